This is an optimization exercise on Yosys and OpenROAD, whose aim is small area and a short achievable clock period, not a production implementation. At most, simulation tests tie the RTL to the original design; equivalence was not proved. The runs stand in the order in which they began. Some may have run side by side, so a run need not build on the results above it, and the first need not be the original design. Some runs may be left out. An edit can pass the tests and still lose a function that they never use. Function not checked in runs 4 to 8: the RTL went through the layout flow alone. Power figures rest on the tool's default switching activity, not on a simulated workload.

==> design/flow/design.v <==
module simple_fifo_adapter #(
    parameter int DATA_IN_WIDTH  = 16,
    parameter int DATA_OUT_WIDTH = 128,
    parameter int ADDR_WIDTH     = 4,
    parameter int FULL_SLACK     = 1,
    parameter int USE_LAST       = 1
) (
    input  logic                      clk,
    input  logic                      rst,
    input  logic                      wr_ena,
    input  logic [DATA_IN_WIDTH-1:0]  wr_dat,
    input  logic                      wr_last,
    output logic                      wr_full,
    input  logic                      rd_ena,
    output logic [DATA_OUT_WIDTH-1:0] rd_dat,
    output logic                      rd_last,
    output logic                      rd_empty,
    output logic [ADDR_WIDTH:0]       rd_dat_cnt
);
    localparam int RATIO  = DATA_OUT_WIDTH / DATA_IN_WIDTH;
    localparam int DEPTH  = 1 << ADDR_WIDTH;
    localparam int LANE_W = (RATIO > 1) ? $clog2(RATIO) : 1;
    localparam logic [LANE_W-1:0]   LAST_LANE  = LANE_W'(RATIO - 1);
    localparam logic [ADDR_WIDTH:0] CNT_MAX    = (ADDR_WIDTH + 1)'(DEPTH);
    localparam logic [ADDR_WIDTH:0] FULL_LEVEL = (ADDR_WIDTH + 1)'(DEPTH - FULL_SLACK);
    logic [DATA_OUT_WIDTH-1:0] mem_data [DEPTH];
    logic                      mem_last [DEPTH];
    logic [ADDR_WIDTH-1:0]     wr_ptr, rd_ptr;
    logic [ADDR_WIDTH:0]       count, count_next;
    logic [LANE_W-1:0]         lane;
    logic [DATA_OUT_WIDTH-1:0] pack_reg, pack_merged;
    logic                      last_in, commit_req, commit_ok, wr_accept, rd_accept;
    assign last_in    = (USE_LAST != 0) && wr_last;
    assign rd_accept  = rd_ena && (count != '0);
    assign commit_req = wr_ena && ((lane == LAST_LANE) || last_in);
    assign commit_ok  = commit_req && ((count != CNT_MAX) || rd_accept);
    assign wr_accept  = wr_ena && (!commit_req || commit_ok);
    always_comb begin
        pack_merged = pack_reg;
        for (int k = 0; k < RATIO; k++) begin
            if (lane == LANE_W'(k)) begin
                pack_merged[k*DATA_IN_WIDTH +: DATA_IN_WIDTH] = wr_dat;
            end
        end
    end
    always_comb begin
        count_next = count;
        case ({commit_ok, rd_accept})
            2'b10:   count_next = count + 1'b1;
            2'b01:   count_next = count - 1'b1;
            default: count_next = count;
        endcase
    end
    always_ff @(posedge clk) begin
        if (rst) begin
            wr_ptr   <= '0;
            rd_ptr   <= '0;
            count    <= '0;
            lane     <= '0;
            pack_reg <= '0;
            wr_full  <= (FULL_LEVEL == '0);
        end else begin
            count   <= count_next;
            wr_full <= (count_next >= FULL_LEVEL);
            if (rd_accept) rd_ptr <= rd_ptr + 1'b1;
            if (commit_ok) wr_ptr <= wr_ptr + 1'b1;
            if (wr_accept) begin
                if (commit_req) begin
                    lane     <= '0;
                    pack_reg <= '0;
                end else begin
                    lane     <= lane + 1'b1;
                    pack_reg <= pack_merged;
                end
            end
        end
    end
    always_ff @(posedge clk) begin
        if (commit_ok) begin
            mem_data[wr_ptr] <= pack_merged;
            mem_last[wr_ptr] <= last_in;
        end
    end
    always_ff @(posedge clk) begin
        if (rst) begin
            rd_dat  <= '0;
            rd_last <= 1'b0;
        end else if (rd_accept) begin
            rd_dat  <= mem_data[rd_ptr];
            rd_last <= mem_last[rd_ptr];
        end
    end
    assign rd_empty   = (count == '0);
    assign rd_dat_cnt = count;
endmodule
==> design/flow/run.sh <==
#!/bin/bash
# synth_recipe.tcl (not shown) runs the flow's synth.tcl, then flattens the netlist and writes it again
# the make line also repeats each setting of config.mk as NAME=value (left out here)
make -C /OpenROAD-flow-scripts/flow DESIGN_CONFIG=/design/flow/config.mk WORK_HOME=/design/flow/orfs CLKGATE_MAP_FILE= SYNTH_SCRIPT=/design/flow/synth_recipe.tcl finish
==> design/flow/config.mk <==
export PLATFORM = sky130hd
export DESIGN_NAME = simple_fifo_adapter
export DESIGN_NICKNAME = simple_fifo_adapter
export VERILOG_FILES = /design/flow/design.v
export SDC_FILE = /design/flow/constraint.sdc
export NUM_CORES = 4
export LEC_CHECK = 0
export CAP_MARGIN = 20
export CORE_MARGIN = 2
export CORE_UTILIZATION = 40
export SLEW_MARGIN = 20
==> design/flow/constraint.sdc <==
create_clock -name core_clock -period 4.0 [get_ports {clk}]
set_input_delay 0.8000 -clock core_clock [delete_from_list [all_inputs] [get_ports {clk}]]
set_output_delay 0.8000 -clock core_clock [all_outputs]
set_load 0.01 [all_outputs]
==> notes.md, run 1 <==
Synth Instances=around 4.2k; CTS tree=done; Clk Latency, worst-skew pair=between 0.8 and 0.9 ns; area fraction in compound gates after synthesis=under 10%; Pleak=32.2 nW; IO Pins=157; adder-cell area share of the yosys netlist=0.220%; post-synthesis sequential area ratio=76.0%; core footprint=0.220 mm2; status=complete, no violations; GR peak layer=met2; commonest non-fill, non-tap cells in the layout=edfxtp_1 (2064), mux4_2 (516), dfxtp_1 (270); Max clock buf depth=3; Net Count, Synth=4282; largest net degree at the start of global routing=82; met2 Resource Use GR=between 30% and 40%; Worst setup SP type=flip-flop; Yosys warnings=1; most common cell after layout, fill and taps aside=edfxtp_1; initial antenna violation count=19; Worst Slack Setup Final=0.546 ns; mux cell area share after synthesis=approximately 16%; Pwr Density=567 mW/mm2; CP Cell Sequence=or4_4 > nor2_4 > clkdlybuf4s50_1; vias in the first global route=44.1k; site row count=roughly 170; DRT Pass-1 Iters=5; Slew @ Worst Pin=1.04 ns; CTS Root Cell=clkbuf_16; count of pins over their slew limit=0; Clock transition at path regs=around 0.060 ns; Worst Path Arrival=2.65 ns; post-route minimum period=3.45 ns; CTS sink count=2338; estimated wirelength of the detail-placed design=123 mm; Final Core Density=46.8%; worst vdd ir=476 uV; setup violators final=0; CP peak stage delay=0.62 ns; Synth cell types=46; final worst path period share=a little under nine tenths; Largest register FFs=2048; worst min path class=primary input to flip-flop; die extent in y=about 480 um; final antenna-violating net count=0; Avg Vias per Cell=5.61; DRC=0; CP max-delay cell=or4_4; H-tree Lvls=4; WP data required=between 3 and 4 ns; Max Cap Viol=0; die footprint=0.226 mm2; vias=43.2k; final hold violation count=0; synth-to-layout area growth=16.1%; top cells by area, synth=edfxtp_1 (70%), mux4_2 (13%), dfxtp_1 (6.2%); Synth async-reset ratio=0%; number of post-CTS setup repair buffers=0; fraction of layout cells with a size suffix above 1=25.8%; crit path launch=count[0]$_SDFF_PP0_; RR Startpoint=lane[0]$_SDFFE_PP0P_; Simple-Gate Fraction of Synth Area=1.49%; Fmax achieved=0.290 GHz; Reg power frac=46.9%; most used flip-flop cell after synthesis=edfxtp_1; Pint=~44 mW; hold_sp=rst; largest family of logic cells by synthesized area=multiplexers; Critical Path End Type=output port; cts bufs inserted=230; gpl congestion=0.771; Psw=14.6 mW; initial core utilization=40.3%; first-pass GRT wire length=314 mm; post-cts resize count=0; Post-synth EDFFs=2064; final WL=216 mm; area leader, netlist=edfxtp_1; die width=roughly 480 um; met1 Use GR=27.3%; clock share of power=37.3%; Clock Skews=0.0778 ns; hold buffers post-CTS=0; GRT Overall Usage=19.1%; Slew HR=30.2%; Synth top area share=between 60% and 70%; Crit Path Max Fanout=8; average wire per standard cell=28.0 um; Overflow after GRT=0; number of synthesized register bits=around 2.3k; met3 usage=2.81%; Comb power frac=15.8%; Mapped Area=0.0888 mm2; switch share=24.9%; final net count=approximately 4.6k; post-synthesis xor/xnor area fraction=0.0887%; DRT iter0 DRCs=4220; IO Port Bufs=156; dpl ws=0.442 ns; mean cell area of the mapped netlist=approximately 21 um2; RSZ-0062 raised after global routing=no; CP Class=flip-flop to output port
-- cell usage after synthesis (all sizes together), types with 2 or more instances --
master and n:
mux2i 134, nor2b 59, nand2b 2, nand4 2
dfxtp 274, ha 14, nand3 3, mux4 516
nand2 14, nor2 200, nor3 6, a21oi 77
inv 7, edfxtp 2064, a22o 110, and2 2
a22oi 136, a211oi 72, buf 178, a32oi 51
xor2 6, xnor2 3, mux2 147, clkbuf 96
o21ai 60
-- critical path, delay by kind of cell, from the launching register on --
kind / cells / cell delay, ns
simple gates: 2 / 0.79
flops: 1 / 0.42
buf+inv: 1 / 0.56
-- kinds of logic (layout without fill, tap and decap cells) --
logic type,after synthesis,after routing
AOI/OAI and AO/OA,513,513
xor gates and xnor gates,9,9
adders and majority gates,15,15
buffers and inverters,281,766
DFF,2338,2338
muxes,797,797
other,0,6
and+or+nand+nor,293,293
-- path summary, 6_finish.rpt --
check / endpoint / slack, ns / depth (start not counted)
max reg2reg: mem_data[1][80]$_DFFE_PP_ / 0.78 / 8
max: rd_empty / 0.55 / 3
min reg2reg: rd_dat[59]$_SDFFE_PP0P_ / 0.48 / 1
min: count[3]$_SDFF_PP0_ / 0.38 / 2
-- routing by layer --
| layer | share of wire, % | wire length (um) |
|---|---|---|
| met5 | 0.0084 | 18 |
| met4 | 2.0 | 4240 |
| met3 | 5.5 | 11800 |
| met2 | 49 | 105000 |
| met1 | 44 | 94500 |
-- area by class of cell --
cell class / count / area [um2]
well taps: 2958 / 3700
fillers: 18100 / 117000
clock buffers: 305 / 6300
diodes: 6 / 15.0
multi-input cells: 1627 / 20200
inverters: 7 / 26.3
flip-flops and latches: 2338 / 67500
clock inverters: 130 / 1420
repair buffers: 324 / 3970
-- power groups by stage --
stage,Combinational (mW),Clock [mW],Sequential (mW)
after global placement,9.49,0,27.9
after detailed placement,9.50,0,27.9
after floorplan,6.01,0,28.0
after CTS,9.53,22.2,27.4
after global routing,10.0,23.1,27.5
final,9.25,21.8,27.4
-- stage by stage --
stage               total power, mW  instances  setup TNS [ns]  hold slack (ns)  instance area (um2)
finish                         58.5       7695               0            0.379               103000
global route                   60.7       7695               0            0.376               103000
global placement               37.4       7254               0            0.459                95400
CTS                            59.2       7689               0            0.324               103000
detailed placement             37.4       7254               0            0.466                95400
floorplan                      34.0       4246         -526.74            0.448                89000
==> run 2: changes to the inputs <==
==> design/flow/design.v (replaced) <==
module simple_fifo_adapter #(
    parameter int DATA_IN_WIDTH  = 16,
    parameter int DATA_OUT_WIDTH = 128,
    parameter int ADDR_WIDTH     = 4,
    parameter int FULL_SLACK     = 1,
    parameter int USE_LAST       = 1
) (
    input  logic                      clk,
    input  logic                      rst,
    input  logic                      wr_ena,
    input  logic [DATA_IN_WIDTH-1:0]  wr_dat,
    input  logic                      wr_last,
    output logic                      wr_full,
    input  logic                      rd_ena,
    output logic [DATA_OUT_WIDTH-1:0] rd_dat,
    output logic                      rd_last,
    output logic                      rd_empty,
    output logic [ADDR_WIDTH:0]       rd_dat_cnt
);
    localparam int RATIO  = DATA_OUT_WIDTH / DATA_IN_WIDTH;
    localparam int DEPTH  = 1 << ADDR_WIDTH;
    localparam int W      = DATA_IN_WIDTH;
    localparam logic [ADDR_WIDTH:0] CNT_MAX    = (ADDR_WIDTH + 1)'(DEPTH);
    localparam logic [ADDR_WIDTH:0] FULL_LEVEL = (ADDR_WIDTH + 1)'(DEPTH - FULL_SLACK);
    logic [DATA_OUT_WIDTH:0] mem [DEPTH];
    logic [W-1:0]            pack [RATIO-1];
    logic [DEPTH-1:0]        wsel, rsel;           
    logic [RATIO-1:0]        lane_eq;              
    logic [RATIO-1:0]        lane_lt;              
    logic [ADDR_WIDTH:0]     count;
    logic                    empty, full;          
    logic                    last_in, commit_req, commit_ok, wr_adv, rd_accept, slot_free;
    logic [ADDR_WIDTH:0]     count_next;
    logic [DATA_OUT_WIDTH:0] wword, rword;
    assign last_in    = (USE_LAST != 0) && wr_last;
    assign rd_accept  = rd_ena && !empty;
    assign commit_req = wr_ena && (lane_eq[RATIO-1] || last_in);
    assign commit_ok  = commit_req && (!full || rd_accept);
    assign wr_adv     = wr_ena && !commit_req;
    assign slot_free  = !full || rd_ena;
    always_comb begin
        for (int k = 0; k < RATIO; k++) begin
            if (k < RATIO - 1)
                wword[k*W +: W] = ({W{lane_lt[k]}} & pack[k]) | ({W{lane_eq[k]}} & wr_dat);
            else
                wword[k*W +: W] = {W{lane_eq[k]}} & wr_dat;
        end
        wword[DATA_OUT_WIDTH] = last_in;
    end
    always_comb begin
        count_next = count;
        case ({commit_ok, rd_accept})
            2'b10:   count_next = count + 1'b1;
            2'b01:   count_next = count - 1'b1;
            default: count_next = count;
        endcase
    end
    always_ff @(posedge clk) begin
        if (rst) begin
            wsel     <= DEPTH'(1);
            rsel     <= DEPTH'(1);
            count    <= '0;
            empty    <= 1'b1;
            full     <= 1'b0;
            lane_eq  <= RATIO'(1);
            lane_lt  <= '0;
            wr_full  <= (FULL_LEVEL == '0);
        end else begin
            count   <= count_next;
            empty   <= (count_next == '0);
            full    <= (count_next == CNT_MAX);
            wr_full <= (count_next >= FULL_LEVEL);
            if (rd_accept) rsel <= {rsel[DEPTH-2:0], rsel[DEPTH-1]};
            if (commit_ok) wsel <= {wsel[DEPTH-2:0], wsel[DEPTH-1]};
            if (commit_ok) begin
                lane_eq <= RATIO'(1);
                lane_lt <= '0;
            end else if (wr_adv) begin
                lane_eq <= {lane_eq[RATIO-2:0], 1'b0};
                lane_lt <= {lane_lt[RATIO-2:0], 1'b1};
            end
        end
    end
    always_ff @(posedge clk) begin
        for (int k = 0; k < RATIO - 1; k++)
            if (lane_eq[k]) pack[k] <= wr_dat;
    end
    always_ff @(posedge clk) begin
        for (int i = 0; i < DEPTH; i++)
            if (wsel[i] && slot_free) mem[i] <= wword;
    end
    always_comb begin
        rword = '0;
        for (int i = 0; i < DEPTH; i++)
            rword = rword | ({(DATA_OUT_WIDTH+1){rsel[i]}} & mem[i]);
    end
    always_ff @(posedge clk) begin
        if (rst) begin
            rd_dat  <= '0;
            rd_last <= 1'b0;
        end else if (rd_accept) begin
            rd_dat  <= rword[DATA_OUT_WIDTH-1:0];
            rd_last <= rword[DATA_OUT_WIDTH];
        end
    end
    assign rd_empty   = empty;
    assign rd_dat_cnt = count;
endmodule
==> run 2 against run 1 <==
Against the previous run:
- hold slack improved by 0.093 ns
- die area decreased by 5.1%
- still clean on timing, DRC and antenna
- non-clock buffer count rose by 68
- sequential power grew 3%
- power decreased by 9.5%
- count of clock-buffer cells in the layout up 1
- global-route usage up 4.1 points
- fmax rose by 14%
- via count increased by 13%
- design area is 5.4% lower
- highest routed layer is now met4
- sequential share of layout area rose by 5.4 points
- sequential cell count rose by 22
- critical path type is now primary input to flip-flop
==> notes.md, run 2 <==
DRC=0; count leader, synth=edfxtp_1; number of post-CTS setup repair buffers=0; largest register by flop count=mem; number of synthesized register bits=around 2.4k; cts bufs inserted=220; Synth top area share=77.6%; vias=a little under 50k; WP data required=4.81 ns; gpl congestion=0.805; Slew @ Worst Pin=1.13 ns; Synth cell types=45; total negative setup slack=0 ns; Worst Path Arrival=3.84 ns; post-synthesis sequential area ratio=82.0%; Synth async-reset ratio=0%; Clock transition at path regs=approximately 0.060 ns; Avg Vias per Cell=6.20; first-pass GRT wire length=360 mm; die footprint=0.214 mm2; Max clock buf depth=3; Worst setup SP type=primary input; hold buffers post-CTS=0; fraction of layout cells with a size suffix above 1=12.8%; final worst path period share=roughly 76%; site row count=168; area leader, netlist=edfxtp_1; Overflow after GRT=0; Pwr Density=543 mW/mm2; die extent in y=463 um; Mapped Area=0.0842 mm2; Synth top cells by count=edfxtp_1 (2176), a22oi_1 (775), dfxtp_1 (184); CTS sink count=2360; # fillers=17.6k; Largest register FFs=2064; initial antenna violation count=8; Yosys warnings=3; crit path launch=wr_last; Crit Path Max Fanout=4; RR Startpoint=rsel[14]$_SDFFE_PP0P_; CTS tree=done; post-cts resize count=0; worst min path class=flip-flop to flip-flop; synth-to-layout area growth=15.8%; initial core utilization=40.2%; DRT Pass-1 Iters=6; DRT iter0 DRCs=7421; estimated wirelength of the detail-placed design=133 mm; Max Cap Viol=0; Final Cell Area=0.0975 mm2; Fmax achieved=around 0.33 GHz; IO Pins=157; final net count=4885; Critical Path End Type=flip-flop; final antenna-violating net count=0; H-tree Lvls=4; GRT Overall Usage=23.2%; Synth Instances=4592; most common cell after layout, fill and taps aside=edfxtp_1; Post-synth EDFFs=2176; IO Port Bufs=156; Placement Cell Area=0.0904 mm2; post-route minimum period=3.03 ns; hold_sp=wsel[9]$_SDFFE_PP0P_; final WL=254 mm; most used flip-flop cell after synthesis=edfxtp_1; RSZ-0062 raised after global routing=no; final hold violation count=0; largest net degree at the start of global routing=146; worst vdd ir=roughly 500 uV; count of pins over their slew limit=0; CTS Root Cell=clkbuf_16; Slew HR=24.7%; Pleak=31.0 nW; core footprint=0.209 mm2; vias in the first global route=roughly 47k; commonest non-fill, non-tap cells in the layout=edfxtp_1 (2176), a22oi_1 (775), clkbuf_16 (224); average wire per standard cell=32.4 um; die width=around 460 um; Net Count, Synth=4616; setup violators final=0; CP Class=primary input to flip-flop; status=complete, no violations; mean cell area of the mapped netlist=18.3 um2; Clock Skews=around 0.046 ns; top cells by area, synth=edfxtp_1 (78%), a22oi_1 (6.9%), dfxtp_1 (4.4%); Clk Latency, worst-skew pair=0.88 ns; Total Power=52.9 mW
==> run 2: changes by cell type after synthesis, moves of 127 or more <==
| cell | delta |
|---|---|
| a222oi_1 | +129 |
| a22oi_1 | +639 |
| mux2_2 | -147 |
| mux2i_1 | -133 |
| mux4_2 | -516 |
| nand3_1 | +129 |
| nand4_1 | +127 |
| o21ai_0 | +128 |
==> run 2: worst paths after layout <==
kind | to | slack (ns) | cells past startpoint
hold / removal | wsel[9]$_SDFFE_PP0P_ | 0.47 | 2
setup reg to reg | rd_dat[68]$_SDFFE_PP0P_ | 1.33 | 6
hold reg to reg | wsel[9]$_SDFFE_PP0P_ | 0.47 | 2
setup / recovery | empty$_SDFF_PP1_ | 0.97 | 12
==> run 2: report_power, final <==
group / switching [mW] / internal [mW]
registers: 0.495 / 27.6
clock network: 9.08 / 11.6
logic: 2.58 / 1.57
total: 12.2 / 40.8
==> run 2: routing by layer <==
metal  global-route usage [%]  vias up  part of all wire (%)
met5                        0        -                     0
met4                     6.07        0                   2.3
met3                     4.13      336                    10
met2                     36.3     2965                    46
met1                     33.5    25600                    41
li1                         -    19800                     -
==> run 2: per-stage QoR <==
step	cells	hold slack [ns]	worst slack [ns]	utilization (%)
finish	7853	0.472	0.974	46.6
global route	7853	0.489	0.922	46.6
CTS	7852	0.465	1.01	46.6
detailed placement	7444	0.456	0.164	43.2
global placement	7444	0.453	0.125	43.2
floorplan	4592	0.440	0.760	-
==> run 2: cell families (layout without fill, tap and decap cells) <==
kind of cell / after synthesis / in the layout / share of synthesized area, %
buffers and inverters: 351 / 806 / 2.19
other: 0 / 1 / 0
AO/OA/AOI/OAI: 1333 / 1333 / 12.6
AND/OR/NAND/NOR: 539 / 539 / 3.14
adder cells (fa/ha/maj): 3 / 3 / 0.0446
flip-flops: 2360 / 2360 / 82.0
XOR/XNOR: 5 / 5 / 0.0520
multiplexers: 1 / 1 / 0.0119
==> run 2: area by class of cell <==
class	instances	area (um2)	share of cell area, %
well taps	2805	3510	3.60
clock inverters	102	1000	1.03
repair buffers	392	4410	4.52
multi-input cells	1881	13400	13.7
diodes	1	2.50	0.00257
flip-flops and latches	2360	69100	70.8
clock buffers	306	6100	6.26
inverters	6	32.5	0.0333
==> run 2: worst max-delay path: stages <==
cell	delay, ns
clkdlybuf4s50_1	0.64
nor2_1	0.46
and3b_1	0.26
inv_2	0.07
ha_1	0.18
xor2_1	0.16
ha_1	0.24
a21o_1	0.15
a22oi_1	0.09
o2111a_1	0.27
nor3_2	0.30
a21boi_1	0.21
==> run 3: changes to the inputs <==
--- a/design/flow/config.mk
+++ b/design/flow/config.mk
@@ -9,3 +9,4 @@
 export CORE_MARGIN = 2
 export CORE_UTILIZATION = 40
+export SETUP_SLACK_MARGIN = 1.8
 export SLEW_MARGIN = 20
==> run 3 against run 2 <==
Against the previous run:
- via count grew 1.2%
- register-to-register slack better by 0.32 ns
- count of clock-buffer cells in the layout decreased by 8
- highest routed layer unchanged
- critical path depth unchanged
- utilization is 0.16 points higher
- first-iteration DRC count is 10% higher
- worst setup slack improved by 0.68 ns
- area after synthesis stayed put
- clock skew decreased by 0.011 ns
==> notes.md, run 3 <==
Synth top cells by count=edfxtp_1 (2176), a22oi_1 (775), dfxtp_1 (184); RR Startpoint=empty$_SDFF_PP1_; RSZ-0062 raised after global routing=yes; estimated wirelength of the detail-placed design=135 mm; final hold violation count=0; WP data required=4.79 ns; Overflow after GRT=0; CP max-delay cell=dfxtp_2; Multi-input gate area=0.0136 mm2; most common cell after layout, fill and taps aside=edfxtp_1; Crit path buffers/inverters=1; initial antenna violation count=13; total negative setup slack=0 ns; Crit Path Max Fanout=4; CP Class=flip-flop to flip-flop; CTS sink count=2360; worst vdd ir=356 uV; reg-to-reg setup timing slack=1.65 ns; IO Pins=157; Synth top area share=77.6%; initial core utilization=40.2%; most used flip-flop cell after synthesis=edfxtp_1; DRT Pass-1 Iters=9; Yosys warnings=3; Synth async-reset ratio=0%; DRC=0; Slew @ Worst Pin=between 1 and 1.5 ns; Avg Vias per Cell=6.26; synth-to-layout area growth=16.2%; area leader, netlist=edfxtp_1; Max clock buf depth=3; Clock transition at path regs=around 0.06 ns; Fmax achieved=0.425 GHz; final net count=4891; largest register by flop count=mem; hold_sp=wsel[12]$_SDFFE_PP0P_; DRT iter0 DRCs=8169; cts bufs inserted=220; die footprint=roughly 0.21 mm2; CTS tree=done; final hold slack=0.469 ns; Critical Path End Type=flip-flop; Worst Slack Setup Final=1.65 ns; Slew HR=24.9%; Final Cell Area=0.0979 mm2; Net Count, Synth=4616; gpl congestion=0.774; worst r2r path cells=12; Synth Instances=roughly 4.6k; top cells by area, synth=edfxtp_1 (78%), a22oi_1 (6.9%), dfxtp_1 (4.4%); number of synthesized register bits=2360; fraction of layout cells with a size suffix above 1=18.3%; final antenna-violating net count=0; CTS Root Cell=clkbuf_16; count of pins over their slew limit=0; largest net degree at the start of global routing=82; vias=49.3k; average wire per standard cell=34.0 um; site row count=168; Pleak=31.5 nW; Worst Path Arrival=3.14 ns; # fillers=approximately 18k; mean cell area of the mapped netlist=approximately 18 um2; hold buffers post-CTS=0; Placement Cell Area=around 0.090 mm2; Mapped Area=between 0.08 and 0.09 mm2; Worst setup SP type=flip-flop; Synth cell types=45; Largest register FFs=just over 2k; CP peak stage delay=0.33 ns; Register Area=between 0.06 and 0.07 mm2; Final Core Density=46.8%; Max Cap Viol=0; CP most frequent cell=xor2_1; first-pass GRT wire length=371 mm; Largest delay share family, worst path=XOR/XNOR gates; status=complete, no violations; post-synthesis sequential area ratio=82.0%; dpl ws=0.394 ns; Worst R2R End=full$_SDFF_PP0_; die width=463 um; GRT Overall Usage=between 20% and 30%; IO Port Bufs=156; final WL=around 270 mm; final worst path period share=about 60%; worst min path class=flip-flop to flip-flop; die extent in y=463 um; vias in the first global route=47.2k; post-route minimum period=2.35 ns; commonest non-fill, non-tap cells in the layout=edfxtp_1 (2176), a22oi_1 (774), clkbuf_16 (222); Pwr Density=542 mW/mm2; Clock Skews=0.0353 ns; hold path depth=2; Clk Latency, worst-skew pair=0.88 ns; setup violators final=0; count leader, synth=edfxtp_1; H-tree Lvls=4; Worst Hold Endpoint=wsel[12]$_SDFFE_PP0P_; CP Cell Sequence=nand2b_4 > nand2_2 > and3b_2 > inv_6 > ha_4 > xor2_1 > ha_2 > a21oi_2 > xor2_2 > xor2_1 > o2111ai_2 > a21oi_1; Post-synth EDFFs=2176; core footprint=0.209 mm2
run 3: power breakdown:
group / internal, mW / switching, mW / total (mW)
clock network: 11.5 / 9.08 / 20.6
logic: 1.51 / 2.65 / 4.17
registers: 27.7 / 0.593 / 28.3
total: 40.7 / 12.3 / 53.0
run 3: per-stage QoR:
step / std cells / power [mW]
3_5_place_dp: 7418 / 32.7
5_1_grt: 7867 / 54.4
6_report: 7869 / 53.0
3_3_place_gp: 7418 / 32.7
2_1_floorplan: 4592 / 30.4
4_1_cts: 7854 / 53.1
run 3: worst max path at each step:
| stage | from | end | slack (ns) | depth (start not counted) |
|---|---|---|---|---|
| floorplan | rd_ena | empty$_SDFF_PP1_ | 1.20 | 15 |
| global placement | wr_last | empty$_SDFF_PP1_ | 0.32 | 13 |
| detailed placement | wr_last | empty$_SDFF_PP1_ | 0.39 | 13 |
| CTS | empty$_SDFF_PP1_ | empty$_SDFF_PP1_ | 1.65 | 12 |
| global route | empty$_SDFF_PP1_ | empty$_SDFF_PP1_ | 1.58 | 12 |
| finish | empty$_SDFF_PP1_ | full$_SDFF_PP0_ | 1.65 | 12 |
run 3: layout make-up:
cell class                 instances  share of cell area [%]
antenna                            4                  0.0102
clock buffer                     298                    6.15
clock inverter                   117                    1.06
inverter                           6                  0.0383
multi-input combinational       1881                    13.9
sequential                      2360                    70.9
tap                             2805                    3.59
timing repair buffer             398                    4.39
run 3: kinds of logic (layout without fill, tap and decap cells):
| group | Yosys count | count (layout) | synth area share [%] |
|---|---|---|---|
| compound gates | 1333 | 1333 | 12.6 |
| mux | 1 | 1 | 0.0119 |
| other cells | 0 | 4 | 0 |
| fa+ha+maj | 3 | 3 | 0.0446 |
| xor+xnor | 5 | 5 | 0.0520 |
| buf+inv | 351 | 819 | 2.19 |
| simple gates | 539 | 539 | 3.14 |
| flops | 2360 | 2360 | 82.0 |
run 3: timing repair:
item                                    in CTS  in global routing
pin swaps                                    8                 10
resized for setup                          821                 25
endpoints found under the setup margin     234                 87
setup buffers                               21                 11
gates cloned                                 0                  0
run 3: worst min-delay path, cell delays in order, from the launching register on:
cell and delay (ns):
dfxtp_1 0.32, nand2_1 0.05, a21oi_1 0.05
run 3: layer usage:
| metal | share of wire, % | GRT usage (%) |
|---|---|---|
| met2 | 47 | 38.5 |
| met4 | 2.3 | 5.88 |
| met3 | 11 | 4.13 |
| met1 | 40 | 34.6 |
| met5 | 0 | 0 |
==> run 4: changes to the inputs <==
--- a/design/flow/design.v
+++ b/design/flow/design.v
@@ -31,10 +31,9 @@
     logic                    empty, full;          
     logic                    last_in, commit_req, commit_ok, wr_adv, rd_accept, slot_free;
-    logic [ADDR_WIDTH:0]     count_next;
     logic [DATA_OUT_WIDTH:0] wword, rword;
     assign last_in    = (USE_LAST != 0) && wr_last;
     assign rd_accept  = rd_ena && !empty;
     assign commit_req = wr_ena && (lane_eq[RATIO-1] || last_in);
-    assign commit_ok  = commit_req && (!full || rd_accept);
+    assign commit_ok  = commit_req && slot_free;
     assign wr_adv     = wr_ena && !commit_req;
     assign slot_free  = !full || rd_ena;
@@ -48,12 +47,10 @@
         wword[DATA_OUT_WIDTH] = last_in;
     end
-    always_comb begin
-        count_next = count;
-        case ({commit_ok, rd_accept})
-            2'b10:   count_next = count + 1'b1;
-            2'b01:   count_next = count - 1'b1;
-            default: count_next = count;
-        endcase
-    end
+    logic inc, dec;
+    logic [ADDR_WIDTH:0] count_up, count_dn;
+    assign inc      = commit_ok && !rd_accept;
+    assign dec      = rd_accept && !commit_ok;
+    assign count_up = count + 1'b1;
+    assign count_dn = count - 1'b1;
     always_ff @(posedge clk) begin
         if (rst) begin
@@ -67,8 +64,15 @@
             wr_full  <= (FULL_LEVEL == '0);
         end else begin
-            count   <= count_next;
-            empty   <= (count_next == '0);
-            full    <= (count_next == CNT_MAX);
-            wr_full <= (count_next >= FULL_LEVEL);
+            if (inc) begin
+                count   <= count_up;
+                empty   <= 1'b0;
+                full    <= (count_up == CNT_MAX);
+                wr_full <= (count_up >= FULL_LEVEL);
+            end else if (dec) begin
+                count   <= count_dn;
+                empty   <= (count_dn == '0);
+                full    <= 1'b0;
+                wr_full <= (count_dn >= FULL_LEVEL);
+            end
             if (rd_accept) rsel <= {rsel[DEPTH-2:0], rsel[DEPTH-1]};
             if (commit_ok) wsel <= {wsel[DEPTH-2:0], wsel[DEPTH-1]};
==> run 4 against run 3 <==
Against the previous run:
- still clean
- sequential cell count stayed put
- sequential power is 4% lower
- synthesized cell count is 0.46% higher
- area after synthesis hardly changed
- non-clock buffer count is 42 lower
- global-route usage is 0.18 points lower
- routed wire length is 0.48% higher
- clock power hardly changed
- fmax is 4.1% higher
- utilization hardly changed
- final cell count is 0.11% lower
- clock skew is 0.012 ns higher
- largest power group unchanged
==> notes.md, run 4 <==
most common cell after layout, fill and taps aside=edfxtp_1; die width=between 400 and 500 um; gpl congestion=0.780; CP peak stage delay=between 0.4 and 0.5 ns; hold buffers post-CTS=0; Clk Latency, worst-skew pair=0.88 ns; most used flip-flop cell after synthesis=edfxtp_1; DRT Pass-1 Iters=8; CTS Root Cell=clkbuf_16; area leader, netlist=edfxtp_1; RSZ-0062 raised after global routing=yes; final antenna-violating net count=0; CTS tree=done; CP Class=flip-flop to output port; Largest delay share family, worst path=flip-flops; GR peak layer=met2; CP max-delay cell=dfxtp_4; IO Port Bufs=156; Placement Cell Area=about 0.090 mm2; IO Pins=157; Crit Path Max Fanout=2; first-pass GRT wire length=369 mm; status=complete, no violations; Crit path buffers/inverters=1; vias in the first global route=47.4k; initial core utilization=40.2%; average wire per standard cell=34.2 um; WP data required=approximately 3.2 ns; Max Cap Viol=0; total negative setup slack=0 ns; Final Cell Area=0.0978 mm2; mean cell area of the mapped netlist=18.3 um2; Pleak=between 30 and 40 nW; Worst Path Arrival=~1.5 ns; Fmax achieved=about 0.44 GHz; core footprint=0.209 mm2; post-route minimum period=~2.3 ns; final worst path period share=56.5%; Max clock buf depth=3; estimated wirelength of the detail-placed design=127 mm; Slew @ Worst Pin=1.21 ns; count of pins over their slew limit=0; worst vdd ir=510 uV; Synth top cells by count=edfxtp_1 (2176), a22oi_1 (774), dfxtp_1 (184); count leader, synth=edfxtp_1; top cells by area, synth=edfxtp_1 (78%), a22oi_1 (6.9%), dfxtp_1 (4.4%); met2 Resource Use GR=between 30% and 40%; Synth top area share=77.6%; Overflow after GRT=0; GRT Overall Usage=24.0%; CTS sink count=2360; post-synthesis sequential area ratio=82.0%; number of synthesized register bits=2360; Synth Instances=4613; Net Count, Synth=4641; synth-to-layout area growth=16.2%; final hold violation count=0; CP Cell Sequence=buf_6; Slew HR=19.3%; H-tree Lvls=4; largest net degree at the start of global routing=between 70 and 80; die extent in y=around 460 um; Critical Path End Type=output port; largest register by flop count=mem; fraction of layout cells with a size suffix above 1=17.3%; setup violators final=0; Post-synth EDFFs=between 2k and 2.5k; DRT iter0 DRCs=roughly 7.8k; site row count=168; vias=49.4k; Yosys warnings=3; DRC=0; Mapped Area=around 0.084 mm2; final net count=4881; Clock Skews=approximately 0.047 ns; met1 Use GR=33.7%; die footprint=0.214 mm2; Synth async-reset ratio=0%; worst min path class=flip-flop to flip-flop; cts bufs inserted=~230; final WL=269 mm; Avg Vias per Cell=6.29; Pwr Density=slightly above 500 mW/mm2; Synth cell types=46; Worst setup SP type=flip-flop; Largest register FFs=2064; Clock transition at path regs=0.06 ns; commonest non-fill, non-tap cells in the layout=edfxtp_1 (2176), a22oi_1 (774), clkbuf_16 (230); met3 usage=3.87%; initial antenna violation count=10
-- run 4: changes by cell type in the layout (fill, tap and decap cells not counted), sizes merged, moves of 4 or more --
cell    change
buf        -43
bufinv      -5
clkbuf     +23
clkinv      -6
ha          +4
nor2        +5
nor3      +124
o211ai      +5
o21ai     -127
-- run 4: path summary, 6_finish.rpt --
check	startpoint	end	slack, ns	depth (start not counted)
hold / removal	wsel[6]$_SDFFE_PP0P_	wsel[6]$_SDFFE_PP0P_	0.48	2
setup reg to reg	lane_lt[6]$_SDFFE_PP0P_	mem[6][98]$_DFFE_PP_	1.82	1
hold reg to reg	wsel[6]$_SDFFE_PP0P_	wsel[6]$_SDFFE_PP0P_	0.48	2
setup / recovery	rd_dat[8]$_SDFFE_PP0P_	rd_dat[8]	1.74	1
-- run 4: cell type report --
| type | instances | area (um2) |
|---|---|---|
| Clock buffer | 319 | 6260 |
| Sequential cell | 2360 | 69400 |
| Inverter | 6 | 36.3 |
| Timing Repair Buffer | 356 | 4220 |
| Antenna cell | 4 | 10.0 |
| Tap cell | 2805 | 3510 |
| Timing Repair inverter | 1 | 8.76 |
| Clock inverter | 106 | 853 |
| Fill cell | 17500 | 112000 |
| Multi-Input combinational cell | 1903 | 13500 |
-- run 4: metal layers --
metal | wire length (um) | vias to the layer above
met3 | 28000 | 434
met5 | 0 | -
met1 | 106000 | 26000
li1 | - | 19800
met2 | 128000 | 3198
met4 | 7550 | 0
-- run 4: cell families after synthesis --
kind of cell | after synthesis | synth area share (%)
flip-flops | 2360 | 82.0
AO/OA/AOI/OAI | 1207 | 11.8
AND/OR/NAND/NOR | 678 | 3.96
buffers and inverters | 352 | 2.12
XOR/XNOR | 8 | 0.0832
adder cells (fa/ha/maj) | 7 | 0.104
multiplexers | 1 | 0.0119
-- run 4: report_power, final --
part,internal [mW],switching [mW]
logic,0.556,1.08
clock network,11.5,9.18
registers,27.0,0.244
-- run 4: timing repair --
action / in CTS / in global routing
gates resized for setup: 844 / 23
setup endpoints to repair: 353 / 144
cloned: 1 / 4
setup buffers: 22 / 14
pin swaps: 0 / 0
-- run 4: per-stage QoR --
| step | std cells | hold slack (ns) | util [%] | worst slack [ns] | power, mW |
|---|---|---|---|---|---|
| floorplan | 4613 | 0.445 | - | 1.52 | 28.5 |
| global placement | 7390 | 0.452 | 42.9 | 0.553 | 29.3 |
| detailed placement | 7390 | 0.465 | 42.9 | 0.491 | 29.3 |
| CTS | 7838 | 0.403 | 46.6 | 1.70 | 49.7 |
| global route | 7858 | 0.437 | 46.7 | 1.73 | 50.8 |
| finish | 7860 | 0.475 | 46.7 | 1.74 | 49.6 |
==> run 5: changes to the inputs <==
--- a/design/flow/config.mk
+++ b/design/flow/config.mk
@@ -8,5 +8,6 @@
 export CAP_MARGIN = 20
 export CORE_MARGIN = 2
-export CORE_UTILIZATION = 40
+export CORE_UTILIZATION = 65
+export PLACE_DENSITY = 0.75
 export SETUP_SLACK_MARGIN = 1.8
 export SLEW_MARGIN = 20
==> run 5 against run 4 <==
Against the previous run:
- still clean
- utilization grew 28 points
- fmax grew 0.49%
- clock power is essentially flat
- sequential cell count is the same
- largest cell class unchanged
==> notes.md, run 5 <==
clock share of power=41.5%; Clock transition at path regs=0.06 ns; CP max-delay cell=dfxtp_4; commonest non-fill, non-tap cells in the layout=edfxtp_1 (2176), a22oi_1 (774), clkbuf_16 (220); Worst R2R End=rd_dat[52]$_SDFFE_PP0P_; largest register by flop count=mem; hold_sp=wsel[6]$_SDFFE_PP0P_; Avg Vias per Cell=7.46; final WL=252 mm; average wire per standard cell=between 30 and 40 um; Worst setup SP type=flip-flop; Overflow after GRT=0; IO Pins=~160; count of pins over their slew limit=0; Mapped Area=0.0842 mm2; Comb power frac=around 3.2%; CTS sink count=approximately 2.4k; area leader, netlist=edfxtp_1; Yosys warnings=3; crit path launch=rsel[3]$_SDFFE_PP0P_; top cells by area, synth=edfxtp_1 (78%), a22oi_1 (6.9%), dfxtp_1 (4.4%); worst vdd ir=523 uV; estimated wirelength of the detail-placed design=117 mm; Clock Skews=0.0354 ns; RSZ-0062 raised after global routing=yes; core footprint=0.129 mm2; most common cell after layout, fill and taps aside=edfxtp_1; Slew HR=between 10% and 20%; Largest register FFs=a little over 2k; vias=50.6k; Synth cell types=46; Clk Latency, worst-skew pair=0.86 ns; CP Class=flip-flop to flip-flop; first-pass GRT wire length=351 mm; DRT Pass-1 Iters=10; most used flip-flop cell after synthesis=edfxtp_1; GRT Overall Usage=around 38%; Synth Instances=about 4.6k; final net count=4885; CTS tree=done; initial antenna violation count=8; post-route minimum period=2.25 ns; Max clock buf depth=3; CP peak stage delay=0.60 ns; final worst path period share=56.2%; Fmax achieved=0.445 GHz; gpl congestion=0.808; status=complete, no violations; Post-synth EDFFs=about 2.2k; dpl ws=0.544 ns; post-synthesis sequential area ratio=about four fifths; hold buffers post-CTS=0; mean cell area of the mapped netlist=18.3 um2; Psw=10.1 mW; Pint=39.1 mW; number of synthesized register bits=2360; die footprint=~0.13 mm2; worst r2r path cells=5; final antenna-violating net count=0; total negative setup slack=0 ns; site row count=132; largest net degree at the start of global routing=146; Max Cap Viol=0; Net Count, Synth=4641; synth-to-layout area growth=14.0%; DRC=0; vias in the first global route=48.7k; IO Port Bufs=156; count leader, synth=edfxtp_1; Synth top cells by count=edfxtp_1 (2176), a22oi_1 (774), dfxtp_1 (184); RR Startpoint=rsel[3]$_SDFFE_PP0P_; CP Cell Sequence=buf_12 > a22oi_1 > nand4_1 > a2111oi_0 > nor3_1; Worst Slack Setup Final=1.75 ns; Crit Path Max Fanout=53; DRT iter0 DRCs=10.7k; hold path depth=2; fraction of layout cells with a size suffix above 1=about 17%; Worst Path Arrival=a little under 3 ns; reg-to-reg setup timing slack=1.75 ns; setup violators final=0; Pwr Density=512 mW/mm2; Worst Hold Endpoint=wsel[7]$_SDFFE_PP0P_; initial core utilization=approximately two thirds; worst min path class=flip-flop to flip-flop; H-tree Lvls=4; Reg power frac=55.3%; Pleak=31.0 nW; final hold violation count=0; switch share=20.5%; Slew @ Worst Pin=between 1 and 1.5 ns; CTS Root Cell=clkbuf_16; cts bufs inserted=215; die extent in y=364 um; Synth top area share=between 70 and 80%; die width=between 300 and 400 um; Synth async-reset ratio=0%; Critical Path End Type=flip-flop; WP data required=4.69 ns
-- run 5: cell type report --
cell class                      instances  area (um2)
Antenna cell                            1        2.50
Clock buffer                          311        6160
Clock inverter                         93         886
Fill cell                            7050       32900
Inverter                                6        37.5
Multi-Input combinational cell       1902       13700
Sequential cell                      2360       69300
Tap cell                             1742        2180
Timing Repair Buffer                  372        3850
-- run 5: worst max path at each step --
| stage | end |
|---|---|
| after detailed placement | wr_full$_SDFFE_PP0P_ |
| final | rd_dat[52]$_SDFFE_PP0P_ |
| after global routing | wr_full$_SDFFE_PP0P_ |
| after floorplan | mem[0][0]$_DFFE_PP_ |
| after CTS | rd_dat_cnt[2] |
| after global placement | empty$_SDFFE_PP1P_ |
-- run 5: per-layer routing --
layer,track usage (%),vias to the layer above,part of all wire (%)
met4,14.8,14,4.4
li1,-,19800,-
met5,0,-,0.041
met3,10.1,738,16
met2,58.2,4852,46
met1,52.2,25200,33
-- run 5: cells by family (layout without fill, tap and decap cells) --
logic type / after synthesis / in the layout / share of synthesized area (%)
adders and majority gates: 7 / 7 / 0.104
AOI/OAI and AO/OA: 1207 / 1207 / 11.8
buffers and inverters: 352 / 782 / 2.12
and+or+nand+nor: 678 / 679 / 3.96
xor gates and xnor gates: 8 / 8 / 0.0832
other: 0 / 1 / 0
muxes: 1 / 1 / 0.0119
DFF: 2360 / 2360 / 82.0
-- run 5: timing repair --
action                                  in CTS  in global routing
gates cloned                                 1                  2
setup buffers                               27                 18
endpoints found under the setup margin     302                328
resized for setup                          692                 33
pin swaps                                    1                  3
-- run 5: power by group through the flow --
stage	clock, mW	combinational (mW)	sequential [mW]
finish	20.4	1.56	27.2
global route	21.4	1.64	27.2
CTS	20.4	1.51	27.2
detailed placement	0	1.49	27.8
global placement	0	1.47	27.7
floorplan	0	0.765	27.7
-- run 5: per-stage QoR --
step	power, mW	util [%]	area [um2]	hold slack [ns]	std cells
after detailed placement	29.2	68.5	88400	0.464	6334
after CTS	49.1	74.2	95700	0.467	6766
final	49.2	74.5	96000	0.473	6787
after global placement	29.2	68.5	88400	0.452	6334
after floorplan	28.5	-	84300	0.445	4613
after global routing	50.2	74.5	96000	0.494	6786
-- run 5: critical path, delay by kind of cell, from the launching register on --
kind	cells	cell delay (ns)
compound gates	2	0.77
buf+inv	1	0.35
simple gates	2	0.31
flops	1	0.60
==> run 6: changes to the inputs <==
--- a/design/flow/config.mk
+++ b/design/flow/config.mk
@@ -9,4 +9,6 @@
 export CORE_MARGIN = 2
 export CORE_UTILIZATION = 65
+export CTS_CLUSTER_DIAMETER = 60
+export CTS_CLUSTER_SIZE = 30
 export PLACE_DENSITY = 0.75
 export SETUP_SLACK_MARGIN = 1.8
==> run 6 against run 5 <==
Against the previous run:
- area after synthesis stayed put
- sequential share of layout area is 1.6 points higher
- non-clock buffer count is 1 lower
- critical path depth stayed put
- design area is 2.1% lower
- still clean
- sequential power hardly changed
- final cell count is 2.3% lower
- synthesized cell count stayed put
==> notes.md, run 6 <==
post-route minimum period=2.23 ns; Post-Place Cells=~6.3k; synth-to-layout area growth=11.6%; Max Cap Viol=0; site row count=roughly 130; final net count=4808; Pleak=just under 30 nW; Final Core Density=72.9%; status=complete, no violations; Clk Latency, worst-skew pair=0.82 ns; number of synthesized register bits=2360; largest register by flop count=mem; Crit Path Max Fanout=71; Fmax achieved=0.449 GHz; # fillers=7357; RSZ-0062 raised after global routing=no; commonest non-fill, non-tap cells in the layout=edfxtp_1 (2176), a22oi_1 (774), clkbuf_16 (144); IO Pins=157; top cells by area, synth=edfxtp_1 (78%), a22oi_1 (6.9%), dfxtp_1 (4.4%); estimated wirelength of the detail-placed design=117 mm; CP peak stage delay=0.82 ns; gpl congestion=between 0.8 and 0.9; CP Cell Sequence=buf_12 > a22oi_1 > nand4_1 > a2111oi_4 > nor3_1; Slew HR=17.0%; CTS Root Cell=clkbuf_16; initial antenna violation count=5; Yosys warnings=3; CP max-delay cell=dfxtp_4; vias=49.6k; DRT iter0 DRCs=10.1k; Worst Path Arrival=2.96 ns; Overflow after GRT=0; Net Count, Synth=4641; count leader, synth=edfxtp_1; post-route insts no fill=6634; core footprint=approximately 0.13 mm2; most used flip-flop cell after synthesis=edfxtp_1; Synth async-reset ratio=0%; Slew @ Worst Pin=~1.2 ns; Largest register FFs=around 2.1k; fraction of layout cells with a size suffix above 1=16.0%; cts bufs inserted=137; count of pins over their slew limit=0; Multi-input gate area=~0.014 mm2; final antenna-violating net count=0; Synth top area share=77.6%; CP Class=flip-flop to flip-flop; post-synthesis sequential area ratio=about four fifths; area leader, netlist=edfxtp_1; Synth Instances=around 4.6k; IO Port Bufs=156; DRT Pass-1 Iters=9; Synth top cells by count=edfxtp_1 (2176), a22oi_1 (774), dfxtp_1 (184); Total Power=44.6 mW; CTS tree=done; Pwr Density=474 mW/mm2; DRC=0; setup violators final=0; Post-synth EDFFs=2176; final worst path period share=55.6%; Register Area=0.0693 mm2; final WL=247 mm; first-pass GRT wire length=343 mm; WP data required=4.73 ns; Clock Skews=0.0359 ns; Synth cell types=46; initial core utilization=65.3%; Worst setup SP type=flip-flop; vias in the first global route=47.2k; hold buffers post-CTS=0; total negative setup slack=0 ns; Avg Vias per Cell=7.47; average wire per standard cell=37.3 um; worst vdd ir=489 uV; die extent in y=364 um; Mapped Area=between 0.08 and 0.09 mm2; die footprint=0.132 mm2; Max clock buf depth=3; largest net degree at the start of global routing=146; most common cell after layout, fill and taps aside=edfxtp_1; mean cell area of the mapped netlist=18.3 um2; Critical Path End Type=flip-flop; worst min path class=flip-flop to flip-flop; die width=364 um; final hold violation count=0; GRT Overall Usage=36.9%; H-tree Lvls=4; Clock transition at path regs=0.09 ns; CTS sink count=about 2.4k
run 6: cell count changes in the layout (fill, tap and decap cells not counted), moves of 33 or more:
cell / change
clkdlybuf4s15_2: +56
buf_2: -51
clkbuf_1: -46
clkbuf_16: -76
clkbuf_8: -33
clkinv_2: -37
run 6: critical path, delay by kind of cell, from the launching register on:
kind	cells	cell delay [ns]
DFF	1	0.82
buffers and inverters	1	0.52
and+or+nand+nor	2	0.40
AOI/OAI and AO/OA	2	0.30
run 6: kinds of logic (layout without fill, tap and decap cells):
family          Yosys count  count (layout)  share of synthesized area [%]
flops                  2360            2360                           82.0
xor+xnor                  8               8                         0.0832
compound gates         1207            1207                           11.8
mux                       1               1                         0.0119
simple gates            678             680                           3.96
other cells               0               4                              0
fa+ha+maj                 7               7                          0.104
buf+inv                 352             625                           2.12
run 6: area by class of cell:
class / count / area share [%]
Antenna cell: 4 / 0.0106
Clock buffer: 157 / 3.89
Clock inverter: 90 / 1.11
Inverter: 6 / 0.0599
Multi-Input combinational cell: 1903 / 14.5
Sequential cell: 2360 / 73.7
Tap cell: 1742 / 2.32
Timing Repair Buffer: 371 / 4.37
Timing Repair inverter: 1 / 0.0120
run 6: final timing paths:
| kind | depth (start not counted) | startpoint | slack (ns) | to |
|---|---|---|---|---|
| worst min register to register | 2 | wsel[0]$_SDFFE_PP1P_ | 0.47 | wsel[1]$_SDFFE_PP0P_ |
| worst max-delay path | 5 | rsel[13]$_SDFFE_PP0P_ | 1.77 | rd_dat[101]$_SDFFE_PP0P_ |
| worst max register to register | 5 | rsel[13]$_SDFFE_PP0P_ | 1.77 | rd_dat[101]$_SDFFE_PP0P_ |
| worst min-delay path | 2 | wsel[0]$_SDFFE_PP1P_ | 0.47 | wsel[1]$_SDFFE_PP0P_ |
run 6: routing by layer:
| layer | global-route usage, % | up-vias | routed length (um) |
|---|---|---|---|
| met4 | 13.7 | 6 | 10300 |
| met3 | 8.81 | 606 | 40000 |
| li1 | - | 19600 | - |
| met5 | 0 | - | 41 |
| met1 | 52.4 | 24800 | 83100 |
| met2 | 56.6 | 4589 | 114000 |
run 6: report_power, final:
part | internal, mW | leakage, nW | switching [mW]
Combinational | 0.522 | 5.53 | 1.06
Clock | 7.51 | 2.28 | 8.32
Sequential | 27.0 | 22.0 | 0.190
Total | 35.0 | 29.8 | 9.57
run 6: per-stage QoR:
stage | hold slack (ns) | setup slack, ns | cell area (um2)
after floorplan | 0.445 | 1.52 | 84300
after global placement | 0.452 | 0.561 | 88400
after detailed placement | 0.464 | 0.544 | 88400
after CTS | 0.476 | 1.73 | 93600
after global routing | 0.498 | 1.80 | 94000
final | 0.474 | 1.77 | 94000
run 6: timing repair:
item | 4_1_cts | 5_1_grt
endpoints found under the setup margin | 334 | 505
cloned | 0 | 4
resized for setup | 604 | 39
pin swaps | 1 | 2
setup buffers | 27 | 17
==> run 7: changes to the inputs <==
--- a/design/flow/config.mk
+++ b/design/flow/config.mk
@@ -8,8 +8,7 @@
 export CAP_MARGIN = 20
 export CORE_MARGIN = 2
-export CORE_UTILIZATION = 65
+export CORE_UTILIZATION = 40
 export CTS_CLUSTER_DIAMETER = 60
-export CTS_CLUSTER_SIZE = 30
-export PLACE_DENSITY = 0.75
+export CTS_CLUSTER_SIZE = 25
 export SETUP_SLACK_MARGIN = 1.8
 export SLEW_MARGIN = 20
==> run 7 against run 6 <==
Against the previous run:
- still clean
- via count is 1.4% lower
- combinational power grew 3%
- clock power increased by 3%
- power is 1.2% higher
- final cell count rose by 16%
- fmax decreased by 1.6%
- sequential share of layout area decreased by 1.0 points
- clock skew rose by 0.012 ns
- critical path type is now primary input to flip-flop
- critical endpoint is now mem[5][26]$_DFFE_PP_
- largest cell class unchanged
==> notes.md, run 7 <==
status=complete, no violations; estimated wirelength of the detail-placed design=~130 mm; Slew HR=32.0%; Reg power frac=60.3%; Pint=35.1 mW; CP most frequent cell=buf_4; Crit path buffers/inverters=3; Post-Route M1 WL=106 mm; hold buffers post-CTS=0; clock share of power=36.1%; vias=48.9k; Net Count, Synth=4641; initial core utilization=about 40%; DRC=0; Psw=10.0 mW; Crit Path Max Fanout=25; Largest delay share family, worst path=buffers and inverters; final net count=a little under 5k; final hold violation count=0; IO Pins=157; die footprint=0.214 mm2; Critical Path End Type=flip-flop; Worst setup SP type=primary input; Synth top area share=77.6%; CTS sink count=about 2.4k; Overflow after GRT=0; Yosys warnings=3; most used flip-flop cell after synthesis=edfxtp_1; number of synthesized register bits=2360; DRT iter0 DRCs=between 7k and 8k; Total Power=45.1 mW; site row count=approximately 170; largest register by flop count=mem; Mapped Area=about 0.084 mm2; Fmax achieved=0.442 GHz; Synth top cells by count=edfxtp_1 (2176), a22oi_1 (774), dfxtp_1 (184); worst r2r path cells=5; reg-to-reg setup timing slack=1.80 ns; RR Startpoint=rsel[6]$_SDFFE_PP0P_; total negative setup slack=0 ns; final antenna-violating net count=0; Comb power frac=3.6%; synth-to-layout area growth=13.4%; Register Area=0.0694 mm2; dpl ws=approximately 0.5 ns; setup violators final=0; CTS tree=done; RSZ-0062 raised after global routing=yes; # fillers=17.8k; Synth async-reset ratio=0%; GRT Overall Usage=23.8%; worst min path class=flip-flop to flip-flop; Worst Slack Setup Final=~1.7 ns; Worst Path Arrival=~2.8 ns; mean cell area of the mapped netlist=18.3 um2; Synth Instances=4613; vias in the first global route=roughly 47k; Synth cell types=46; Slew @ Worst Pin=just over 1 ns; top sig layer=met5; Clk Latency, worst-skew pair=0.85 ns; CP max-delay cell=and2_4; first-pass GRT wire length=366 mm; die extent in y=463 um; Avg Vias per Cell=6.35; average wire per standard cell=34.6 um; WP data required=4.51 ns; count of pins over their slew limit=0; final worst path period share=56.5%; switch share=22.2%; Max clock buf depth=3; WL met3=27.5 mm; WL met2=126 mm; die width=around 460 um; final WL=267 mm; Pwr Density=473 mW/mm2; IO Port Bufs=156; gpl congestion=between 0.7 and 0.8; initial antenna violation count=8; count leader, synth=edfxtp_1; fraction of layout cells with a size suffix above 1=16.9%; Final Core Density=45.6%; area leader, netlist=edfxtp_1; DRT Pass-1 Iters=10; Worst path depth=5; Placement Cell Area=0.0899 mm2; worst vdd ir=455 uV; Worst R2R End=rd_dat[5]$_SDFFE_PP0P_; post-synthesis sequential area ratio=82.0%; Max Cap Viol=0; post-route minimum period=2.26 ns; crit path to=mem[5][26]$_DFFE_PP_; Clock transition at path regs=0.08 ns; CTS Root Cell=clkbuf_16; core footprint=roughly 0.21 mm2; Final Cell Area=around 0.095 mm2; commonest non-fill, non-tap cells in the layout=edfxtp_1 (2176), a22oi_1 (774), nor2_1 (142), clkbuf_16 (142), nand3_1 (131); CP Cell Sequence=clkdlybuf4s50_1 > nand2b_4 > buf_4 > and2_4 > buf_4; cts bufs inserted=139; H-tree Lvls=4; crit path launch=rd_ena; Multi-input gate area=0.0136 mm2; most common cell after layout, fill and taps aside=edfxtp_1; CP peak stage delay=~0.64 ns; CP Class=primary input to flip-flop; top cells by area, synth=edfxtp_1 (78%), a22oi_1 (6.9%), dfxtp_1 (4.4%); Clock Skews=just under 0.05 ns; Pleak=between 20 and 30 nW; Post-synth EDFFs=approximately 2.2k; Largest register FFs=2064; largest net degree at the start of global routing=78
## run 7: kinds of logic (layout without fill, tap and decap cells)
group / after synthesis / in the layout / share of synthesized area [%]
other cells: 0 / 4 / 0
simple gates: 678 / 679 / 3.96
flops: 2360 / 2360 / 82.0
xor+xnor: 8 / 8 / 0.0832
buf+inv: 352 / 633 / 2.12
fa+ha+maj: 7 / 7 / 0.104
compound gates: 1207 / 1207 / 11.8
mux: 1 / 1 / 0.0119
## run 7: power by group through the flow
stage / logic [mW] / clock network, mW / registers [mW]
after CTS: 1.57 / 16.4 / 27.2
after global routing: 1.72 / 17.2 / 27.2
after global placement: 1.53 / 0 / 27.8
after detailed placement: 1.55 / 0 / 27.8
after floorplan: 0.765 / 0 / 27.7
final: 1.62 / 16.3 / 27.2
## run 7: how the worst min path moves through the flow
stage	depth (start not counted)	startpoint	slack (ns)	endpoint
3_3_place_gp	2	wsel[4]$_SDFFE_PP0P_	0.45	wsel[5]$_SDFFE_PP0P_
4_1_cts	1	wr_dat[12]	0.44	pack[3][12]$_DFFE_PP_
3_5_place_dp	2	wsel[4]$_SDFFE_PP0P_	0.47	wsel[4]$_SDFFE_PP0P_
6_report	2	wsel[4]$_SDFFE_PP0P_	0.48	wsel[5]$_SDFFE_PP0P_
5_1_grt	1	wr_dat[12]	0.46	pack[3][12]$_DFFE_PP_
2_1_floorplan	2	wsel[10]$_SDFFE_PP0P_	0.45	wsel[11]$_SDFFE_PP0P_
## run 7: worst reg2reg max path, stage by stage, from the launching register on
cell	delay, ns
dfxtp_4	0.54
buf_12	0.36
a22oi_1	0.34
nand4_1	0.17
a2111oi_0	0.52
nor3_1	0.11
## run 7: cell type report
| cell class | count | area share [%] |
|---|---|---|
| timing repair inverter | 1 | 0.00917 |
| tap | 2805 | 3.68 |
| sequential | 2360 | 72.7 |
| clock buffer | 159 | 3.80 |
| multi-input combinational | 1902 | 14.2 |
| timing repair buffer | 368 | 4.29 |
| antenna | 4 | 0.0105 |
| clock inverter | 99 | 1.28 |
| inverter | 6 | 0.0380 |
## run 7: repair_timing
item | in CTS | in global routing
cloned | 1 | 3
endpoints found under the setup margin | 375 | 220
resized for setup | 811 | 28
endpoints found under the hold margin | 0 | 0
setup buffers | 29 | 19
## run 7: stage by stage
| step | hold WS [ns] | cells |
|---|---|---|
| after detailed placement | 0.465 | 7390 |
| after floorplan | 0.445 | 4613 |
| after global placement | 0.452 | 7390 |
| after CTS | 0.436 | 7678 |
| final | 0.479 | 7704 |
| after global routing | 0.459 | 7702 |
## run 7: layer usage
layer | track usage [%] | vias to the layer above
li1 | - | 19600
met5 | 0 | -
met2 | 38.6 | 3165
met1 | 33.5 | 25700
met3 | 3.58 | 401
met4 | 6.16 | 4
==> run 8: changes to the inputs <==
==> design/flow/flow/run.sh (new file) <==
#!/bin/bash
# Standard layout, with the clock tree built from larger sink clusters and without the dummy
# loads CTS adds for balancing. Each step's full log stays in orfs/logs; make's own output goes
# to flow_make.log in this folder.
set -euo pipefail
export CTS_ARGS="-sink_clustering_enable -repair_clock_nets -dont_use_dummy_load -sink_clustering_size 30 -sink_clustering_max_diameter 60"
bash standard.sh finish > flow_make.log 2>&1
==> design/flow/standard.sh (new file) <==
#!/bin/bash
# synth_recipe.tcl (not shown) runs the flow's synth.tcl, then flattens the netlist and writes it again
# the make line also repeats each setting of config.mk as NAME=value (left out here)
make -C /OpenROAD-flow-scripts/flow DESIGN_CONFIG=/design/flow/config.mk WORK_HOME=/design/flow/orfs CLKGATE_MAP_FILE= SYNTH_SCRIPT=/design/flow/synth_recipe.tcl "${@:-finish}"
--- a/design/flow/config.mk
+++ b/design/flow/config.mk
@@ -9,6 +9,4 @@
 export CORE_MARGIN = 2
 export CORE_UTILIZATION = 40
-export CTS_CLUSTER_DIAMETER = 60
-export CTS_CLUSTER_SIZE = 25
 export SETUP_SLACK_MARGIN = 1.8
 export SLEW_MARGIN = 20
removed: design/flow/run.sh
==> run 8 against run 7 <==
Against the previous run:
- still clean on timing, DRC and antenna
- clock power fell by 17%
- routed wire length fell by 0.87%
- final cell count fell by 1.4%
- area after synthesis did not move
- via count fell by 1.1%
- fmax fell by 2.7%
- clock skew rose by 0.034 ns
- count of clock-buffer cells in the layout fell by 23
- utilization fell by 0.66 points
- hold slack barely moved
- critical path type unchanged
- highest routed layer is now met4
==> notes.md, run 8 <==
gpl congestion=0.780; Pint=33.5 mW; status=complete, no violations; Mapped Area=0.0842 mm2; Clock Skews=approximately 0.082 ns; area fraction in compound gates after synthesis=11.8%; post-route minimum period=2.33 ns; largest register by flop count=mem; Pwr Density=450 mW/mm2; Yosys warnings=3; post-synthesis sequential area ratio=82.0%; mux cell area share after synthesis=0.0119%; final hold violation count=0; Psw=between 8 and 9 mW; hold buffers post-CTS=0; Fmax achieved=0.430 GHz; worst vdd ir=around 400 uV; initial core utilization=40.2%; Synth cell types=between 40 and 50; DRT iter0 DRCs=8068; Synth top cells by count=edfxtp_1 (2176), a22oi_1 (774), dfxtp_1 (184); Slew @ Worst Pin=between 1 and 1.5 ns; synth-to-layout area growth=11.7%; Clk Latency, worst-skew pair=0.83 ns; die footprint=0.214 mm2; area leader, netlist=edfxtp_1; die extent in y=463 um; DRC=0; final worst path period share=a little under 60%; mean cell area of the mapped netlist=18.3 um2; core footprint=roughly 0.21 mm2; Final Cell Area=around 0.094 mm2; commonest non-fill, non-tap cells in the layout=edfxtp_1 (2176), a22oi_1 (774), nor2_1 (142); H-tree Lvls=4; post-route insts no fill=7594; largest net degree at the start of global routing=78; CTS tree=done; number of synthesized register bits=about 2.4k; WP data required=around 4.5 ns; initial antenna violation count=10; RSZ-0062 raised after global routing=yes; Avg Vias per Cell=6.37; Slew HR=31.9%; Crit Path Max Fanout=25; final hold slack=0.479 ns; CTS Root Cell=clkbuf_16; total negative setup slack=0 ns; adder-cell area share of the yosys netlist=0.104%; final net count=4813; switch share=20.7%; post-synthesis xor/xnor area fraction=0.0832%; final WL=264 mm; Post-Place Cells=7390; Synth async-reset ratio=0%; largest family of logic cells by synthesized area=compound AO/OA/AOI/OAI gates; top cells by area, synth=edfxtp_1 (78%), a22oi_1 (6.9%), dfxtp_1 (4.4%); site row count=approximately 170; IO Port Bufs=156; Post-synth EDFFs=2176; Worst setup SP type=primary input; Largest register FFs=2064; Reg power frac=64.3%; Comb power frac=3.7%; vias in the first global route=about 46k; first-pass GRT wire length=approximately 370 mm; vias=48.4k; IO Pins=157; clock share of power=around a third; Max Cap Viol=0; most common cell after layout, fill and taps aside=edfxtp_1; setup violators final=0; Clock transition at path regs=0.09 ns; final antenna-violating net count=0; Synth top area share=77.6%; CP Class=primary input to flip-flop; Overflow after GRT=0; Pleak=around 29 nW; Simple-Gate Fraction of Synth Area=3.96%; most used flip-flop cell after synthesis=edfxtp_1; cts bufs inserted=136; average wire per standard cell=34.8 um; estimated wirelength of the detail-placed design=about 130 mm; CTS sink count=2360; Synth Instances=roughly 4.6k; DRT Pass-1 Iters=6; Worst Path Arrival=roughly 2.8 ns; Placement Cell Area=0.0899 mm2; fraction of layout cells with a size suffix above 1=15.2%; Net Count, Synth=4641; Max clock buf depth=3; Critical Path End Type=flip-flop; die width=463 um; count of pins over their slew limit=0; worst min path class=flip-flop to flip-flop; count leader, synth=edfxtp_1; GRT Overall Usage=23.9%
==> run 8: cell counts after synthesis <==
No cell type changed its count.
==> run 8: final timing paths <==
check                  startpoint                      to  slack, ns  depth (start not counted)
max reg2reg  rsel[6]$_SDFFE_PP0P_  rd_dat[5]$_SDFFE_PP0P_       1.81                          5
max                        rd_ena    mem[5][37]$_DFFE_PP_       1.67                          5
min          wsel[6]$_SDFFE_PP0P_    wsel[6]$_SDFFE_PP0P_       0.48                          2
min reg2reg  wsel[6]$_SDFFE_PP0P_    wsel[6]$_SDFFE_PP0P_       0.48                          2
==> run 8: repair_timing <==
action                                  CTS  global route
gates cloned                              2             2
setup buffers                            32            26
endpoints found under the setup margin  381           262
gates resized for setup                 760            27
==> run 8: cells by family (layout without fill, tap and decap cells) <==
logic type	count (synthesis)	count (layout)
compound gates	1207	1207
xor+xnor	8	8
fa+ha+maj	7	7
buf+inv	352	519
flops	2360	2360
mux	1	1
other cells	0	6
simple gates	678	681
==> run 8: per-stage QoR <==
stage / power (mW) / util, % / setup WS, ns
2_1_floorplan: 28.5 / - / 1.52
3_3_place_gp: 29.3 / 42.9 / 0.553
3_5_place_dp: 29.3 / 42.9 / 0.491
4_1_cts: 42.4 / 44.7 / 1.71
5_1_grt: 43.3 / 44.9 / 1.69
6_report: 42.3 / 44.9 / 1.67
==> run 8: routing by layer <==
layer	vias to the layer above	GRT usage, %	wire (um)
met5	-	0	0
met4	0	6.39	6820
met3	349	3.90	27100
met2	2981	38.8	126000
met1	25600	33.3	104000
li1	19500	-	-
==> run 8: power by group through the flow <==
stage / logic (mW) / registers [mW] / clock network (mW)
3_3_place_gp: 1.53 / 27.8 / 0
6_report: 1.58 / 27.2 / 13.5
4_1_cts: 1.56 / 27.2 / 13.6
2_1_floorplan: 0.765 / 27.7 / 0
5_1_grt: 1.68 / 27.2 / 14.4
3_5_place_dp: 1.55 / 27.8 / 0
==> run 8: final cells by class <==
| cell class | instances | area (um2) |
|---|---|---|
| fill | 17800 | 115000 |
| sequential | 2360 | 69400 |
| multi-input combinational | 1904 | 13600 |
| antenna | 6 | 15.0 |
| tap | 2805 | 3510 |
| inverter | 6 | 36.3 |
| clock buffer | 136 | 3400 |
| timing repair buffer | 377 | 4160 |
==> run 8: critical path: stages <==
cell and delay (ns):
clkdlybuf4s50_1 0.52, nand2b_4 0.24, buf_4 0.19, and2_4 0.66, buf_4 0.36
==> run 9: changes to the inputs <==
--- a/design/flow/design.v
+++ b/design/flow/design.v
@@ -25,5 +25,7 @@
     logic [DATA_OUT_WIDTH:0] mem [DEPTH];
     logic [W-1:0]            pack [RATIO-1];
-    logic [DEPTH-1:0]        wsel, rsel;           
+    logic [DEPTH-1:0]        wsel;                 
+    localparam int NRS = 2;
+    logic [DEPTH-1:0]        rsel [NRS];
     logic [RATIO-1:0]        lane_eq;              
     logic [RATIO-1:0]        lane_lt;              
@@ -56,5 +58,5 @@
         if (rst) begin
             wsel     <= DEPTH'(1);
-            rsel     <= DEPTH'(1);
+            for (int c = 0; c < NRS; c++) rsel[c] <= DEPTH'(1);
             count    <= '0;
             empty    <= 1'b1;
@@ -75,5 +77,6 @@
                 wr_full <= (count_dn >= FULL_LEVEL);
             end
-            if (rd_accept) rsel <= {rsel[DEPTH-2:0], rsel[DEPTH-1]};
+            if (rd_accept)
+                for (int c = 0; c < NRS; c++) rsel[c] <= {rsel[c][DEPTH-2:0], rsel[c][DEPTH-1]};
             if (commit_ok) wsel <= {wsel[DEPTH-2:0], wsel[DEPTH-1]};
             if (commit_ok) begin
@@ -96,6 +99,7 @@
     always_comb begin
         rword = '0;
-        for (int i = 0; i < DEPTH; i++)
-            rword = rword | ({(DATA_OUT_WIDTH+1){rsel[i]}} & mem[i]);
+        for (int b = 0; b <= DATA_OUT_WIDTH; b++)
+            for (int i = 0; i < DEPTH; i++)
+                rword[b] = rword[b] | (rsel[b * NRS / (DATA_OUT_WIDTH + 1)][i] & mem[i][b]);
     end
     always_ff @(posedge clk) begin
==> design/flow/run.sh (new file) <==
#!/bin/bash
# synth_recipe.tcl (not shown) runs the flow's synth.tcl, then flattens the netlist and writes it again
# the make line also repeats each setting of config.mk as NAME=value (left out here)
make -C /OpenROAD-flow-scripts/flow DESIGN_CONFIG=/design/flow/config.mk WORK_HOME=/design/flow/orfs CLKGATE_MAP_FILE= SYNTH_SCRIPT=/design/flow/synth_recipe.tcl finish
--- a/design/flow/config.mk
+++ b/design/flow/config.mk
@@ -9,4 +9,6 @@
 export CORE_MARGIN = 2
 export CORE_UTILIZATION = 40
-export SETUP_SLACK_MARGIN = 1.8
+export CTS_CLUSTER_DIAMETER = 60
+export CTS_CLUSTER_SIZE = 30
+export SETUP_SLACK_MARGIN = 2.0
 export SLEW_MARGIN = 20
removed: design/flow/flow/run.sh
removed: design/flow/standard.sh
==> run 9 against run 8 <==
Against the previous run:
- power grew 6.8%
- critical path type is now flip-flop to output port
- worst setup slack gained 0.12 ns
- global-route usage grew 1.2 points
- highest routed layer is now met5
- area after synthesis grew 0.37%
- still clean on timing, DRC and antenna
- largest cell class unchanged
- sequential cell count grew 16
- design area grew 3.7%
- count of clock-buffer cells in the layout grew 20
- via count grew 3.3%
==> notes.md, run 9 <==
estimated wirelength of the detail-placed design=127 mm; largest register by flop count=mem; final WL=about 280 mm; Slew @ Worst Pin=~0.99 ns; vias=50.0k; Synth top cells by count=edfxtp_1 (2176), a22oi_1 (775), dfxtp_1 (200); final hold violation count=0; setup violators final=0; Max clock buf depth=3; Slew HR=33.7%; CP Cell Sequence=buf_6; worst min path class=flip-flop to flip-flop; die width=464 um; synth-to-layout area growth=15.4%; DRT Pass-1 Iters=6; Crit path buffers/inverters=1; H-tree Lvls=4; Worst setup SP type=flip-flop; Synth cell types=50; Synth async-reset ratio=0%; IO Pins=157; Largest delay share family, worst path=flip-flops; hold buffers post-CTS=0; CP peak stage delay=approximately 0.44 ns; IO Port Bufs=between 150 and 200; WP data required=3.20 ns; Post-synth EDFFs=between 2k and 2.5k; count leader, synth=edfxtp_1; Placement Cell Area=0.0901 mm2; Pleak=30.7 nW; Worst Path Arrival=1.40 ns; top cells by area, synth=edfxtp_1 (77%), a22oi_1 (6.9%), dfxtp_1 (4.7%); Synth Instances=approximately 4.7k; gpl congestion=0.759; post-synthesis sequential area ratio=82.0%; count of pins over their slew limit=0; initial core utilization=40.3%; CP max-delay cell=dfxtp_4; core footprint=0.210 mm2; Synth top area share=77.3%; Final Cell Area=0.0976 mm2; fraction of layout cells with a size suffix above 1=a little under a fifth; Critical Path End Type=output port; GRT Overall Usage=25.1%; cts bufs inserted=133; post-route minimum period=about 2.2 ns; first-pass GRT wire length=379 mm; CP Class=flip-flop to output port; DRC=0; Clk Latency, worst-skew pair=0.83 ns; area leader, netlist=edfxtp_1; CTS Root Cell=clkbuf_16; die extent in y=between 400 and 500 um; Largest register FFs=2064; number of synthesized register bits=2376; DRT iter0 DRCs=8700; Fmax achieved=0.454 GHz; largest net degree at the start of global routing=about 120; Yosys warnings=4; initial antenna violation count=8; Mapped Area=0.0845 mm2; Max Cap Viol=0; Pwr Density=463 mW/mm2; vias in the first global route=approximately 48k; final antenna-violating net count=0; CTS tree=done; total negative setup slack=0 ns; Crit Path Max Fanout=2; Overflow after GRT=0; worst vdd ir=473 uV; Net Count, Synth=4693; mean cell area of the mapped netlist=18.1 um2; most used flip-flop cell after synthesis=edfxtp_1; commonest non-fill, non-tap cells in the layout=edfxtp_1 (2176), a22oi_1 (774), buf_4 (149); final net count=4938; final worst path period share=55.1%; most common cell after layout, fill and taps aside=edfxtp_1; die footprint=0.215 mm2; RSZ-0062 raised after global routing=yes; Clock Skews=0.0411 ns; site row count=168; status=complete, no violations; Avg Vias per Cell=about 6.4; average wire per standard cell=36.1 um; Clock transition at path regs=0.11 ns; CTS sink count=2376
## run 9: cells by family (layout without fill, tap and decap cells)
| kind of cell | after synthesis | after routing | share of synthesized area, % |
|---|---|---|---|
| muxes | 1 | 1 | 0.0118 |
| other | 0 | 6 | 0 |
| and+or+nand+nor | 706 | 709 | 4.08 |
| xor gates and xnor gates | 8 | 8 | 0.0829 |
| adders and majority gates | 7 | 7 | 0.104 |
| DFF | 2376 | 2376 | 82.0 |
| AOI/OAI and AO/OA | 1224 | 1224 | 11.8 |
| buffers and inverters | 343 | 694 | 1.94 |
## run 9: routing by layer
| layer | routed length (um) | vias up | global-route usage [%] |
|---|---|---|---|
| met1 | 107000 | 26100 | 33.6 |
| li1 | - | 19900 | - |
| met3 | 34600 | 488 | 6.48 |
| met4 | 11100 | 8 | 9.92 |
| met5 | 52 | - | 0 |
| met2 | 130000 | 3438 | 39.2 |
## run 9: final timing paths
kind / startpoint / end / slack (ns) / cells after the start
min reg2reg: wsel[6]$_SDFFE_PP0P_ / wsel[7]$_SDFFE_PP0P_ / 0.47 / 2
max: rd_dat[98]$_SDFFE_PP0P_ / rd_dat[98] / 1.80 / 1
max reg2reg: full$_SDFFE_PP0P_ / mem[12][112]$_DFFE_PP_ / 1.92 / 4
min: wsel[6]$_SDFFE_PP0P_ / wsel[7]$_SDFFE_PP0P_ / 0.47 / 2
## run 9: power breakdown
| part | internal (mW) | switching [mW] | leakage [nW] | total [mW] |
|---|---|---|---|---|
| Clock | 7.32 | 8.65 | 2.24 | 16.0 |
| Combinational | 0.685 | 1.16 | 6.31 | 1.84 |
| Sequential | 27.1 | 0.242 | 22.1 | 27.4 |
## run 9: what timing repair did
item	in CTS	in global routing
pin swaps	2	10
setup buffers	71	50
endpoints found under the setup margin	1514	309
gates resized for setup	973	70
cloned	2	4
## run 9: layout make-up
type                            instances  area [um2]
Timing Repair inverter                  1        8.76
Clock buffer                          156        3670
Fill cell                           17700      112000
Sequential cell                      2376       69800
Antenna cell                            6        15.0
Clock inverter                         88        1050
Timing Repair Buffer                  441        5560
Inverter                                8        51.3
Multi-Input combinational cell       1949       13900
Tap cell                             2805        3510
## run 9: metrics by stage
step / hold WS (ns) / power, mW / instances / setup slack [ns] / utilization (%)
after floorplan: 0.445 / 28.6 / 4665 / 1.49 / -
after global placement: 0.453 / 29.5 / 7452 / 0.604 / 42.9
after detailed placement: 0.460 / 29.5 / 7453 / 0.656 / 42.9
after CTS: 0.472 / 45.1 / 7770 / 1.77 / 46.1
after global routing: 0.492 / 46.2 / 7825 / 1.76 / 46.5
final: 0.475 / 45.2 / 7830 / 1.80 / 46.5
==> run 10: changes to the inputs <==
--- a/design/flow/config.mk
+++ b/design/flow/config.mk
@@ -8,7 +8,8 @@
 export CAP_MARGIN = 20
 export CORE_MARGIN = 2
-export CORE_UTILIZATION = 40
+export CORE_UTILIZATION = 65
 export CTS_CLUSTER_DIAMETER = 60
 export CTS_CLUSTER_SIZE = 30
+export PLACE_DENSITY = 0.75
 export SETUP_SLACK_MARGIN = 2.0
 export SLEW_MARGIN = 20
==> run 10 against run 9 <==
Against the previous run:
- still clean on timing, DRC and antenna
- hold slack is essentially flat
- global-route usage grew 14 points
- sequential share of layout area grew 1.1 points
- design area shrank 1.5%
- clock skew grew 0.0078 ns
- register-to-register slack is essentially flat
- final cell count shrank 14%
- combinational power shrank 3%
- utilization grew 28 points
- die area shrank 38%
- sequential power is essentially flat
- highest routed layer unchanged
==> notes.md, run 10 <==
status=complete, no violations; Largest register FFs=between 2k and 2.5k; IO Pins=~160; mean cell area of the mapped netlist=18.1 um2; count leader, synth=edfxtp_1; most common cell after layout, fill and taps aside=edfxtp_1; CP peak stage delay=0.42 ns; die extent in y=365 um; Synth cell types=50; cts bufs inserted=136; Final Cell Area=0.0961 mm2; top cells by area, synth=edfxtp_1 (77%), a22oi_1 (6.9%), dfxtp_1 (4.7%); estimated wirelength of the detail-placed design=114 mm; DRC=0; IO Port Bufs=approximately 160; average wire per standard cell=between 30 and 40 um; Critical Path End Type=output port; core footprint=0.129 mm2; Avg Vias per Cell=between 7 and 8; final net count=4931; post-route minimum period=2.16 ns; Synth top area share=77.3%; WP data required=3.20 ns; H-tree Lvls=4; CP Class=flip-flop to output port; Mapped Area=~0.085 mm2; synth-to-layout area growth=13.7%; number of synthesized register bits=approximately 2.4k; Crit Path Max Fanout=2; Synth Instances=approximately 4.7k; vias=51.4k; Max Cap Viol=0; worst vdd ir=between 400 and 500 uV; dpl ws=0.518 ns; CP Cell Sequence=buf_6; final antenna-violating net count=0; Post-synth EDFFs=2176; die footprint=0.133 mm2; Largest delay share family, worst path=flip-flops; Yosys warnings=4; Crit path buffers/inverters=1; DRT iter0 DRCs=roughly 11k; post-synthesis sequential area ratio=82.0%; initial antenna violation count=6; Net Count, Synth=4693; largest net degree at the start of global routing=112; vias in the first global route=48.3k; Pleak=30.6 nW; most used flip-flop cell after synthesis=edfxtp_1; final hold slack=between 0.4 and 0.5 ns; Worst setup SP type=flip-flop; site row count=between 100 and 150; commonest non-fill, non-tap cells in the layout=edfxtp_1 (2176), a22oi_1 (773), buf_6 (152); Clock Skews=0.0489 ns; hold buffers post-CTS=0; Placement Cell Area=about 0.089 mm2; largest register by flop count=mem; CTS sink count=2376; total negative setup slack=0 ns; Synth top cells by count=edfxtp_1 (2176), a22oi_1 (775), dfxtp_1 (200); Pwr Density=470 mW/mm2; Clock transition at path regs=0.11 ns; setup violators final=0; final WL=262 mm; post-route insts no fill=6769; initial core utilization=65.4%; count of pins over their slew limit=0; DRT Pass-1 Iters=9; CTS Root Cell=clkbuf_16; CTS tree=done; Final Core Density=74.3%; # fillers=just over 7k; CP max-delay cell=dfxtp_4; Total Power=45.1 mW; RSZ-0062 raised after global routing=yes; Worst Path Arrival=1.36 ns; Synth async-reset ratio=0%; Max clock buf depth=3; fraction of layout cells with a size suffix above 1=~18%; final hold violation count=0; Overflow after GRT=0; final worst path period share=around 54%; first-pass GRT wire length=359 mm; Fmax achieved=0.463 GHz; Clk Latency, worst-skew pair=0.82 ns; die width=between 300 and 400 um; Slew @ Worst Pin=0.999 ns; gpl congestion=0.798; worst min path class=flip-flop to flip-flop; GRT Overall Usage=approximately two fifths; Worst Slack Setup Final=1.84 ns; area leader, netlist=edfxtp_1; Slew HR=33.4%; Post-Place Cells=about 6.4k
run 10: cell counts after synthesis:
No cell type changed its count.
run 10: kinds of logic after synthesis:
kind of cell               share of synthesized area [%]
muxes                                             0.0118
AOI/OAI and AO/OA                                   11.8
xor gates and xnor gates                          0.0829
DFF                                                 82.0
and+or+nand+nor                                     4.08
adders and majority gates                          0.104
buffers and inverters                               1.94
run 10: final cells by class:
| cell class | count | area (um2) | share of cell area [%] |
|---|---|---|---|
| diodes | 16 | 40.0 | 0.0417 |
| clock buffers | 157 | 3650 | 3.80 |
| clock inverters | 89 | 1080 | 1.13 |
| inverters | 8 | 62.6 | 0.0651 |
| multi-input cells | 1948 | 13900 | 14.5 |
| flip-flops and latches | 2376 | 69800 | 72.6 |
| well taps | 1742 | 2180 | 2.27 |
| repair buffers | 431 | 5380 | 5.60 |
| repair inverters | 2 | 17.5 | 0.0182 |
run 10: path summary, 6_finish.rpt:
path / from / endpoint / slack, ns / depth (start not counted)
min: wsel[9]$_SDFFE_PP0P_ / wsel[10]$_SDFFE_PP0P_ / 0.47 / 2
max reg2reg: rsel[1][15]$_SDFFE_PP0P_ / rd_dat[78]$_SDFFE_PP0P_ / 1.91 / 5
max: rd_dat[9]$_SDFFE_PP0P_ / rd_dat[9] / 1.84 / 1
min reg2reg: wsel[9]$_SDFFE_PP0P_ / wsel[10]$_SDFFE_PP0P_ / 0.47 / 2
run 10: per-layer routing:
metal | GRT usage (%) | vias up | wire (um)
li1 | - | 19900 | -
met1 | 55.1 | 25600 | 87000
met2 | 57.8 | 5200 | 118000
met3 | 11.4 | 662 | 46200
met4 | 14.9 | 8 | 10300
met5 | 0.726 | - | 184
run 10: where the power goes:
group	total (mW)	internal [mW]	switching, mW
Sequential	27.4	27.1	0.235
Clock	16.0	7.60	8.35
Combinational	1.79	0.679	1.11
run 10: timing repair:
item | CTS | global route
setup buffers | 70 | 50
pin swaps | 2 | 12
setup endpoints to repair | 1458 | 565
gates resized for setup | 905 | 66
cloned | 4 | 1
==> run 11: changes to the inputs <==
==> design/flow/flow/run.sh (new file) <==
#!/bin/bash
# Standard layout, with the clock tree built from larger sink clusters and without the dummy
# loads CTS adds for balancing. Each step's full log stays in orfs/logs; make's own output goes
# to flow_make.log in this folder.
set -euo pipefail
export CTS_ARGS="-sink_clustering_enable -repair_clock_nets -dont_use_dummy_load -sink_clustering_size 30 -sink_clustering_max_diameter 60"
bash standard.sh finish > flow_make.log 2>&1
==> design/flow/standard.sh (new file) <==
#!/bin/bash
# synth_recipe.tcl (not shown) runs the flow's synth.tcl, then flattens the netlist and writes it again
# the make line also repeats each setting of config.mk as NAME=value (left out here)
make -C /OpenROAD-flow-scripts/flow DESIGN_CONFIG=/design/flow/config.mk WORK_HOME=/design/flow/orfs CLKGATE_MAP_FILE= SYNTH_SCRIPT=/design/flow/synth_recipe.tcl "${@:-finish}"
--- a/design/flow/config.mk
+++ b/design/flow/config.mk
@@ -8,8 +8,7 @@
 export CAP_MARGIN = 20
 export CORE_MARGIN = 2
-export CORE_UTILIZATION = 65
+export CORE_UTILIZATION = 40
 export CTS_CLUSTER_DIAMETER = 60
 export CTS_CLUSTER_SIZE = 30
-export PLACE_DENSITY = 0.75
 export SETUP_SLACK_MARGIN = 2.0
 export SLEW_MARGIN = 20
removed: design/flow/run.sh
==> run 11 against run 10 <==
Against the previous run:
- hold slack worse by 0.0028 ns
- synthesized cell count unchanged
- largest power group unchanged
- global-route usage down 14 points
- count of clock-buffer cells in the layout decreased by 24
- area after synthesis unchanged
- worst setup slack worse by 0.031 ns
- routed wire length grew 7.7%
- fmax decreased by 1.4%
- final cell count up 14%
- combinational power about the same
- via count is 3.5% lower
==> notes.md, run 11 <==
status=complete, no violations; synth-to-layout area growth=13.8%; # fillers=17.8k; die width=464 um; CP Class=flip-flop to output port; WP data required=3.20 ns; commonest non-fill, non-tap cells in the layout=edfxtp_1 (2176), a22oi_1 (774), buf_4 (151); total negative setup slack=0 ns; DRC=0; Synth async-reset ratio=0%; Worst setup SP type=flip-flop; worst r2r path cells=5; Crit path buffers/inverters=1; Synth top cells by count=edfxtp_1 (2176), a22oi_1 (775), dfxtp_1 (200); Fmax achieved=0.456 GHz; Clock transition at path regs=0.10 ns; gpl congestion=approximately 0.76; Net Count, Synth=around 4.7k; Crit Path Max Fanout=2; Synth top area share=77.3%; Clock Skews=0.0870 ns; core footprint=~0.21 mm2; hold buffers post-CTS=0; initial core utilization=40.3%; largest net degree at the start of global routing=between 100 and 150; number of synthesized register bits=~2.4k; final worst path period share=54.8%; first-pass GRT wire length=380 mm; RSZ-0062 raised after global routing=yes; Slew HR=between 30 and 40%; final hold violation count=0; fraction of layout cells with a size suffix above 1=approximately 17%; cts bufs inserted=133; Mapped Area=0.0845 mm2; CTS Root Cell=clkbuf_16; die footprint=0.215 mm2; Overflow after GRT=0; Post-synth EDFFs=2176; Largest delay share family, worst path=flip-flops; Post-Place Cells=7453; most used flip-flop cell after synthesis=edfxtp_1; Worst R2R End=rd_dat[104]$_SDFFE_PP0P_; reg-to-reg setup timing slack=2.00 ns; IO Port Bufs=~160; DRT Pass-1 Iters=6; count leader, synth=edfxtp_1; initial antenna violation count=13; Max Cap Viol=0; post-route insts no fill=roughly 7.7k; Clk Latency, worst-skew pair=0.83 ns; RR Startpoint=rsel[1][9]$_SDFFE_PP0P_; Slew @ Worst Pin=a little under 1 ns; H-tree Lvls=4; CP Cell Sequence=buf_6; Pwr Density=442 mW/mm2; CTS sink count=2376; final WL=282 mm; Worst Path Arrival=1.39 ns; CP peak stage delay=between 0.4 and 0.5 ns; final net count=4941; CTS tree=done; largest register by flop count=mem; area leader, netlist=edfxtp_1; Avg Vias per Cell=6.42; Synth cell types=50; IO Pins=about 160; Critical Path End Type=output port; Yosys warnings=4; final antenna-violating net count=0; Pleak=30.1 nW; average wire per standard cell=between 30 and 40 um; most common cell after layout, fill and taps aside=edfxtp_1; Max clock buf depth=3; vias=around 50k; Largest register FFs=approximately 2.1k; CP max-delay cell=dfxtp_4; top cells by area, synth=edfxtp_1 (77%), a22oi_1 (6.9%), dfxtp_1 (4.7%); mean cell area of the mapped netlist=18.1 um2; Synth Instances=4665; post-route minimum period=2.19 ns; vias in the first global route=47.4k; estimated wirelength of the detail-placed design=127 mm; site row count=168; setup violators final=0; crit path to=rd_dat[98]; GRT Overall Usage=25.2%; die extent in y=roughly 460 um; Worst path depth=1; post-synthesis sequential area ratio=82.0%; worst vdd ir=470 uV; worst min path class=flip-flop to flip-flop; crit path launch=rd_dat[98]$_SDFFE_PP0P_; count of pins over their slew limit=0; DRT iter0 DRCs=slightly below 9k
[run 11: cell counts after synthesis]
No cell type changed its count.
[run 11: area by class of cell]
class                           count  area, um2  share of cell area, %
Sequential cell                  2376      69800                   72.6
Multi-Input combinational cell   1951      13900                   14.5
Timing Repair Buffer              442       5530                   5.75
Tap cell                         2805       3510                   3.65
Clock buffer                      133       3330                   3.46
Inverter                            8       51.3                 0.0533
Antenna cell                        6       15.0                 0.0156
Timing Repair inverter              1       8.76                0.00911
[run 11: cells by family after synthesis]
family | after synthesis | synth area share (%)
flops | 2376 | 82.0
compound gates | 1224 | 11.8
simple gates | 706 | 4.08
buf+inv | 343 | 1.94
xor+xnor | 8 | 0.0829
fa+ha+maj | 7 | 0.104
mux | 1 | 0.0118
[run 11: where the power goes]
| part | total [mW] | switching (mW) | internal (mW) |
|---|---|---|---|
| Clock | 13.4 | 7.43 | 5.93 |
| Sequential | 27.4 | 0.259 | 27.1 |
| Combinational | 1.79 | 1.12 | 0.669 |
| Total | 42.5 | 8.81 | 33.7 |
[run 11: worst min-delay path by stage]
stage	from	end	slack, ns	cells past startpoint
CTS	wsel[2]$_SDFFE_PP0P_	wsel[3]$_SDFFE_PP0P_	0.46	2
finish	wsel[6]$_SDFFE_PP0P_	wsel[6]$_SDFFE_PP0P_	0.47	2
detailed placement	wsel[12]$_SDFFE_PP0P_	wsel[13]$_SDFFE_PP0P_	0.46	2
floorplan	wsel[10]$_SDFFE_PP0P_	wsel[11]$_SDFFE_PP0P_	0.45	2
global route	wsel[6]$_SDFFE_PP0P_	wsel[6]$_SDFFE_PP0P_	0.49	2
global placement	wsel[13]$_SDFFE_PP0P_	wsel[14]$_SDFFE_PP0P_	0.45	2
[run 11: what timing repair did]
action	in CTS	in global routing
hold endpoints to repair	0	0
resized for setup	972	70
setup endpoints to repair	1528	295
cloned	6	2
setup buffers	79	43
pin swaps	7	5
[run 11: metal layers]
metal | GRT usage [%] | part of all wire [%] | routed length (um)
met5 | 0 | 0.011 | 30
met4 | 9.25 | 3.6 | 10000
met2 | 39.5 | 46 | 131000
met1 | 33.8 | 38 | 106000
met3 | 6.56 | 12 | 34600
[run 11: stage by stage]
stage               hold WS [ns]  util, %  worst slack, ns  area (um2)  power (mW)
finish                     0.471     45.8             1.81       96200        42.5
global route               0.495     45.8             1.77       96200        43.5
CTS                        0.461     45.5             1.78       95400        42.5
detailed placement         0.460     42.9            0.656       90100        29.5
global placement           0.453     42.9            0.604       90100        29.5
floorplan                  0.445        -             1.49       84600        28.6
[run 11: worst reg2reg max path, stage by stage, from the launching register on]
cell and delay [ns]:
dfxtp_4 0.53, buf_4 0.35, a222oi_1 0.37, nand3_1 0.13, a2111oi_0 0.37, nor3_1 0.10
==> run 12: changes to the inputs <==
--- a/design/flow/config.mk
+++ b/design/flow/config.mk
@@ -9,6 +9,4 @@
 export CORE_MARGIN = 2
 export CORE_UTILIZATION = 40
-export CTS_CLUSTER_DIAMETER = 60
-export CTS_CLUSTER_SIZE = 30
-export SETUP_SLACK_MARGIN = 2.0
+export SETUP_SLACK_MARGIN = 1.9
 export SLEW_MARGIN = 20
==> run 12 against run 11 <==
Against the previous run:
- register-to-register slack worse by 0.08 ns
- sequential cell count did not move
- sequential share of layout area is 0.60 points higher
- clock power is essentially flat
- final cell count is 0.58% lower
- area after synthesis is the same
- critical path type unchanged
- largest cell class unchanged
- largest power group unchanged
==> notes.md, run 12 <==
Yosys warnings=4; Max Cap Viol=0; CTS sink count=2376; die footprint=0.215 mm2; final antenna-violating net count=0; Critical Path End Type=output port; Clk Latency, worst-skew pair=0.83 ns; post-synthesis sequential area ratio=between 80% and 90%; gpl congestion=~0.76; Mapped Area=0.0845 mm2; CTS tree=done; final WL=276 mm; site row count=168; worst min path class=flip-flop to flip-flop; commonest non-fill, non-tap cells in the layout=edfxtp_1 (2176), a22oi_1 (775), nor2_1 (141); Largest register FFs=2064; DRC=0; Pleak=29.7 nW; total negative setup slack=0 ns; Fmax achieved=around 0.46 GHz; vias in the first global route=~47k; initial core utilization=between 40 and 50%; vias=49.3k; RSZ-0062 raised after global routing=yes; top cells by area, synth=edfxtp_1 (77%), a22oi_1 (6.9%), dfxtp_1 (4.7%); most common cell after layout, fill and taps aside=edfxtp_1; GRT Overall Usage=~24%; Post-synth EDFFs=2176; estimated wirelength of the detail-placed design=127 mm; CP peak stage delay=0.44 ns; status=complete, no violations; synth-to-layout area growth=12.8%; final worst path period share=54.7%; largest family of logic cells by synthesized area=compound AO/OA/AOI/OAI gates; worst vdd ir=470 uV; CP Class=flip-flop to output port; Slew @ Worst Pin=1.07 ns; Synth async-reset ratio=0%; most used flip-flop cell after synthesis=edfxtp_1; setup violators final=0; Final Core Density=45.5%; Clock Skews=0.0834 ns; die width=464 um; Synth top area share=77.3%; largest net degree at the start of global routing=~120; count leader, synth=edfxtp_1; Clock transition at path regs=0.11 ns; CP max-delay cell=dfxtp_4; average wire per standard cell=between 30 and 40 um; Worst setup SP type=flip-flop; initial antenna violation count=11; H-tree Lvls=4; hold buffers post-CTS=0; final net count=4896; area leader, netlist=edfxtp_1; Worst Path Arrival=approximately 1.4 ns; Overflow after GRT=0; Crit path buffers/inverters=1; number of synthesized register bits=2376; adder-cell area share of the yosys netlist=0.104%; largest register by flop count=mem; Net Count, Synth=around 4.7k; area fraction in compound gates after synthesis=11.8%; Synth top cells by count=edfxtp_1 (2176), a22oi_1 (775), dfxtp_1 (200); Pwr Density=445 mW/mm2; CTS Root Cell=clkbuf_16; core footprint=0.210 mm2; Simple-Gate Fraction of Synth Area=between 4 and 5%; die extent in y=between 400 and 500 um; post-route minimum period=about 2.2 ns; fraction of layout cells with a size suffix above 1=16.2%; Largest delay share family, worst path=flip-flops; cts bufs inserted=133; first-pass GRT wire length=372 mm; post-synthesis xor/xnor area fraction=0.0829%; Crit Path Max Fanout=2; mean cell area of the mapped netlist=between 15 and 20 um2; Synth cell types=50; final hold slack=0.463 ns; # fillers=17.9k; final hold violation count=0; WP data required=3.20 ns; DRT Pass-1 Iters=9; Avg Vias per Cell=approximately 6.4; Synth Instances=4665; Slew HR=28.6%; count of pins over their slew limit=0; Max clock buf depth=3; IO Port Bufs=between 150 and 200; IO Pins=around 160; mux cell area share after synthesis=less than 1%; DRT iter0 DRCs=8852; CP Cell Sequence=buf_6
-- run 12: cell counts after synthesis --
No cell type changed its count.
-- run 12: final cells by class --
cell class | instances | area, um2 | share of cell area (%)
diodes | 6 | 15.0 | 0.0157
flip-flops and latches | 2376 | 69800 | 73.2
well taps | 2805 | 3510 | 3.68
clock buffers | 133 | 3330 | 3.49
repair buffers | 396 | 4850 | 5.08
multi-input cells | 1953 | 13800 | 14.5
inverters | 8 | 46.3 | 0.0485
-- run 12: cells by family after synthesis --
logic type               count (synthesis)
AO/OA/AOI/OAI                         1224
XOR/XNOR                                 8
adder cells (fa/ha/maj)                  7
buffers and inverters                  343
flip-flops                            2376
multiplexers                             1
AND/OR/NAND/NOR                        706
-- run 12: routing by layer --
layer	GRT usage [%]	wire, um	vias up
met5	0	23	-
met2	38.9	128000	3236
met3	5.65	32900	475
met1	33.2	105000	25900
met4	8.22	10100	4
li1	-	-	19700
-- run 12: per-stage QoR --
step / power [mW] / instances / cell area [um2] / setup WS [ns]
CTS: 42.5 / 7629 / 94600 / 1.76
floorplan: 28.6 / 4665 / 84600 / 1.49
global route: 43.5 / 7672 / 95400 / 1.77
finish: 42.5 / 7677 / 95400 / 1.81
detailed placement: 29.5 / 7453 / 90100 / 0.656
global placement: 29.5 / 7452 / 90100 / 0.604
-- run 12: final timing paths --
kind,from,slack (ns),endpoint,cells past startpoint
max,rd_dat[98]$_SDFFE_PP0P_,1.81,rd_dat[98],1
min,wsel[2]$_SDFFE_PP0P_,0.46,wsel[3]$_SDFFE_PP0P_,2
max reg2reg,rsel[1][6]$_SDFFE_PP0P_,1.92,rd_dat[72]$_SDFFE_PP0P_,5
min reg2reg,wsel[2]$_SDFFE_PP0P_,0.46,wsel[3]$_SDFFE_PP0P_,2
-- run 12: timing repair --
action,in CTS,in global routing
gates cloned,1,7
pin swaps,4,8
setup buffers,42,35
resized for setup,929,45
endpoints found under the setup margin,615,1153
-- run 12: report_power, final --
group / internal [mW] / switching (mW)
registers: 27.1 / 0.258
logic: 0.629 / 1.08
clock network: 5.93 / 7.43
total: 33.7 / 8.77
==> run 13: changes to the inputs <==
--- a/design/flow/config.mk
+++ b/design/flow/config.mk
@@ -9,4 +9,4 @@
 export CORE_MARGIN = 2
 export CORE_UTILIZATION = 40
-export SETUP_SLACK_MARGIN = 1.9
+export SETUP_SLACK_MARGIN = 1.8
 export SLEW_MARGIN = 20
==> run 13 against run 12 <==
Against the previous run:
- worst setup slack got worse by 0.078 ns
- still clean on timing, DRC and antenna
- die area is the same
- via count shrank 1.4%
- fmax is 3.4% lower
- critical path type is now flip-flop to flip-flop
- area after synthesis unchanged
- register-to-register slack worse by 0.18 ns
- critical endpoint is now rd_dat[103]$_SDFFE_PP0P_
- power fell by 0.43%
- synthesized cell count did not move
- final cell count is 0.61% lower
==> notes.md, run 13 <==
commonest non-fill, non-tap cells in the layout=edfxtp_1 (2176), a22oi_1 (775), nor2_1 (142); fraction of layout cells with a size suffix above 1=~14%; count leader, synth=edfxtp_1; core footprint=~0.21 mm2; Mapped Area=0.0845 mm2; CTS sink count=2376; final antenna-violating net count=0; CP Class=flip-flop to flip-flop; final worst path period share=between 50% and 60%; hold buffers post-CTS=0; IO Port Bufs=about 160; Synth async-reset ratio=0%; cts bufs inserted=133; IO Pins=157; total negative setup slack=0 ns; Overflow after GRT=0; worst vdd ir=468 uV; RSZ-0062 raised after global routing=yes; Worst path depth=6; DRT Pass-1 Iters=7; DRC=0; gpl congestion=approximately 0.76; DRT iter0 DRCs=7925; number of synthesized register bits=2376; initial core utilization=40.3%; mean cell area of the mapped netlist=18.1 um2; Max clock buf depth=3; average wire per standard cell=between 30 and 40 um; Max Cap Viol=0; Pwr Density=450 mW/mm2; switch share=between 20% and 30%; Avg Vias per Cell=6.37; CP max-delay cell=dfxtp_4; WP data required=roughly 4.7 ns; synth-to-layout area growth=11.1%; count of pins over their slew limit=0; post-route minimum period=between 2 and 2.5 ns; largest net degree at the start of global routing=116; Post-synth EDFFs=2176; CTS Root Cell=clkbuf_16; site row count=168; CP Cell Sequence=buf_4 > a22oi_1 > nand4_1 > a2111oi_1 > buf_4 > nor3_1; status=complete, no violations; Worst setup SP type=flip-flop; vias=48.6k; Pint=33.6 mW; final WL=268 mm; clock share of power=31.6%; Worst Path Arrival=2.92 ns; Clock Skews=0.0812 ns; Slew @ Worst Pin=approximately 1.1 ns; die width=464 um; largest register by flop count=mem; most used flip-flop cell after synthesis=edfxtp_1; final hold slack=about 0.46 ns; Synth cell types=50; vias in the first global route=~47k; Synth top area share=between 70% and 80%; CP most frequent cell=buf_4; die footprint=between 0.2 and 0.25 mm2; Largest delay share family, worst path=compound AO/OA/AOI/OAI gates; Crit Path Max Fanout=31; post-synthesis sequential area ratio=82.0%; top cells by area, synth=edfxtp_1 (77%), a22oi_1 (6.9%), dfxtp_1 (4.7%); Comb power frac=3.7%; GRT Overall Usage=24.0%; CTS tree=done; worst min path class=flip-flop to flip-flop; Psw=8.71 mW; initial antenna violation count=10; Fmax achieved=0.442 GHz; area leader, netlist=edfxtp_1; setup violators final=0; Slew HR=25.4%; most common cell after layout, fill and taps aside=edfxtp_1; Clk Latency, worst-skew pair=0.82 ns; final hold violation count=0; Largest register FFs=2064; Yosys warnings=4; hold path depth=2; final net count=4850; Net Count, Synth=4693; Synth Instances=about 4.7k; first-pass GRT wire length=367 mm; Critical Path End Type=flip-flop; Final Cell Area=0.0939 mm2; Synth top cells by count=edfxtp_1 (2176), a22oi_1 (775), dfxtp_1 (200); worst r2r path cells=6; Pleak=approximately 29 nW; Reg power frac=64.7%; Clock transition at path regs=0.10 ns; die extent in y=464 um; estimated wirelength of the detail-placed design=127 mm; Placement Cell Area=0.0901 mm2; H-tree Lvls=4; Crit path buffers/inverters=2; CP peak stage delay=0.56 ns
## run 13: path summary, 6_finish.rpt
path	slack [ns]	endpoint	startpoint
worst max-delay path	1.74	rd_dat[103]$_SDFFE_PP0P_	rsel[1][14]$_SDFFE_PP0P_
worst min-delay path	0.46	wsel[3]$_SDFFE_PP0P_	wsel[2]$_SDFFE_PP0P_
worst max register to register	1.74	rd_dat[103]$_SDFFE_PP0P_	rsel[1][14]$_SDFFE_PP0P_
worst min register to register	0.46	wsel[3]$_SDFFE_PP0P_	wsel[2]$_SDFFE_PP0P_
## run 13: area by class of cell
cell class / instances / area, um2
well taps: 2805 / 3510
clock buffers: 133 / 3330
repair buffers: 355 / 3650
inverters: 8 / 38.8
flip-flops and latches: 2376 / 69700
fillers: 18000 / 116000
multi-input cells: 1948 / 13700
diodes: 5 / 12.5
## run 13: power by group through the flow
stage	sequential (mW)	clock, mW	combinational (mW)
global placement	28.0	0	1.52
CTS	27.4	13.5	1.53
floorplan	27.9	0	0.778
detailed placement	28.0	0	1.54
global route	27.4	14.2	1.67
finish	27.4	13.3	1.57
## run 13: metal layers
metal	global-route usage [%]	part of all wire, %	vias up	routed length [um]
li1	-	-	19600	-
met1	32.7	39	25600	104000
met2	38.3	47	3035	126000
met3	5.24	11	369	29700
met4	7.96	3.2	0	8710
met5	0	0	-	0
## run 13: tightest hold or removal path, stage by stage (launching register included)
cell and delay, ns:
dfxtp_1 0.33, nand2_1 0.06, a21oi_1 0.05
## run 13: cells by family after synthesis
family | count (synthesis) | synth area share, %
AND/OR/NAND/NOR | 706 | 4.08
multiplexers | 1 | 0.0118
AO/OA/AOI/OAI | 1224 | 11.8
adder cells (fa/ha/maj) | 7 | 0.104
buffers and inverters | 343 | 1.94
flip-flops | 2376 | 82.0
XOR/XNOR | 8 | 0.0829
## run 13: stage by stage
stage               util, %  instances  setup WS, ns  power, mW
finish                 44.8       7630          1.74       42.3
global route           44.8       7626          1.71       43.3
CTS                    44.6       7611          1.72       42.4
detailed placement     42.9       7453         0.656       29.5
global placement       42.9       7452         0.604       29.5
floorplan                 -       4665          1.49       28.6
## run 13: timing repair
item                                   CTS  global route
pin swaps                                2             0
gates cloned                             1             1
endpoints found under the hold margin    0             0
resized for setup                      701            16
setup endpoints to repair              262           268
setup buffers                           24            13
==> run 14: changes to the inputs <==
--- a/design/flow/config.mk
+++ b/design/flow/config.mk
@@ -8,5 +8,6 @@
 export CAP_MARGIN = 20
 export CORE_MARGIN = 2
-export CORE_UTILIZATION = 40
-export SETUP_SLACK_MARGIN = 1.8
+export CORE_UTILIZATION = 50
+export PLACE_DENSITY = 0.65
+export SETUP_SLACK_MARGIN = 1.9
 export SLEW_MARGIN = 20
==> run 14 against run 13 <==
Against the previous run:
- sequential cell count is the same
- sequential power about the same
- clock skew down 0.0081 ns
- final cell count shrank 7.9%
- fmax increased by 5.3%
- clock power is essentially flat
- design area decreased by 0.21%
- hold slack worse by 0.0019 ns
- non-clock buffer count rose by 2
- largest power group unchanged
==> notes.md, run 14 <==
final hold slack=0.461 ns; post-synthesis sequential area ratio=approximately 82%; vias=~49k; Post-synth EDFFs=roughly 2.2k; initial core utilization=50.4%; Synth cell types=50; area leader, netlist=edfxtp_1; IO Port Bufs=156; final net count=a little under 5k; Yosys warnings=4; Clock Skews=0.0731 ns; status=complete, no violations; commonest non-fill, non-tap cells in the layout=edfxtp_1 (2176), a22oi_1 (775), nor2_1 (141); estimated wirelength of the detail-placed design=120 mm; fraction of layout cells with a size suffix above 1=15.2%; mean cell area of the mapped netlist=between 15 and 20 um2; Worst R2R End=wr_full$_SDFFE_PP0P_; Max Cap Viol=0; first-pass GRT wire length=356 mm; Synth top area share=77.3%; hold path depth=2; Slew @ Worst Pin=1.13 ns; Total Power=42.3 mW; Crit path buffers/inverters=1; DRC=0; DRT Pass-1 Iters=8; vias in the first global route=46.4k; Largest delay share family, worst path=flip-flops; largest register by flop count=mem; crit path launch=rd_dat[101]$_SDFFE_PP0P_; post-route minimum period=around 2.1 ns; site row count=150; WP data required=between 3 and 4 ns; Mapped Area=0.0845 mm2; cts bufs inserted=134; count leader, synth=edfxtp_1; number of synthesized register bits=2376; hold_sp=wsel[12]$_SDFFE_PP0P_; final WL=258 mm; H-tree Lvls=4; Largest register FFs=around 2.1k; initial antenna violation count=7; Worst Path Arrival=1.35 ns; gpl congestion=slightly below 0.8; Clk Latency, worst-skew pair=0.82 ns; most used flip-flop cell after synthesis=edfxtp_1; Clock transition at path regs=~0.1 ns; count of pins over their slew limit=0; setup violators final=0; GRT Overall Usage=between 20% and 30%; Slew HR=24.4%; CP peak stage delay=around 0.42 ns; largest net degree at the start of global routing=123; Max clock buf depth=3; CTS sink count=2376; Synth Instances=4665; average wire per standard cell=36.7 um; reg-to-reg setup timing slack=1.90 ns; Net Count, Synth=between 4k and 5k; IO Pins=157; final worst path period share=53.7%; worst vdd ir=330 uV; worst min path class=flip-flop to flip-flop; Avg Vias per Cell=roughly 7; RSZ-0062 raised after global routing=yes; core footprint=0.168 mm2; RR Startpoint=count[1]$_SDFFE_PP0P_; CP max-delay cell=dfxtp_4; final hold violation count=0; Synth async-reset ratio=0%; most common cell after layout, fill and taps aside=edfxtp_1; DRT iter0 DRCs=8557; CP Cell Sequence=buf_6; CTS tree=done; Fmax achieved=0.465 GHz; die extent in y=415 um; worst r2r path cells=8; Pleak=29.4 nW; Worst Hold Endpoint=wsel[13]$_SDFFE_PP0P_; total negative setup slack=0 ns; top cells by area, synth=edfxtp_1 (77%), a22oi_1 (6.9%), dfxtp_1 (4.7%); Pwr Density=451 mW/mm2; final antenna-violating net count=0; Worst setup SP type=flip-flop; die footprint=0.172 mm2; CP Class=flip-flop to output port; # fillers=12.6k; die width=415 um; Synth top cells by count=edfxtp_1 (2176), a22oi_1 (775), dfxtp_1 (200); Critical Path End Type=output port; CTS Root Cell=clkbuf_16; post-route insts no fill=~7k; Post-Place Cells=6840; synth-to-layout area growth=10.9%; Overflow after GRT=0; Crit Path Max Fanout=2
## run 14: cell families after synthesis
group	count (synthesis)	share of synthesized area [%]
DFF	2376	82.0
AOI/OAI and AO/OA	1224	11.8
and+or+nand+nor	706	4.08
buffers and inverters	343	1.94
xor gates and xnor gates	8	0.0829
adders and majority gates	7	0.104
muxes	1	0.0118
## run 14: worst max-delay path by stage
stage                                       to  slack, ns  cells after the start
final                              rd_dat[101]       1.85                      1
after global routing               rd_dat[101]       1.80                      1
after CTS                        rd_dat_cnt[0]       1.76                      1
after detailed placement  wr_full$_SDFFE_PP0P_       0.63                      8
after global placement    wr_full$_SDFFE_PP0P_       0.68                      8
after floorplan           wr_full$_SDFFE_PP0P_       1.49                     11
## run 14: report_power, final
part,leakage [nW],internal [mW],switching (mW),total [mW]
clock network,1.65,5.97,7.34,13.3
logic,5.62,0.570,1.04,1.61
registers,22.1,27.1,0.265,27.4
total,29.4,33.7,8.64,42.3
## run 14: area by class of cell
class | count | area [um2] | share of cell area (%)
Clock buffer | 134 | 3350 | 3.58
Inverter | 8 | 47.5 | 0.0507
Antenna cell | 1 | 2.50 | 0.00267
Timing Repair Buffer | 357 | 4060 | 4.33
Timing Repair inverter | 2 | 17.5 | 0.0187
Multi-Input combinational cell | 1948 | 13700 | 14.6
Sequential cell | 2376 | 69800 | 74.5
Tap cell | 2204 | 2760 | 2.94
## run 14: layer usage
metal / vias up / global-route usage, % / share of wire, %
li1: 19600 / - / -
met1: 25700 / 41.6 / 37
met2: 3500 / 45.7 / 47
met3: 410 / 5.82 / 13
met4: 2 / 8.27 / 3.1
met5: - / 0 / 0.0031
## run 14: what timing repair did
| item | CTS | global route |
|---|---|---|
| setup buffers | 43 | 8 |
| cloned | 4 | 0 |
| setup endpoints to repair | 1028 | 273 |
| gates resized for setup | 850 | 37 |
| pin swaps | 1 | 2 |
| hold buffers | 0 | 0 |
## run 14: through the flow
| stage | setup WS, ns | utilization, % | area [um2] |
|---|---|---|---|
| after floorplan | 1.49 | - | 84600 |
| after global placement | 0.678 | 53.2 | 89200 |
| after detailed placement | 0.631 | 53.2 | 89200 |
| after CTS | 1.76 | 55.8 | 93500 |
| after global routing | 1.80 | 55.9 | 93700 |
| final | 1.85 | 55.9 | 93700 |
==> run 15: changes to the inputs <==
--- a/design/flow/config.mk
+++ b/design/flow/config.mk
@@ -8,6 +8,5 @@
 export CAP_MARGIN = 20
 export CORE_MARGIN = 2
-export CORE_UTILIZATION = 50
-export PLACE_DENSITY = 0.65
-export SETUP_SLACK_MARGIN = 1.9
+export CORE_UTILIZATION = 40
+export SETUP_SLACK_MARGIN = 1.95
 export SLEW_MARGIN = 20
==> run 15 against run 14 <==
Against the previous run:
- design area increased by 2.4%
- global-route usage decreased by 4.4 points
- synthesized cell count is the same
- hold slack improved by 0.011 ns
- fmax down 1.8%
- final cell count rose by 9.7%
- critical path type unchanged
==> notes.md, run 15 <==
final hold violation count=0; Total Power=42.5 mW; Slew @ Worst Pin=approximately 1 ns; switch share=roughly a fifth; Post-synth EDFFs=2176; Fmax achieved=0.457 GHz; WL met2=130 mm; largest net degree at the start of global routing=116; Worst R2R End=rd_dat[52]$_SDFFE_PP0P_; Worst Hold Endpoint=wsel[6]$_SDFFE_PP0P_; CTS Root Cell=clkbuf_16; CTS sink count=2376; Pleak=approximately 30 nW; Clk Latency, worst-skew pair=between 0.8 and 0.9 ns; Mapped Area=between 0.08 and 0.09 mm2; Largest register FFs=2064; Synth cell types=50; H-tree Lvls=4; first-pass GRT wire length=375 mm; die width=464 um; estimated wirelength of the detail-placed design=127 mm; Reg power frac=64.4%; final net count=4936; Pwr Density=443 mW/mm2; die footprint=0.215 mm2; initial core utilization=40.3%; GRT Overall Usage=24.7%; Synth top area share=77.3%; status=complete, no violations; Psw=slightly below 9 mW; vias=around 49k; CP Cell Sequence=buf_6; Comb power frac=4.2%; die extent in y=~460 um; vias in the first global route=47.3k; top cells by area, synth=edfxtp_1 (77%), a22oi_1 (6.9%), dfxtp_1 (4.7%); post-synthesis sequential area ratio=82.0%; final WL=279 mm; CP max-delay cell=dfxtp_4; post-route minimum period=2.19 ns; CTS tree=done; Worst setup SP type=flip-flop; Slew HR=34.4%; setup violators final=0; WL met3=33.9 mm; average wire per standard cell=around 36 um; largest register by flop count=mem; Max Cap Viol=0; commonest non-fill, non-tap cells in the layout=edfxtp_1 (2176), a22oi_1 (774), buf_4 (152); total negative setup slack=0 ns; final antenna-violating net count=0; Crit Path Max Fanout=2; Largest delay share family, worst path=flip-flops; worst min path class=flip-flop to flip-flop; hold_sp=wsel[6]$_SDFFE_PP0P_; Overflow after GRT=0; synth-to-layout area growth=13.5%; IO Pins=between 150 and 200; CP Class=flip-flop to output port; worst r2r path cells=5; hold buffers post-CTS=0; reg-to-reg setup timing slack=1.97 ns; CP peak stage delay=about 0.44 ns; Yosys warnings=4; area leader, netlist=edfxtp_1; fraction of layout cells with a size suffix above 1=17.1%; top sig layer=met5; Synth top cells by count=edfxtp_1 (2176), a22oi_1 (775), dfxtp_1 (200); mean cell area of the mapped netlist=18.1 um2; initial antenna violation count=11; Avg Vias per Cell=between 6 and 7; most common cell after layout, fill and taps aside=edfxtp_1; worst vdd ir=473 uV; Synth async-reset ratio=0%; core footprint=0.210 mm2; RR Startpoint=rsel[0][8]$_SDFFE_PP0P_; Synth Instances=~4.7k; crit path launch=rd_dat[98]$_SDFFE_PP0P_; WP data required=3.20 ns; Critical Path End Type=output port; number of synthesized register bits=2376; most used flip-flop cell after synthesis=edfxtp_1; Net Count, Synth=4693; gpl congestion=roughly 0.76; Pint=between 30 and 40 mW; DRT iter0 DRCs=just under 9k; IO Port Bufs=156; Max clock buf depth=3; DRT Pass-1 Iters=6; Post-Route M1 WL=105 mm; clock share of power=31.4%; count of pins over their slew limit=0; Clock transition at path regs=about 0.11 ns; site row count=between 150 and 200; hold path depth=2; DRC=0; final worst path period share=54.8%; Crit path buffers/inverters=1; RSZ-0062 raised after global routing=yes; cts bufs inserted=~130; Worst Path Arrival=1.39 ns; Clock Skews=around 0.085 ns; count leader, synth=edfxtp_1
==> run 15: cell counts after synthesis <==
No cell type changed its count.
==> run 15: area by class of cell <==
class	instances	area, um2
Antenna cell	2	5.00
Clock buffer	133	3330
Fill cell	17900	114000
Inverter	8	51.3
Multi-Input combinational cell	1954	13900
Sequential cell	2376	69800
Tap cell	2805	3510
Timing Repair Buffer	434	5390
Timing Repair inverter	1	8.76
==> run 15: worst max-delay path by stage <==
stage                      endpoint  cells after the start
5_1_grt                  rd_dat[98]                      1
4_1_cts                  rd_dat[98]                      1
2_1_floorplan  wr_full$_SDFFE_PP0P_                     11
3_3_place_gp   wr_full$_SDFFE_PP0P_                      8
3_5_place_dp   wr_full$_SDFFE_PP0P_                      8
6_report                 rd_dat[98]                      1
==> run 15: logic make-up (layout without fill, tap and decap cells) <==
family	Yosys count	count (layout)	share of synthesized area [%]
and+or+nand+nor	706	714	4.08
adders and majority gates	7	7	0.104
AOI/OAI and AO/OA	1224	1224	11.8
xor gates and xnor gates	8	8	0.0829
other	0	2	0
buffers and inverters	343	576	1.94
DFF	2376	2376	82.0
muxes	1	1	0.0118
==> run 15: per-layer routing <==
| layer | GRT usage (%) | vias up |
|---|---|---|
| li1 | - | 19800 |
| met1 | 33.4 | 25900 |
| met2 | 39.2 | 3370 |
| met3 | 5.86 | 448 |
| met4 | 8.48 | 6 |
| met5 | 0 | - |
==> run 15: metrics by stage <==
step / setup slack, ns / instances / utilization, % / cell area, um2 / hold slack (ns)
2_1_floorplan: 1.49 / 4665 / - / 84600 / 0.445
3_3_place_gp: 0.604 / 7452 / 42.9 / 90100 / 0.453
3_5_place_dp: 0.656 / 7453 / 42.9 / 90100 / 0.460
4_1_cts: 1.78 / 7653 / 45.3 / 95100 / 0.461
5_1_grt: 1.77 / 7712 / 45.7 / 96000 / 0.495
6_report: 1.81 / 7713 / 45.8 / 96000 / 0.471
==> run 15: power groups by stage <==
stage | registers, mW | logic [mW] | clock network [mW]
6_report | 27.4 | 1.78 | 13.4
5_1_grt | 27.4 | 1.89 | 14.2
4_1_cts | 27.4 | 1.68 | 13.5
3_5_place_dp | 28.0 | 1.54 | 0
3_3_place_gp | 28.0 | 1.52 | 0
2_1_floorplan | 27.9 | 0.778 | 0
==> run 15: what timing repair did <==
action / in CTS / in global routing
pin swaps: 5 / 8
setup buffers: 64 / 50
setup endpoints to repair: 1033 / 1444
gates resized for setup: 956 / 58
gates cloned: 3 / 8
endpoints found under the hold margin: 0 / 0
==> run 16: changes to the inputs <==
--- a/design/flow/config.mk
+++ b/design/flow/config.mk
@@ -8,5 +8,6 @@
 export CAP_MARGIN = 20
 export CORE_MARGIN = 2
-export CORE_UTILIZATION = 40
-export SETUP_SLACK_MARGIN = 1.95
+export CORE_UTILIZATION = 55
+export PLACE_DENSITY = 0.7
+export SETUP_SLACK_MARGIN = 1.9
 export SLEW_MARGIN = 20
==> run 16 against run 15 <==
Against the previous run:
- combinational power decreased by 12%
- clock power about the same
- critical path depth stayed put
- global-route usage is 7.0 points higher
- count of clock-buffer cells in the layout increased by 2
- sequential share of layout area rose by 1.7 points
- register-to-register slack worse by 0.10 ns
- sequential power hardly changed
- area after synthesis did not move
==> notes.md, run 16 <==
status=complete, no violations; reg-to-reg setup timing slack=around 1.9 ns; Register Area=0.0698 mm2; Post-synth EDFFs=2176; total negative setup slack=0 ns; top cells by area, synth=edfxtp_1 (77%), a22oi_1 (6.9%), dfxtp_1 (4.7%); average wire per standard cell=37.0 um; Mapped Area=0.0845 mm2; Largest delay share family, worst path=flip-flops; count of pins over their slew limit=0; Synth top cells by count=edfxtp_1 (2176), a22oi_1 (775), dfxtp_1 (200); final WL=254 mm; DRC=0; most common cell after layout, fill and taps aside=edfxtp_1; CP Cell Sequence=buf_6; Slew HR=22.4%; Avg Vias per Cell=7.24; Synth top area share=77.3%; Slew @ Worst Pin=1.16 ns; Max Cap Viol=0; Critical Path End Type=output port; largest net degree at the start of global routing=104; final worst path period share=54.3%; Clock transition at path regs=0.10 ns; # fillers=10.5k; CP Class=flip-flop to output port; vias=49.6k; Max clock buf depth=3; post-route minimum period=2.17 ns; Pleak=just under 30 nW; first-pass GRT wire length=about 350 mm; Pwr Density=451 mW/mm2; Post-Place Cells=6666; Final Core Density=61.6%; top sig layer=met5; worst min path class=flip-flop to flip-flop; initial core utilization=55.5%; worst vdd ir=318 uV; post-route insts no fill=6859; setup violators final=0; Worst Path Arrival=1.37 ns; CTS Root Cell=clkbuf_16; Fmax achieved=0.460 GHz; Largest register FFs=about 2.1k; die width=396 um; site row count=roughly 140; GRT Overall Usage=a little under a third; Total Power=approximately 42 mW; commonest non-fill, non-tap cells in the layout=edfxtp_1 (2176), a22oi_1 (775), nor2_1 (141); CTS tree=done; count leader, synth=edfxtp_1; Crit path buffers/inverters=1; largest register by flop count=mem; fraction of layout cells with a size suffix above 1=between 10 and 15%; core footprint=roughly 0.15 mm2; Synth async-reset ratio=0%; mean cell area of the mapped netlist=between 15 and 20 um2; Net Count, Synth=around 4.7k; hold buffers post-CTS=0; area leader, netlist=edfxtp_1; Post-Route M1 WL=between 90 and 100 mm; Clock Skews=around 0.062 ns; final net count=4857; estimated wirelength of the detail-placed design=around 120 mm; die extent in y=396 um; synth-to-layout area growth=10.9%; Synth cell types=50; Worst setup SP type=flip-flop; die footprint=0.157 mm2; most used flip-flop cell after synthesis=edfxtp_1; WP data required=3.20 ns; CTS sink count=2376; IO Port Bufs=156; gpl congestion=about 0.81; DRT Pass-1 Iters=7; final antenna-violating net count=0; H-tree Lvls=4; Overflow after GRT=0; IO Pins=157; initial antenna violation count=6; cts bufs inserted=about 140; Synth Instances=4665; Clk Latency, worst-skew pair=a little over 0.8 ns; post-synthesis sequential area ratio=82.0%; Crit Path Max Fanout=2; WL met3=~37 mm; CP max-delay cell=dfxtp_4; RSZ-0062 raised after global routing=yes; number of synthesized register bits=between 2k and 2.5k; Yosys warnings=4; Multi-input gate area=0.0137 mm2; final hold violation count=0; DRT iter0 DRCs=approximately 9.6k; WL met2=116 mm; CP peak stage delay=about 0.43 ns; vias in the first global route=about 47k
==> run 16: changes by cell type in the layout (fill, tap and decap cells not counted), moves of 7 or more <==
cell | previous run | this run
buf_2 | 11 | 44
buf_4 | 152 | 101
a2111oi_2 | 55 | 45
buf_16 | 18 | 4
dfxtp_4 | 88 | 97
dfxtp_2 | 89 | 57
dfxtp_1 | 23 | 46
buf_6 | 146 | 108
a2111oi_0 | 52 | 64
and2_2 | 7 | 0
==> run 16: layout make-up <==
type	instances	share of cell area [%]
inverters	8	0.0481
clock buffers	135	3.60
multi-input cells	1947	14.7
diodes	2	0.00534
repair buffers	361	4.52
flip-flops and latches	2376	74.5
well taps	2030	2.71
==> run 16: power by group <==
| group | total (mW) | switching, mW | internal [mW] |
|---|---|---|---|
| clock | 13.3 | 7.31 | 6.01 |
| sequential | 27.4 | 0.260 | 27.1 |
| combinational | 1.57 | 1.01 | 0.564 |
==> run 16: path summary, 6_finish.rpt <==
path | startpoint | endpoint | cells past startpoint
max | rd_dat[0]$_SDFFE_PP0P_ | rd_dat[0] | 1
max reg2reg | lane_lt[1]$_SDFFE_PP0P_ | mem[3][24]$_DFFE_PP_ | 1
min reg2reg | lane_lt[6]$_SDFFE_PP0P_ | lane_lt[6]$_SDFFE_PP0P_ | 2
min | lane_lt[6]$_SDFFE_PP0P_ | lane_lt[6]$_SDFFE_PP0P_ | 2
==> run 16: cells by family after synthesis <==
logic type,share of synthesized area [%]
buffers and inverters,1.94
XOR/XNOR,0.0829
adder cells (fa/ha/maj),0.104
AO/OA/AOI/OAI,11.8
flip-flops,82.0
AND/OR/NAND/NOR,4.08
multiplexers,0.0118
==> run 16: through the flow <==
step	setup WS [ns]	cell area [um2]	hold WS, ns
floorplan	1.49	84600	0.445
global placement	0.479	89000	0.447
detailed placement	0.443	89000	0.451
CTS	1.80	93400	0.463
global route	1.81	93700	0.485
finish	1.83	93700	0.460
==> run 16: metal layers <==
layer,GRT usage [%],vias up
met4,10.2,2
met1,45.5,25400
met3,6.86,500
met2,48.9,4062
li1,-,19600
met5,0,-
==> run 16: timing repair <==
| item | CTS | global route |
|---|---|---|
| pin swaps | 1 | 1 |
| resized for setup | 842 | 41 |
| setup endpoints to repair | 600 | 105 |
| setup buffers | 45 | 10 |
| gates cloned | 1 | 0 |

[afterwards: timing with drivers on the ports]
The results above use ideal ports. As a check the final layouts listed here were re-extracted and re-timed, cells and wires unchanged. Step 1, drivers: a clkbuf_16 drives clk and a buf_2 each remaining input, both assumed. Step 2 also shifts input and output timing later by t, the mid clock arrival at the registers, as if the neighbouring blocks saw the same clock. a / b / c = ideal ports / drivers / drivers and shift; a / b = the first two.
run	shift t [ns]	setup slack, ns	cell pins on the clock port's net
run 1	0.931	0.546 / 0.459 / 0.409	1
run 2	0.945	0.974 / 0.970 / 0.094	1
run 3	0.943	1.649 / 1.529 / 0.587	1
run 4	0.945	1.741 / 1.656 / 0.894	1
run 5	0.940	1.752 / 1.730 / 0.884	1
run 6	0.887	1.775 / 1.737 / 1.111	1
run 7	0.904	1.738 / 1.705 / 0.886	1
run 8	0.884	1.674 / 1.715 / 0.846	1
run 9	0.895	1.798 / 1.715 / 1.088	1
run 10	0.887	1.839 / 1.749 / 1.175	1
run 11	0.871	1.808 / 1.727 / 1.179	1
run 12	0.873	1.814 / 1.730 / 1.142	1
run 13	0.871	1.736 / 1.736 / 1.087	1
run 14	0.863	1.850 / 1.770 / 1.059	1
run 15	0.877	1.810 / 1.726 / 1.242	1
run 16	0.861	1.828 / 1.747 / 1.090	1
After both steps setup and hold are still met in every run listed. For run 3, which loses most, drivers alone change the setup slack by -0.120 ns; drivers and shift together by -1.062 ns.
